From an optimization exercise on the open Yosys and OpenROAD flow, aimed at a short achievable clock period and few clock cycles; shortcuts taken in it are not production practice.
The RTL was checked by simulation tests, not by an equivalence proof against the original design.
Order is by start time. A run may have started before the one above it ended, and the first run may already hold edits.
Not every run is shown, and edits may drop behaviour that the tests do not exercise.
No activity file was given, so power comes from the tool's default toggle rates.

`flow/run.sh`:
```
#!/bin/bash
# synth_recipe.tcl (not shown) runs the flow's synth.tcl, then flattens the netlist and writes it again
# the make line also repeats each setting of config.mk as NAME=value (left out here)
make -C /OpenROAD-flow-scripts/flow DESIGN_CONFIG=/design/flow/config.mk WORK_HOME=/design/flow/orfs CLKGATE_MAP_FILE= SYNTH_SCRIPT=/design/flow/synth_recipe.tcl finish
```
`flow/config.mk`:
```
export PLATFORM = sky130hd
export DESIGN_NAME = connect4_minimax_search
export DESIGN_NICKNAME = connect4_minimax_search
export VERILOG_FILES = /design/flow/design.v
export SDC_FILE = /design/flow/constraint.sdc
export NUM_CORES = 4
export LEC_CHECK = 0
export CAP_MARGIN = 20
export CORE_MARGIN = 2
export CORE_UTILIZATION = 30
export SLEW_MARGIN = 20
```
`flow/constraint.sdc`:
```
create_clock -name core_clock -period 7.0 [get_ports {w_clk}]
set_input_delay 1.4000 -clock core_clock [delete_from_list [all_inputs] [get_ports {w_clk}]]
set_output_delay 1.4000 -clock core_clock [all_outputs]
set_load 0.01 [all_outputs]
```
`flow/design.v`:
```
module connect4_minimax_search #(
  parameter int IS_ME = 1,
  parameter int DEPTH = 3
) (
  input  logic               w_clk,
  input  logic               w_rst,
  input  logic               w_en,
  input  logic [41:0]        i_me_field,
  input  logic [41:0]        i_op_field,
  input  logic [20:0]        i_piled_array,
  output logic               o_valid,
  output logic               o_finished,
  output logic signed [15:0] o_score,
  output logic [2:0]         o_selected_col
);
  localparam int LW = $clog2(DEPTH + 2);
  localparam logic signed [15:0] WIN_SCORE = 16'sd1000;
  localparam logic signed [15:0] NEG_INF   = -16'sd32767;
  localparam logic signed [15:0] POS_INF   = 16'sd32767;
  localparam logic ROOT_ME = (IS_ME != 0);
  typedef enum logic [2:0] {IDLE, LOAD, TRY, PLACE, CHECK, RETURN, DONE} state_t;
  typedef struct packed {
    logic [41:0]        me;
    logic [41:0]        op;
    logic [20:0]        h;
    logic [2:0]         cur;
    logic signed [15:0] best;
    logic [2:0]         bcol;
    logic               anyLegal;
  } entry_t;
  function automatic logic hasFour(input logic [41:0] b);
    logic f;
    f = 1'b0;
    for (int r = 0; r < 6; r++)
      for (int c = 0; c < 4; c++)
        f |= b[r*7+c] & b[r*7+c+1] & b[r*7+c+2] & b[r*7+c+3];
    for (int r = 0; r < 3; r++)
      for (int c = 0; c < 7; c++)
        f |= b[r*7+c] & b[r*7+c+7] & b[r*7+c+14] & b[r*7+c+21];
    for (int r = 0; r < 3; r++)
      for (int c = 0; c < 4; c++)
        f |= b[r*7+c] & b[r*7+c+8] & b[r*7+c+16] & b[r*7+c+24];
    for (int r = 0; r < 3; r++)
      for (int c = 3; c < 7; c++)
        f |= b[r*7+c] & b[r*7+c+6] & b[r*7+c+12] & b[r*7+c+18];
    hasFour = f;
  endfunction
  function automatic logic [2:0] getH(input logic [20:0] h, input logic [2:0] c);
    logic [2:0] r;
    r = 3'd6;
    for (int k = 0; k < 7; k++)
      if (c == 3'(k)) r = h[k*3 +: 3];
    getH = r;
  endfunction
  function automatic logic [20:0] incH(input logic [20:0] h, input logic [2:0] c);
    logic [20:0] r;
    r = h;
    for (int k = 0; k < 7; k++)
      if (c == 3'(k)) r[k*3 +: 3] = h[k*3 +: 3] + 3'd1;
    incH = r;
  endfunction
  state_t state_q, state_d;
  localparam int EW = 42 + 42 + 21 + 3 + 16 + 3 + 1;   
  logic [(DEPTH+1)*EW-1:0] stack_q, stack_d;
  logic [LW-1:0]      lv_q, lv_d;
  logic signed [15:0] ret_q, ret_d;
  logic               valid_q, valid_d, fin_q, fin_d;
  logic signed [15:0] score_q, score_d;
  logic [2:0]         col_q, col_d;
  entry_t     top, parent, child, curE, parE, rootE;
  logic       topMaxim, rootWin, childWin, atDepth, mergeEn;
  logic [2:0] topH;
  logic [41:0] placedBit;
  logic signed [15:0] mergeScore;
  always_comb begin
    top    = '0;
    parent = '0;
    for (int k = 0; k <= DEPTH; k++) begin
      if (lv_q == LW'(k))         top    = stack_q[k*EW +: EW];
      if (lv_q - LW'(1) == LW'(k)) parent = stack_q[k*EW +: EW];
    end
  end
  assign topMaxim  = ROOT_ME ^ lv_q[0];
  assign topH      = getH(top.h, top.cur);
  assign rootWin   = hasFour(i_me_field) | hasFour(i_op_field);
  assign childWin  = hasFour(topMaxim ? top.op : top.me);
  assign atDepth   = (lv_q == LW'(DEPTH));
  assign placedBit = 42'(1) << (int'(topH) * 7 + int'(top.cur));
  always_ff @(posedge w_clk) begin
    if (w_rst) state_q <= IDLE;
    else       state_q <= state_d;
  end
  always_comb begin
    state_d = state_q;
    if (w_en) begin
      case (state_q)
        IDLE:   state_d = LOAD;
        LOAD:   state_d = rootWin ? DONE : TRY;
        TRY: begin
          if (top.cur == 3'd7)    state_d = (lv_q == '0) ? DONE : RETURN;
          else if (topH < 3'd6)   state_d = PLACE;
        end
        PLACE:  state_d = CHECK;
        CHECK:  state_d = TRY;
        RETURN: state_d = TRY;
        DONE:   state_d = DONE;
        default: state_d = IDLE;
      endcase
    end
  end
  always_comb begin
    stack_d    = stack_q;
    lv_d       = lv_q;
    ret_d      = ret_q;
    valid_d    = valid_q;
    fin_d      = fin_q;
    score_d    = score_q;
    col_d      = col_q;
    mergeEn    = 1'b0;
    mergeScore = '0;
    child      = top;
    curE       = top;
    parE       = parent;
    rootE      = '0;
    if (w_en) begin
      case (state_q)
        LOAD: begin
          rootE.me       = i_me_field;
          rootE.op       = i_op_field;
          rootE.h        = i_piled_array;
          rootE.cur      = 3'd0;
          rootE.best     = ROOT_ME ? NEG_INF : POS_INF;
          rootE.bcol     = 3'd0;
          rootE.anyLegal = 1'b0;
          stack_d[0 +: EW] = rootE;
          lv_d = '0;
        end
        TRY: begin
          if (top.cur == 3'd7)  ret_d = top.anyLegal ? top.best : 16'sd0;
          else if (topH >= 3'd6) begin
            curE.cur      = top.cur + 3'd1;
            for (int k = 0; k <= DEPTH; k++)
              if (lv_q == LW'(k)) stack_d[k*EW +: EW] = curE;
          end
        end
        PLACE: begin
          child.me       = topMaxim ? (top.me | placedBit) : top.me;
          child.op       = topMaxim ? top.op : (top.op | placedBit);
          child.h        = incH(top.h, top.cur);
          child.cur      = 3'd0;
          child.best     = topMaxim ? POS_INF : NEG_INF;
          child.bcol     = 3'd0;
          child.anyLegal = 1'b0;
          for (int k = 0; k <= DEPTH; k++)
            if (lv_q + LW'(1) == LW'(k)) stack_d[k*EW +: EW] = child;
          curE.anyLegal           = 1'b1;
          for (int k = 0; k <= DEPTH; k++)
            if (lv_q == LW'(k)) stack_d[k*EW +: EW] = curE;
          lv_d = lv_q + LW'(1);
        end
        CHECK: begin
          if (childWin) begin
            mergeEn    = 1'b1;
            mergeScore = topMaxim ? -WIN_SCORE : WIN_SCORE;
          end else if (atDepth) begin
            mergeEn    = 1'b1;
            mergeScore = 16'sd0;
          end
        end
        RETURN: begin
          mergeEn    = 1'b1;
          mergeScore = ret_q;
        end
        default: ;
      endcase
      if (mergeEn) begin
        if ((!topMaxim && mergeScore > parent.best) || (topMaxim && mergeScore < parent.best)) begin
          parE.best = mergeScore;
          parE.bcol = parent.cur;
        end
        parE.cur = parent.cur + 3'd1;
        for (int k = 0; k <= DEPTH; k++)
          if (lv_q - LW'(1) == LW'(k)) stack_d[k*EW +: EW] = parE;
        lv_d = lv_q - LW'(1);
      end
      if (state_d == DONE && state_q != DONE) begin
        fin_d   = 1'b1;
        rootE   = stack_d[0 +: EW];
        valid_d = rootE.anyLegal;
        score_d = rootE.anyLegal ? rootE.best : 16'sd0;
        col_d   = rootE.anyLegal ? rootE.bcol : 3'd0;
      end
    end
  end
  always_ff @(posedge w_clk) begin
    if (w_rst) begin
      stack_q <= '0;
      lv_q    <= '0;
      ret_q   <= '0;
      valid_q <= 1'b0;
      fin_q   <= 1'b0;
      score_q <= '0;
      col_q   <= '0;
    end else begin
      stack_q <= stack_d;
      lv_q    <= lv_d;
      ret_q   <= ret_d;
      valid_q <= valid_d;
      fin_q   <= fin_d;
      score_q <= score_d;
      col_q   <= col_d;
    end
  end
  assign o_valid        = valid_q;
  assign o_finished     = fin_q;
  assign o_score        = score_q;
  assign o_selected_col = col_q;
endmodule
```
==> impl_metrics.json, run 1 <==
{
  "clock_latency_ps": 750,
  "worst_setup_path_end_kind": "flop",
  "period_needed_ps": 6870,
  "critical-path-top-delay-family": "compound AO/OA/AOI/OAI gates",
  "syn_inst": 6346,
  "rsz0062_at_grt": "true",
  "cp.required_ps": 7630,
  "leakagePower_nw": 18.1,
  "peakVddDrop_v": 0.000196,
  "dieHeight_um": 394,
  "worstPathArrival_ps": 7500,
  "clk_pin_slew_ps": 60,
  "crit_buf_inv": 8,
  "grt-busiest-layer": "met2",
  "synth_edf_count": 0,
  "yosys-top-cells-area": "dfxtp_1 (24%), a21oi_1 (6.6%), nor2_1 (6.1%)",
  "clockBufferDepth": 3,
  "ctsHoldBuffers": 0,
  "fin_skew_ps": 57.0,
  "htreeDepth": 3,
  "power_mw": 9.91,
  "synth_top_cell_by_area": "dfxtp_1",
  "cts-buffers-inserted": 76,
  "grt.overflow.total": 0,
  "hpwl_um": 170000,
  "use_met2": 0.473,
  "num_io_pins": 129,
  "place_inst": 8199,
  "maxSlewHeadroom": 0.144,
  "groute.layer.met3.usage": 0.117,
  "crit_type": "flop to flop",
  "stdcell_count": 8364,
  "grt_pass1_wl_um": 391000,
  "hold_class": "flop to flop",
  "drtIter0Drc": 11200,
  "post-route-period-util": 0.981,
  "r2r_slack_ps": 130,
  "drc": 0,
  "die_w_um": 394,
  "nets": 6436,
  "post-route-util": 0.357,
  "grt_pass1_vias": 54000,
  "setup_viol": 0,
  "syn_area_per_cell_um2": 7.21,
  "wire_per_inst_um": 33.0,
  "gp_congestion": 1.06,
  "synth_cell_types": 90,
  "drv_slew": 0,
  "ant_nets": 0,
  "rows": 143,
  "synth_top_area_frac": 0.243,
  "synth_seq_area_share": 0.243,
  "cts_tree": "done",
  "whs_ps": 455,
  "ys_top_cells_by_count": "nor2_1 (747), nand2_1 (631), a21oi_1 (599), dfxtp_1 (555), clkbuf_1 (540)",
  "syn-cell-area_um2": 45700,
  "worst_path_max_delay_cell": "or4_4",
  "firstDrtPassIters": 14,
  "viasPerCell": 7.06,
  "synth_ff_type": "dfxtp_1",
  "clock_sinks": 555,
  "coreArea_um2": 152000,
  "syn_to_final_growth_pct": 18.3,
  "crit_path_max_incr_delay_ps": 620,
  "fmax_ghz": 0.146,
  "hold_viol": 0,
  "layout-drive-gt1-share": 0.158,
  "cts-root-buf": "clkbuf_16",
  "fin_setup_tns_ps": 0,
  "grt_max_degree": 165,
  "max_cap_violations": 0,
  "worstSetupPathDepth": 29,
  "rr_worst_depth": 29,
  "vias": 59100,
  "grt.total_usage": 0.333,
  "ys_async_sr_fraction": 0,
  "start_kind": "flop",
  "die_area_um2": 156000,
  "yosys_warnings": 1,
  "critical_path.max_fanout": 22,
  "power_density_nw_per_um2": 183,
  "use_met1": 0.418,
  "numPortBuffers": 128,
  "hold_depth": 2,
  "antenna_found_initial": 18,
  "synth.most_common_cell": "nor2_1",
  "routed_wirelength_um": 276000,
  "worst_pin_slew_ps": 1280,
  "ys_ff_latch": 555,
  "start_util": 0.301,
  "status": "complete, no violations"
}
[cells in the final DEF (no fill, tap or decap), drive strengths merged, types with 49 or more instances in the layout]
cell type,count
nand2b,64
nor3,200
o22ai,286
a221oi,308
clkdlybuf4s50,126
o21ai,322
nand2,634
o221ai,60
a222oi,120
a31oi,70
mux2i,78
o21a,49
o211ai,72
inv,96
a211oi,257
dfxtp,555
a21oi,600
nand3,108
clkbuf,111
mux2,207
buf,426
a221o,100
ha,50
nor2,747
[path summary, 6_finish.rpt]
check / startpoint / to
worst max-delay path: lv_q[1]$_SDFFE_PP0P_ / stack_q[269]$_SDFFE_PP0P_
worst min register to register: valid_q$_SDFFE_PP0P_ / valid_q$_SDFFE_PP0P_
worst min-delay path: valid_q$_SDFFE_PP0P_ / valid_q$_SDFFE_PP0P_
worst max register to register: lv_q[1]$_SDFFE_PP0P_ / stack_q[269]$_SDFFE_PP0P_
[worst register-to-register path: cells and delay by family (launching register included)]
family	cells	cell delay, ps
compound gates	8	2230
flops	1	370
simple gates	10	2100
fa+ha+maj	2	500
mux	1	210
buf+inv	8	1360
[where the power goes]
part | switching, mW | internal, mW
registers | 0.103 | 3.22
clock network | 1.79 | 2.30
logic | 1.70 | 0.798
total | 3.59 | 6.32
[sequential cells by signal, summed over array words and instances, names as in the netlist]
register and cells:
state_q 3, valid_q 1, lv_q 3, fin_q 1
col_q 3, ret_q 16, stack_q 512, score_q 16
[logic make-up after synthesis]
| kind of cell | synth area share |
|---|---|
| AO/OA/AOI/OAI | 0.403 |
| XOR/XNOR | 0.00249 |
| adder cells (fa/ha/maj) | 0.0154 |
| buffers and inverters | 0.0713 |
| flip-flops | 0.243 |
| multiplexers | 0.0680 |
| AND/OR/NAND/NOR | 0.197 |
[final cells by class]
cell class	instances	area, um2
Antenna cell	5	12.5
Tap cell	2030	2540
Timing Repair Buffer	552	5010
Multi-Input combinational cell	4992	32600
Clock buffer	111	2210
Sequential cell	555	11100
Inverter	97	377
Clock inverter	22	249
Fill cell	16000	97600
[through the flow]
step           setup WS (ps)  area [um2]
2_1_floorplan           -197       46800
3_3_place_gp            -303       51200
3_5_place_dp            -204       51200
4_1_cts                 6.62       53600
5_1_grt                -37.0       54100
6_report                 130       54100
[routing by layer]
metal	routed length [um]	up-vias	part of all wire
li1	-	24400	-
met1	100000	27800	0.36
met2	111000	5455	0.40
met3	41700	1452	0.15
met4	22800	20	0.083
met5	180	-	0.00065
[timing repair]
item,in CTS,in global routing
setup buffers,0,26
hold endpoints to repair,0,0
pin swaps,0,8
resized for setup,7,45
gates cloned,0,1
setup endpoints to repair,71,276
Testbench counts, summed over its fixed seeds: cycles 405,384.
==> run 2: too many edits to list; what changed since run 1 <==
flow/design.v: 218 -> 731 lines; modules unchanged: 0
  connect4_minimax_search: edited, 218 -> 731 lines, shown in part
==> module connect4_minimax_search as of run 2, first 21 of 731 lines <==
module connect4_minimax_search #(
  parameter int IS_ME = 1,
  parameter int DEPTH = 3
) (
  input  logic               w_clk,
  input  logic               w_rst,
  input  logic               w_en,
  input  logic [41:0]        i_me_field,
  input  logic [41:0]        i_op_field,
  input  logic [20:0]        i_piled_array,
  output logic               o_valid,
  output logic               o_finished,
  output logic signed [15:0] o_score,
  output logic [2:0]         o_selected_col
);
  localparam logic signed [15:0] WIN_SCORE = 16'sd1000;
  logic [41:0] tme, top;
  assign tme[0] = (i_me_field[1] & i_me_field[2] & i_me_field[3]) | (i_me_field[7] & i_me_field[14] & i_me_field[21]) | (i_me_field[8] & i_me_field[16] & i_me_field[24]);
  assign tme[1] = (i_me_field[0] & i_me_field[2] & i_me_field[3]) | (i_me_field[2] & i_me_field[3] & i_me_field[4]) | (i_me_field[8] & i_me_field[15] & i_me_field[22]) | (i_me_field[9] & i_me_field[17] & i_me_field[25]);
  assign tme[2] = (i_me_field[0] & i_me_field[1] & i_me_field[3]) | (i_me_field[1] & i_me_field[3] & i_me_field[4]) | (i_me_field[3] & i_me_field[4] & i_me_field[5]) | (i_me_field[9] & i_me_field[16] & i_me_field[23]) | (i_me_field[10] & i_me_field[18] & i_me_field[26]);
  assign tme[3] = (i_me_field[0] & i_me_field[1] & i_me_field[2]) | (i_me_field[1] & i_me_field[2] & i_me_field[4]) | (i_me_field[2] & i_me_field[4] & i_me_field[5]) | (i_me_field[4] & i_me_field[5] & i_me_field[6]) | (i_me_field[10] & i_me_field[17] & i_me_field[24]) | (i_me_field[11] & i_me_field[19] & i_me_field[27]) | (i_me_field[9] & i_me_field[15] & i_me_field[21]);
--- a/flow/config.mk
+++ b/flow/config.mk
@@ -6,6 +6,10 @@
 export NUM_CORES = 4
 export LEC_CHECK = 0
 export CAP_MARGIN = 20
+export CELL_PAD_IN_SITES_DETAIL_PLACEMENT = 1
+export CELL_PAD_IN_SITES_GLOBAL_PLACEMENT = 2
 export CORE_MARGIN = 2
-export CORE_UTILIZATION = 30
+export CORE_UTILIZATION = 25
+export PLACE_DENSITY = 0.5
+export SETUP_SLACK_MARGIN = 4.5
 export SLEW_MARGIN = 20
==> run 2 against run 1 <==
  * Core utilization up 10 points
  * Total power down 34%
  * Final area down 41%
  * Critical path type unchanged
  * Still clean
  * Largest power group is now combinational logic
  * Flip-flop and latch count down 261
  * Clock skew down 27 ps
  * Critical path depth down 20
  * Hold slack worse by 0.78 ps
  * Largest cell class unchanged
==> impl_metrics.json, run 2 <==
{
  "internal_power_mw": 4.02,
  "yosys_warnings": 1,
  "ys_async_sr_fraction": 0,
  "synth_top_cell_by_area": "dfxtp_1",
  "cts-buffers-inserted": 38,
  "fmax_ghz": 0.330,
  "start_kind": "flop",
  "grt.overflow.total": 0,
  "critical_path.max_fanout": 4,
  "yosys-top-cells-area": "dfxtp_1 (34%), o22ai_1 (7.5%), nor2_1 (7.4%)",
  "seq_area_um2": 5900,
  "syn_area_per_cell_um2": 7.20,
  "cp.required_ps": 7490,
  "vias": 25800,
  "nets": 3041,
  "maxSlewHeadroom": 0.367,
  "cts-root-buf": "clkbuf_16",
  "switchingPower_mw": 2.49,
  "ys_ff_latch": 294,
  "routed_wirelength_um": 163000,
  "power_mw": 6.50,
  "ant_nets": 0,
  "gp_congestion": 1.01,
  "fillCellCount": 7754,
  "num_io_pins": 129,
  "rsz0062_at_grt": "true",
  "fin_skew_ps": 29.6,
  "setup_viol": 0,
  "synth_edf_count": 0,
  "placed_area_um2": 21000,
  "worst_pin_slew_ps": 949,
  "stdcell_count": 3905,
  "start_util": 0.252,
  "power.share.switching": 0.383,
  "r2r_start": "a1_q[1]$_DFF_P_",
  "worst_setup_path_end_kind": "flop",
  "drv_slew": 0,
  "coreArea_um2": 69800,
  "power_density_nw_per_um2": 204,
  "syn_inst": 2439,
  "clock_sinks": 294,
  "grt_pass1_vias": 24700,
  "period_needed_ps": 3030,
  "dieHeight_um": 269,
  "ctsHoldBuffers": 0,
  "place_inst": 3378,
  "synth_seq_area_share": 0.335,
  "syn-cell-area_um2": 17600,
  "r2r_slack_ps": 3970,
  "rows": 97,
  "syn_to_final_growth_pct": 81.6,
  "worst_slack_ps": 3970,
  "hpwl_um": 108000,
  "final_cell_mix": "buf_4 (348), dfxtp_1 (289), nor2_1 (230)",
  "synth_cell_types": 72,
  "p_clk_frac": 0.330,
  "post-route-util": 0.457,
  "hold_viol": 0,
  "clk_pin_slew_ps": 60,
  "finalInstanceArea_um2": 31900,
  "fin_setup_tns_ps": 0,
  "synth.most_common_cell": "nor2_1",
  "cts_tree": "done",
  "ys_top_cells_by_count": "nor2_1 (344), dfxtp_1 (294), nand2_1 (266), o22ai_1 (210), clkbuf_1 (195)",
  "r2r_end": "score_q[3]$_SDFFE_PP0P_",
  "worstSetupEndpoint": "score_q[3]$_SDFFE_PP0P_",
  "wire_per_inst_um": 41.8,
  "firstDrtPassIters": 7,
  "clock_latency_ps": 600,
  "viasPerCell": 6.61,
  "multiInputGateArea_um2": 15700,
  "grt_max_degree": 32,
  "post-route-period-util": 0.433,
  "whs_ps": 454,
  "pre_cts_slack_ps": 2290,
  "leakagePower_nw": 12.5,
  "pwr-share-seq": 0.284,
  "grt_pass1_wl_um": 216000,
  "final_common_cell": "buf_4",
  "rr_worst_depth": 9,
  "synth_ff_type": "dfxtp_1",
  "layout-drive-gt1-share": 0.498,
  "drtIter0Drc": 3511,
  "worstPathArrival_ps": 3520,
  "htreeDepth": 2,
  "combPwrFrac": 0.386,
  "grt.total_usage": 0.438,
  "peakVddDrop_v": 0.000139,
  "cp-startpoint": "a1_q[1]$_DFF_P_",
  "numPortBuffers": 125,
  "crit_type": "flop to flop",
  "synth_top_area_frac": 0.335,
  "clockBufferDepth": 3,
  "status": "complete, no violations",
  "antenna_found_initial": 10,
  "die_area_um2": 72400,
  "hold_class": "flop to flop",
  "drc": 0,
  "die_w_um": 269,
  "max_cap_violations": 0
}
-- run 2: changes by cell type in the layout (fill, tap and decap cells not counted), sizes merged, moves of 91 or more --
cell / change
clkdlybuf4s50: -124
mux2: -182
nand2: -368
a221o: -91
dfxtp: -261
o21ai: -164
buf: +204
nor2: -403
a211oi: -231
a21oi: -510
a222oi: -116
a221oi: -291
-- run 2: metal layers --
metal | vias to the layer above | part of all wire | track usage
met5 | - | 0.0021 | 0.00878
met4 | 22 | 0.077 | 0.255
met3 | 610 | 0.12 | 0.151
met2 | 2002 | 0.40 | 0.626
met1 | 13000 | 0.40 | 0.568
li1 | 10100 | - | -
-- run 2: power groups by stage --
stage	Combinational (mW)	Clock [mW]	Sequential, mW
6_report	2.51	2.15	1.85
3_3_place_gp	1.58	0	1.87
4_1_cts	2.20	2.16	1.84
3_5_place_dp	1.57	0	1.87
2_1_floorplan	0.871	0	1.85
5_1_grt	2.52	2.23	1.85
-- run 2: layout make-up --
class,count,share of cell area
well taps,940,0.0369
inverters,21,0.00349
clock inverters,22,0.0100
flip-flops and latches,294,0.185
diodes,3,0.000235
repair buffers,680,0.240
multi-input cells,1898,0.492
clock buffers,47,0.0324
-- run 2: worst min-delay path by stage --
stage / end / cells past startpoint / startpoint / slack (ps)
CTS: col_q[1]$_SDFFE_PP0P_ / 2 / col_q[1]$_SDFFE_PP0P_ / 450
global placement: col_q[1]$_SDFFE_PP0P_ / 2 / col_q[1]$_SDFFE_PP0P_ / 450
floorplan: col_q[1]$_SDFFE_PP0P_ / 2 / col_q[1]$_SDFFE_PP0P_ / 480
finish: col_q[0]$_SDFFE_PP0P_ / 1 / col_q[0]$_SDFFE_PP0P_ / 450
global route: col_q[0]$_SDFFE_PP0P_ / 1 / col_q[0]$_SDFFE_PP0P_ / 460
detailed placement: col_q[1]$_SDFFE_PP0P_ / 2 / col_q[1]$_SDFFE_PP0P_ / 450
-- run 2: timing repair --
item / 4_1_cts / 5_1_grt
setup endpoints to repair: 304 / 214
gates resized for setup: 1414 / 333
cloned: 25 / 1
pin swaps: 199 / 157
setup buffers: 354 / 75
-- run 2: cell families after synthesis --
logic type,after synthesis,synth area share
mux,33,0.0220
other cells,1,0.000213
buf+inv,251,0.0565
compound gates,810,0.311
simple gates,1050,0.276
flops,294,0.335
-- run 2: worst max-delay path: stages, from the launching register on --
cell and delay, ps:
dfxtp_1 310, nor3_2 560, a22oi_1 370, o32ai_1 370
o21ai_0 140, a21boi_0 240, buf_4 220, nand4b_4 130
or2_4 290, a221o_1 290
Testbench counts for the RTL of run 2, summed over its fixed seeds: cycles 768.
--- run 3: outline of the changes from run 2 ---
flow/design.v: 731 -> 853 lines; modules unchanged: 0
  connect4_minimax_search: edited, 731 -> 853 lines, shown in part
==> module connect4_minimax_search, changes in run 3, first 29 of 830 lines <==
@@ -142,354 +142,369 @@
   assign oh[39] = (i_piled_array[20:18] == 3'd3);
   assign oh[40] = (i_piled_array[20:18] == 3'd4);
   assign oh[41] = (i_piled_array[20:18] == 3'd5);
-  logic [6:0]  legal_d, legal2_d, w1_d, ow_d, owab_d;
+  logic [6:0]  legal_d, legal2_d;
+  logic [6:0]  w10_d, w11_d, w12_d, w1ab0_d, w1ab1_d, w1ab2_d;
+  logic [6:0]  ow0_d, owab0_d;
   logic [48:0] a0_d, a1_d, a2_d, b0_d, b1_d, b2_d;
-  logic [6:0]  w10_d, w11_d, w12_d;
   logic        bad_d;
   assign legal_d[0]  = |oh[5:0];
   assign legal2_d[0] = |oh[4:0];
-  assign w1_d[0]   = (oh[0] & tme[0]) | (oh[1] & tme[7]) | (oh[2] & tme[14]) | (oh[3] & tme[21]) | (oh[4] & tme[28]) | (oh[5] & tme[35]);
-  assign w10_d[0]  = (oh[0] & tme[0]) | (oh[1] & tme[7]);
-  assign w11_d[0]  = (oh[2] & tme[14]) | (oh[3] & tme[21]);
-  assign w12_d[0]  = (oh[4] & tme[28]) | (oh[5] & tme[35]);
-  assign ow_d[0]   = (oh[0] & top[0]) | (oh[1] & top[7]) | (oh[2] & top[14]) | (oh[3] & top[21]) | (oh[4] & top[28]) | (oh[5] & top[35]);
-  assign owab_d[0] = (oh[0] & top[7]) | (oh[1] & top[14]) | (oh[2] & top[21]) | (oh[3] & top[28]) | (oh[4] & top[35]);
+  assign w10_d[0] = (oh[0] & tme[0]) | (oh[1] & tme[7]);
+  assign w11_d[0] = (oh[2] & tme[14]) | (oh[3] & tme[21]);
+  assign w12_d[0] = (oh[4] & tme[28]) | (oh[5] & tme[35]);
+  assign w1ab0_d[0] = (oh[0] & tme[7]) | (oh[1] & tme[14]);
+  assign w1ab1_d[0] = (oh[2] & tme[21]) | (oh[3] & tme[28]);
+  assign w1ab2_d[0] = (oh[4] & tme[35]);
+  assign ow0_d[0] = (oh[0] & top[0]) | (oh[1] & top[7]) | (oh[2] & top[14]) | (oh[3] & top[21]) | (oh[4] & top[28]) | (oh[5] & top[35]);
+  assign owab0_d[0] = (oh[0] & top[7]) | (oh[1] & top[14]) | (oh[2] & top[21]) | (oh[3] & top[28]) | (oh[4] & top[35]);
   assign legal_d[1]  = |oh[11:6];
   assign legal2_d[1] = |oh[10:6];
--- a/flow/config.mk
+++ b/flow/config.mk
@@ -11,5 +11,5 @@
 export CORE_MARGIN = 2
 export CORE_UTILIZATION = 25
 export PLACE_DENSITY = 0.5
-export SETUP_SLACK_MARGIN = 4.5
+export SETUP_SLACK_MARGIN = 5
 export SLEW_MARGIN = 20
==> run 3 against run 2 <==
  * Setup slack better by 75 ps
  * Combinational power up 6%
  * Final area up 22%
  * Flip-flop and latch count up 2
  * Sequential power down 2%
  * Synthesized area up 1.0%
  * Count of clock-buffer cells in the layout up 2
  * Register-to-register slack better by 170 ps
  * Via count up 7.3%
  * First-iteration DRC count down 12%
  * Maximum frequency up 2.5%
  * Clock skew up 14 ps
  * Largest cell class unchanged
  * Highest routed layer unchanged
==> impl_metrics.json, run 3 <==
{
  "status": "complete, no violations",
  "maxSlewHeadroom": 0.457,
  "ys_top_cells_by_count": "nor2_1 (340), dfxtp_1 (296), nand2_1 (261), clkbuf_1 (197), o21ai_0 (181)",
  "crit_path_max_incr_delay_ps": 530,
  "fmax_ghz": 0.338,
  "clock_latency_ps": 610,
  "largest_reg_flops": 43,
  "leakagePower_nw": 14.9,
  "cts-buffers-inserted": 37,
  "rows": 97,
  "critical_path.max_fanout": 5,
  "cts-root-buf": "clkbuf_16",
  "critical-path-top-delay-family": "simple AND/OR/NAND/NOR gates",
  "die_w_um": 270,
  "routed_wirelength_um": 174000,
  "fin_setup_tns_ps": 0,
  "final_common_cell": "buf_4",
  "synth_seq_area_share": 0.334,
  "worstPathArrival_ps": 3460,
  "post-route-period-util": 0.423,
  "crit_type": "input port to flop",
  "yosys-top-cells-area": "dfxtp_1 (33%), nor2_1 (7.2%), nand2_1 (5.5%)",
  "syn_area_per_cell_um2": 7.11,
  "grt.overflow.total": 0,
  "firstDrtPassIters": 6,
  "wire_per_inst_um": 40.7,
  "crit_buf_inv": 2,
  "synth_edf_count": 0,
  "start_util": 0.253,
  "pre_cts_slack_ps": 2300,
  "power_density_nw_per_um2": 169,
  "period_needed_ps": 2960,
  "setup_viol": 0,
  "worst_path_max_delay_cell": "or4_4",
  "layout-drive-gt1-share": 0.641,
  "coreArea_um2": 70100,
  "syn_inst": 2494,
  "worst_setup_path_end_kind": "flop",
  "synth_ff_type": "dfxtp_1",
  "num_io_pins": 129,
  "worst_pin_slew_ps": 808,
  "grt_max_degree": 42,
  "dieHeight_um": 270,
  "die_area_um2": 73100,
  "synth_top_area_frac": 0.334,
  "hold_class": "flop to flop",
  "cp_cell_sequence": "buf_4 -> buf_12 -> nand2_4 -> o21ai_2 -> a22oi_1 -> nand3_2 -> a2111oi_4 -> nand4_1 -> or4_4 -> nor4_2",
  "start_kind": "input port",
  "peakVddDrop_v": 0.000149,
  "antenna_found_initial": 15,
  "gp_congestion": 0.979,
  "final_cell_mix": "buf_4 (453), dfxtp_1 (286), buf_6 (273)",
  "clock_sinks": 296,
  "ctsHoldBuffers": 0,
  "rsz0062_at_grt": "true",
  "hold_viol": 0,
  "synth_cell_types": 76,
  "post-route-util": 0.553,
  "fillCellCount": 7443,
  "vias": 27700,
  "top_register": "ab0_q",
  "grt.total_usage": 0.440,
  "clk_pin_slew_ps": 60,
  "numPortBuffers": 125,
  "hpwl_um": 105000,
  "cts_tree": "done",
  "fin_skew_ps": 43.1,
  "syn_to_final_growth_pct": 119,
  "drv_slew": 0,
  "clockBufferDepth": 3,
  "synth_top_cell_by_area": "dfxtp_1",
  "synth.most_common_cell": "nor2_1",
  "ant_nets": 0,
  "max_cap_violations": 0,
  "viasPerCell": 6.47,
  "ys_async_sr_fraction": 0,
  "grt_pass1_wl_um": 225000,
  "nets": 3417,
  "ys_ff_latch": 296,
  "cp.required_ps": 7500,
  "drc": 0,
  "grt_pass1_vias": 26700,
  "yosys_warnings": 1,
  "htreeDepth": 2,
  "whs_ps": 466,
  "drtIter0Drc": 3103,
  "worst_slack_ps": 4040,
  "syn-cell-area_um2": 17700
}
-- run 3: changes by cell type in the layout (fill, tap and decap cells not counted), sizes merged, moves of 19 or more --
| cell | before | now |
|---|---|---|
| a211oi | 26 | 65 |
| a21oi | 90 | 143 |
| a22oi | 45 | 26 |
| a311oi | 35 | 5 |
| a31oi | 31 | 50 |
| buf | 630 | 985 |
| nand3 | 108 | 136 |
| nand4 | 22 | 50 |
| o21ai | 158 | 182 |
| o22ai | 210 | 124 |
-- run 3: power breakdown --
| part | leakage, nW | switching [mW] | internal, mW |
|---|---|---|---|
| Sequential | 2.43 | 0.0546 | 1.75 |
| Combinational | 11.8 | 1.58 | 1.09 |
| Clock | 0.622 | 0.851 | 1.22 |
-- run 3: final timing paths --
check	to	slack, ps	cells after the start	from
worst max-delay path	valid_q1$_DFF_P_	4040	10	i_me_field[18]
worst min-delay path	col_q[2]$_SDFFE_PP0P_	470	2	col_q[2]$_SDFFE_PP0P_
worst max register to register	col_q[0]$_SDFFE_PP0P_	4140	8	w1ab0_q[5]$_DFF_P_
worst min register to register	col_q[2]$_SDFFE_PP0P_	470	2	col_q[2]$_SDFFE_PP0P_
-- run 3: cells by family after synthesis --
kind of cell	Yosys count	share of synthesized area
other	1	0.000211
buffers and inverters	287	0.0636
DFF	296	0.334
and+or+nand+nor	1057	0.275
muxes	37	0.0240
AOI/OAI and AO/OA	816	0.303
-- run 3: worst reg2reg max path: cells and delay by family, from the launching register on --
| kind | cells | cell delay [ps] |
|---|---|---|
| AND/OR/NAND/NOR | 4 | 1340 |
| AO/OA/AOI/OAI | 4 | 1100 |
| flip-flops | 1 | 370 |
-- run 3: metrics by stage --
step | cells | cell area, um2 | total power, mW
after floorplan | 2496 | 21700 | 2.68
after global placement | 3387 | 21500 | 3.25
after detailed placement | 3387 | 21600 | 3.25
after CTS | 4072 | 35000 | 6.15
after global routing | 4278 | 38800 | 6.64
final | 4280 | 38800 | 6.55
-- run 3: layer usage --
metal | GRT usage | wire length, um | part of all wire
met1 | 0.546 | 65100 | 0.37
met4 | 0.279 | 16400 | 0.094
met3 | 0.138 | 20800 | 0.12
met2 | 0.657 | 71800 | 0.41
met5 | 0.0118 | 229 | 0.0013
-- run 3: final cells by class --
type / count / area (um2) / area share
antenna: 3 / 7.51 / 0.000193
clock buffer: 49 / 1020 / 0.0263
clock inverter: 18 / 250 / 0.00645
inverter: 37 / 220 / 0.00568
multi-input combinational: 1915 / 18200 / 0.470
sequential: 296 / 5940 / 0.153
tap: 940 / 1180 / 0.0303
timing repair buffer: 1021 / 11900 / 0.307
timing repair inverter: 1 / 11.3 / 0.000290
-- run 3: what timing repair did --
action | 4_1_cts | 5_1_grt
gates resized for setup | 1974 | 468
setup buffers | 593 | 200
cloned | 25 | 5
setup endpoints to repair | 312 | 294
pin swaps | 417 | 339
Testbench counts for the RTL of run 3, summed over its fixed seeds: cycles 768.
==> run 4: changes to the inputs <==
--- a/flow/config.mk
+++ b/flow/config.mk
@@ -7,9 +7,7 @@
 export LEC_CHECK = 0
 export CAP_MARGIN = 20
 export CELL_PAD_IN_SITES_DETAIL_PLACEMENT = 1
-export CELL_PAD_IN_SITES_GLOBAL_PLACEMENT = 2
 export CORE_MARGIN = 2
 export CORE_UTILIZATION = 25
-export PLACE_DENSITY = 0.5
 export SETUP_SLACK_MARGIN = 5
 export SLEW_MARGIN = 20
==> run 4 against run 3 <==
  * The flow now stops in 5_1_grt
  * Synthesized area is the same
  * Synthesized cell count did not move
==> impl_metrics.json, run 4 <==
{
  "status": "did not finish",
  "haltStage": "5_1_grt",
  "error": "[ERROR GRT-0232] Routing congestion too high. Check the congestion heatmap in the GUI.",
  "endpoint_type": "register input",
  "grt.total_usage": 0.757,
  "grt_max_degree": 33,
  "die_w_um": 270,
  "synth_top_area_frac": 0.334,
  "cts-root-buf": "clkbuf_16",
  "ys_async_sr_fraction": 0,
  "syn_area_per_cell_um2": 7.11,
  "pre_cts_slack_ps": 2430,
  "num_io_pins": 129,
  "htreeDepth": 2,
  "grt-worst-endpoint": "valid_q1$_DFF_P_/D",
  "ys_ff_latch": 296,
  "clock_sinks": 296,
  "start_util": 0.253,
  "yosys_warnings": 1,
  "hpwl_um": 87400,
  "synth_seq_area_share": 0.334,
  "cts-buffers-inserted": 34,
  "synth_cell_types": 76,
  "dieHeight_um": 270,
  "rows": 97,
  "syn_inst": 2494,
  "place_inst": 3376,
  "clockBufferDepth": 3,
  "ctsHoldBuffers": 0,
  "grt.overflow.total": 176,
  "synth_edf_count": 0,
  "syn-cell-area_um2": 17700,
  "antenna_found_initial": 35,
  "gp_congestion": 1.06,
  "synth_ff_type": "dfxtp_1",
  "numPortBuffers": 125,
  "yosys-top-cells-area": "dfxtp_1 (33%), nor2_1 (7.2%), nand2_1 (5.5%)",
  "synth_top_cell_by_area": "dfxtp_1",
  "synth.most_common_cell": "nor2_1",
  "placed_area_um2": 21500,
  "ys_top_cells_by_count": "nor2_1 (340), dfxtp_1 (296), nand2_1 (261), clkbuf_1 (197), o21ai_0 (181)"
}
run 4: cell counts after synthesis:
Identical to the previous run, type by type.
run 4: repair_timing:
| item | in CTS |
|---|---|
| pin swaps | 368 |
| gates cloned | 28 |
| endpoints found under the setup margin | 311 |
| setup buffers | 453 |
| endpoints found under the hold margin | 0 |
| gates resized for setup | 1870 |
run 4: power by group through the flow:
stage               Combinational (mW)  Sequential (mW)  Clock (mW)
global placement                  1.30             1.83           0
floorplan                        0.867             1.81           0
detailed placement                1.30             1.83           0
CTS                               2.03             1.80        1.84
run 4: worst max-delay path by stage:
| stage | from | to | slack, ps | cells past startpoint |
|---|---|---|---|---|
| 2_1_floorplan | i_me_field[27] | valid_q1$_DFF_P_ | 3830 | 10 |
| 3_3_place_gp | i_piled_array[8] | valid_q1$_DFF_P_ | 2440 | 8 |
| 3_5_place_dp | i_piled_array[8] | valid_q1$_DFF_P_ | 2430 | 8 |
| 4_1_cts | i_op_field[13] | valid_q1$_DFF_P_ | 4000 | 8 |
run 4: cells by family after synthesis:
group,share of synthesized area
and+or+nand+nor,0.275
muxes,0.0240
buffers and inverters,0.0636
DFF,0.334
other,0.000211
AOI/OAI and AO/OA,0.303
run 4: routing by layer:
metal,GRT overflow,global-route usage
met2,80,0.866
met5,1,0.486
met1,11,0.740
met3,10,0.694
met4,74,0.731
==> run 5: changes to the inputs <==
--- a/flow/design.v
+++ b/flow/design.v
@@ -146,7 +146,6 @@
   logic [6:0]  w10_d, w11_d, w12_d, w1ab0_d, w1ab1_d, w1ab2_d;
   logic [6:0]  ow0_d, owab0_d;
   logic [48:0] a0_d, a1_d, a2_d, b0_d, b1_d, b2_d;
-  logic        bad_d;
   assign legal_d[0]  = |oh[5:0];
   assign legal2_d[0] = |oh[4:0];
   assign w10_d[0] = (oh[0] & tme[0]) | (oh[1] & tme[7]);
@@ -511,148 +510,149 @@
   assign b0_d[48] = (oh[36] & tme[20]) | (oh[37] & tme[27]);
   assign b1_d[48] = (oh[38] & tme[34]) | (oh[39] & tme[41]);
   assign b2_d[48] = 1'b0;
-  assign bad_d = (i_me_field[0] & i_me_field[1] & i_me_field[2] & i_me_field[3]) |
-    (i_me_field[1] & i_me_field[2] & i_me_field[3] & i_me_field[4]) |
-    (i_me_field[2] & i_me_field[3] & i_me_field[4] & i_me_field[5]) |
-    (i_me_field[3] & i_me_field[4] & i_me_field[5] & i_me_field[6]) |
+  logic [7:0] bad_d;
+  assign bad_d[0] = (i_me_field[0] & i_me_field[1] & i_me_field[2] & i_me_field[3]) |
     (i_me_field[7] & i_me_field[8] & i_me_field[9] & i_me_field[10]) |
-    (i_me_field[8] & i_me_field[9] & i_me_field[10] & i_me_field[11]) |
-    (i_me_field[9] & i_me_field[10] & i_me_field[11] & i_me_field[12]) |
-    (i_me_field[10] & i_me_field[11] & i_me_field[12] & i_me_field[13]) |
     (i_me_field[14] & i_me_field[15] & i_me_field[16] & i_me_field[17]) |
-    (i_me_field[15] & i_me_field[16] & i_me_field[17] & i_me_field[18]) |
-    (i_me_field[16] & i_me_field[17] & i_me_field[18] & i_me_field[19]) |
-    (i_me_field[17] & i_me_field[18] & i_me_field[19] & i_me_field[20]) |
     (i_me_field[21] & i_me_field[22] & i_me_field[23] & i_me_field[24]) |
-    (i_me_field[22] & i_me_field[23] & i_me_field[24] & i_me_field[25]) |
-    (i_me_field[23] & i_me_field[24] & i_me_field[25] & i_me_field[26]) |
-    (i_me_field[24] & i_me_field[25] & i_me_field[26] & i_me_field[27]) |
     (i_me_field[28] & i_me_field[29] & i_me_field[30] & i_me_field[31]) |
-    (i_me_field[29] & i_me_field[30] & i_me_field[31] & i_me_field[32]) |
-    (i_me_field[30] & i_me_field[31] & i_me_field[32] & i_me_field[33]) |
-    (i_me_field[31] & i_me_field[32] & i_me_field[33] & i_me_field[34]) |
     (i_me_field[35] & i_me_field[36] & i_me_field[37] & i_me_field[38]) |
-    (i_me_field[36] & i_me_field[37] & i_me_field[38] & i_me_field[39]) |
-    (i_me_field[37] & i_me_field[38] & i_me_field[39] & i_me_field[40]) |
-    (i_me_field[38] & i_me_field[39] & i_me_field[40] & i_me_field[41]) |
     (i_me_field[0] & i_me_field[7] & i_me_field[14] & i_me_field[21]) |
-    (i_me_field[1] & i_me_field[8] & i_me_field[15] & i_me_field[22]) |
-    (i_me_field[2] & i_me_field[9] & i_me_field[16] & i_me_field[23]) |
-    (i_me_field[3] & i_me_field[10] & i_me_field[17] & i_me_field[24]) |
     (i_me_field[4] & i_me_field[11] & i_me_field[18] & i_me_field[25]) |
-    (i_me_field[5] & i_me_field[12] & i_me_field[19] & i_me_field[26]) |
-    (i_me_field[6] & i_me_field[13] & i_me_field[20] & i_me_field[27]) |
-    (i_me_field[7] & i_me_field[14] & i_me_field[21] & i_me_field[28]) |
     (i_me_field[8] & i_me_field[15] & i_me_field[22] & i_me_field[29]) |
-    (i_me_field[9] & i_me_field[16] & i_me_field[23] & i_me_field[30]) |
-    (i_me_field[10] & i_me_field[17] & i_me_field[24] & i_me_field[31]) |
-    (i_me_field[11] & i_me_field[18] & i_me_field[25] & i_me_field[32]) |
     (i_me_field[12] & i_me_field[19] & i_me_field[26] & i_me_field[33]) |
-    (i_me_field[13] & i_me_field[20] & i_me_field[27] & i_me_field[34]) |
-    (i_me_field[14] & i_me_field[21] & i_me_field[28] & i_me_field[35]) |
-    (i_me_field[15] & i_me_field[22] & i_me_field[29] & i_me_field[36]) |
     (i_me_field[16] & i_me_field[23] & i_me_field[30] & i_me_field[37]) |
-    (i_me_field[17] & i_me_field[24] & i_me_field[31] & i_me_field[38]) |
-    (i_me_field[18] & i_me_field[25] & i_me_field[32] & i_me_field[39]) |
-    (i_me_field[19] & i_me_field[26] & i_me_field[33] & i_me_field[40]) |
     (i_me_field[20] & i_me_field[27] & i_me_field[34] & i_me_field[41]) |
-    (i_me_field[0] & i_me_field[8] & i_me_field[16] & i_me_field[24]) |
-    (i_me_field[1] & i_me_field[9] & i_me_field[17] & i_me_field[25]) |
-    (i_me_field[2] & i_me_field[10] & i_me_field[18] & i_me_field[26]) |
     (i_me_field[3] & i_me_field[11] & i_me_field[19] & i_me_field[27]) |
-    (i_me_field[7] & i_me_field[15] & i_me_field[23] & i_me_field[31]) |
-    (i_me_field[8] & i_me_field[16] & i_me_field[24] & i_me_field[32]) |
-    (i_me_field[9] & i_me_field[17] & i_me_field[25] & i_me_field[33]) |
     (i_me_field[10] & i_me_field[18] & i_me_field[26] & i_me_field[34]) |
-    (i_me_field[14] & i_me_field[22] & i_me_field[30] & i_me_field[38]) |
-    (i_me_field[15] & i_me_field[23] & i_me_field[31] & i_me_field[39]) |
-    (i_me_field[16] & i_me_field[24] & i_me_field[32] & i_me_field[40]) |
     (i_me_field[17] & i_me_field[25] & i_me_field[33] & i_me_field[41]) |
-    (i_me_field[3] & i_me_field[9] & i_me_field[15] & i_me_field[21]) |
-    (i_me_field[4] & i_me_field[10] & i_me_field[16] & i_me_field[22]) |
-    (i_me_field[5] & i_me_field[11] & i_me_field[17] & i_me_field[23]) |
     (i_me_field[6] & i_me_field[12] & i_me_field[18] & i_me_field[24]) |
+    (i_me_field[13] & i_me_field[19] & i_me_field[25] & i_me_field[31]) |
+    (i_me_field[20] & i_me_field[26] & i_me_field[32] & i_me_field[38]);
+  assign bad_d[1] = (i_me_field[1] & i_me_field[2] & i_me_field[3] & i_me_field[4]) |
+    (i_me_field[8] & i_me_field[9] & i_me_field[10] & i_me_field[11]) |
+    (i_me_field[15] & i_me_field[16] & i_me_field[17] & i_me_field[18]) |
+    (i_me_field[22] & i_me_field[23] & i_me_field[24] & i_me_field[25]) |
+    (i_me_field[29] & i_me_field[30] & i_me_field[31] & i_me_field[32]) |
+    (i_me_field[36] & i_me_field[37] & i_me_field[38] & i_me_field[39]) |
+    (i_me_field[1] & i_me_field[8] & i_me_field[15] & i_me_field[22]) |
+    (i_me_field[5] & i_me_field[12] & i_me_field[19] & i_me_field[26]) |
+    (i_me_field[9] & i_me_field[16] & i_me_field[23] & i_me_field[30]) |
+    (i_me_field[13] & i_me_field[20] & i_me_field[27] & i_me_field[34]) |
+    (i_me_field[17] & i_me_field[24] & i_me_field[31] & i_me_field[38]) |
+    (i_me_field[0] & i_me_field[8] & i_me_field[16] & i_me_field[24]) |
+    (i_me_field[7] & i_me_field[15] & i_me_field[23] & i_me_field[31]) |
+    (i_me_field[14] & i_me_field[22] & i_me_field[30] & i_me_field[38]) |
+    (i_me_field[3] & i_me_field[9] & i_me_field[15] & i_me_field[21]) |
     (i_me_field[10] & i_me_field[16] & i_me_field[22] & i_me_field[28]) |
+    (i_me_field[17] & i_me_field[23] & i_me_field[29] & i_me_field[35]);
+  assign bad_d[2] = (i_me_field[2] & i_me_field[3] & i_me_field[4] & i_me_field[5]) |
+    (i_me_field[9] & i_me_field[10] & i_me_field[11] & i_me_field[12]) |
+    (i_me_field[16] & i_me_field[17] & i_me_field[18] & i_me_field[19]) |
+    (i_me_field[23] & i_me_field[24] & i_me_field[25] & i_me_field[26]) |
+    (i_me_field[30] & i_me_field[31] & i_me_field[32] & i_me_field[33]) |
+    (i_me_field[37] & i_me_field[38] & i_me_field[39] & i_me_field[40]) |
+    (i_me_field[2] & i_me_field[9] & i_me_field[16] & i_me_field[23]) |
+    (i_me_field[6] & i_me_field[13] & i_me_field[20] & i_me_field[27]) |
+    (i_me_field[10] & i_me_field[17] & i_me_field[24] & i_me_field[31]) |
+    (i_me_field[14] & i_me_field[21] & i_me_field[28] & i_me_field[35]) |
+    (i_me_field[18] & i_me_field[25] & i_me_field[32] & i_me_field[39]) |
+    (i_me_field[1] & i_me_field[9] & i_me_field[17] & i_me_field[25]) |
+    (i_me_field[8] & i_me_field[16] & i_me_field[24] & i_me_field[32]) |
+    (i_me_field[15] & i_me_field[23] & i_me_field[31] & i_me_field[39]) |
+    (i_me_field[4] & i_me_field[10] & i_me_field[16] & i_me_field[22]) |
     (i_me_field[11] & i_me_field[17] & i_me_field[23] & i_me_field[29]) |
+    (i_me_field[18] & i_me_field[24] & i_me_field[30] & i_me_field[36]);
+  assign bad_d[3] = (i_me_field[3] & i_me_field[4] & i_me_field[5] & i_me_field[6]) |
+    (i_me_field[10] & i_me_field[11] & i_me_field[12] & i_me_field[13]) |
+    (i_me_field[17] & i_me_field[18] & i_me_field[19] & i_me_field[20]) |
+    (i_me_field[24] & i_me_field[25] & i_me_field[26] & i_me_field[27]) |
+    (i_me_field[31] & i_me_field[32] & i_me_field[33] & i_me_field[34]) |
+    (i_me_field[38] & i_me_field[39] & i_me_field[40] & i_me_field[41]) |
+    (i_me_field[3] & i_me_field[10] & i_me_field[17] & i_me_field[24]) |
+    (i_me_field[7] & i_me_field[14] & i_me_field[21] & i_me_field[28]) |
+    (i_me_field[11] & i_me_field[18] & i_me_field[25] & i_me_field[32]) |
+    (i_me_field[15] & i_me_field[22] & i_me_field[29] & i_me_field[36]) |
+    (i_me_field[19] & i_me_field[26] & i_me_field[33] & i_me_field[40]) |
+    (i_me_field[2] & i_me_field[10] & i_me_field[18] & i_me_field[26]) |
+    (i_me_field[9] & i_me_field[17] & i_me_field[25] & i_me_field[33]) |
+    (i_me_field[16] & i_me_field[24] & i_me_field[32] & i_me_field[40]) |
+    (i_me_field[5] & i_me_field[11] & i_me_field[17] & i_me_field[23]) |
     (i_me_field[12] & i_me_field[18] & i_me_field[24] & i_me_field[30]) |
-    (i_me_field[13] & i_me_field[19] & i_me_field[25] & i_me_field[31]) |
-    (i_me_field[17] & i_me_field[23] & i_me_field[29] & i_me_field[35]) |
-    (i_me_field[18] & i_me_field[24] & i_me_field[30] & i_me_field[36]) |
-    (i_me_field[19] & i_me_field[25] & i_me_field[31] & i_me_field[37]) |
-    (i_me_field[20] & i_me_field[26] & i_me_field[32] & i_me_field[38]) |
-    (i_op_field[0] & i_op_field[1] & i_op_field[2] & i_op_field[3]) |
-    (i_op_field[1] & i_op_field[2] & i_op_field[3] & i_op_field[4]) |
-    (i_op_field[2] & i_op_field[3] & i_op_field[4] & i_op_field[5]) |
-    (i_op_field[3] & i_op_field[4] & i_op_field[5] & i_op_field[6]) |
+    (i_me_field[19] & i_me_field[25] & i_me_field[31] & i_me_field[37]);
+  assign bad_d[4] = (i_op_field[0] & i_op_field[1] & i_op_field[2] & i_op_field[3]) |
     (i_op_field[7] & i_op_field[8] & i_op_field[9] & i_op_field[10]) |
-    (i_op_field[8] & i_op_field[9] & i_op_field[10] & i_op_field[11]) |
-    (i_op_field[9] & i_op_field[10] & i_op_field[11] & i_op_field[12]) |
-    (i_op_field[10] & i_op_field[11] & i_op_field[12] & i_op_field[13]) |
     (i_op_field[14] & i_op_field[15] & i_op_field[16] & i_op_field[17]) |
-    (i_op_field[15] & i_op_field[16] & i_op_field[17] & i_op_field[18]) |
-    (i_op_field[16] & i_op_field[17] & i_op_field[18] & i_op_field[19]) |
-    (i_op_field[17] & i_op_field[18] & i_op_field[19] & i_op_field[20]) |
     (i_op_field[21] & i_op_field[22] & i_op_field[23] & i_op_field[24]) |
-    (i_op_field[22] & i_op_field[23] & i_op_field[24] & i_op_field[25]) |
-    (i_op_field[23] & i_op_field[24] & i_op_field[25] & i_op_field[26]) |
-    (i_op_field[24] & i_op_field[25] & i_op_field[26] & i_op_field[27]) |
     (i_op_field[28] & i_op_field[29] & i_op_field[30] & i_op_field[31]) |
-    (i_op_field[29] & i_op_field[30] & i_op_field[31] & i_op_field[32]) |
-    (i_op_field[30] & i_op_field[31] & i_op_field[32] & i_op_field[33]) |
-    (i_op_field[31] & i_op_field[32] & i_op_field[33] & i_op_field[34]) |
     (i_op_field[35] & i_op_field[36] & i_op_field[37] & i_op_field[38]) |
-    (i_op_field[36] & i_op_field[37] & i_op_field[38] & i_op_field[39]) |
-    (i_op_field[37] & i_op_field[38] & i_op_field[39] & i_op_field[40]) |
-    (i_op_field[38] & i_op_field[39] & i_op_field[40] & i_op_field[41]) |
     (i_op_field[0] & i_op_field[7] & i_op_field[14] & i_op_field[21]) |
-    (i_op_field[1] & i_op_field[8] & i_op_field[15] & i_op_field[22]) |
-    (i_op_field[2] & i_op_field[9] & i_op_field[16] & i_op_field[23]) |
-    (i_op_field[3] & i_op_field[10] & i_op_field[17] & i_op_field[24]) |
     (i_op_field[4] & i_op_field[11] & i_op_field[18] & i_op_field[25]) |
-    (i_op_field[5] & i_op_field[12] & i_op_field[19] & i_op_field[26]) |
-    (i_op_field[6] & i_op_field[13] & i_op_field[20] & i_op_field[27]) |
-    (i_op_field[7] & i_op_field[14] & i_op_field[21] & i_op_field[28]) |
     (i_op_field[8] & i_op_field[15] & i_op_field[22] & i_op_field[29]) |
-    (i_op_field[9] & i_op_field[16] & i_op_field[23] & i_op_field[30]) |
-    (i_op_field[10] & i_op_field[17] & i_op_field[24] & i_op_field[31]) |
-    (i_op_field[11] & i_op_field[18] & i_op_field[25] & i_op_field[32]) |
     (i_op_field[12] & i_op_field[19] & i_op_field[26] & i_op_field[33]) |
-    (i_op_field[13] & i_op_field[20] & i_op_field[27] & i_op_field[34]) |
-    (i_op_field[14] & i_op_field[21] & i_op_field[28] & i_op_field[35]) |
-    (i_op_field[15] & i_op_field[22] & i_op_field[29] & i_op_field[36]) |
     (i_op_field[16] & i_op_field[23] & i_op_field[30] & i_op_field[37]) |
-    (i_op_field[17] & i_op_field[24] & i_op_field[31] & i_op_field[38]) |
-    (i_op_field[18] & i_op_field[25] & i_op_field[32] & i_op_field[39]) |
-    (i_op_field[19] & i_op_field[26] & i_op_field[33] & i_op_field[40]) |
     (i_op_field[20] & i_op_field[27] & i_op_field[34] & i_op_field[41]) |
-    (i_op_field[0] & i_op_field[8] & i_op_field[16] & i_op_field[24]) |
-    (i_op_field[1] & i_op_field[9] & i_op_field[17] & i_op_field[25]) |
-    (i_op_field[2] & i_op_field[10] & i_op_field[18] & i_op_field[26]) |
     (i_op_field[3] & i_op_field[11] & i_op_field[19] & i_op_field[27]) |
-    (i_op_field[7] & i_op_field[15] & i_op_field[23] & i_op_field[31]) |
-    (i_op_field[8] & i_op_field[16] & i_op_field[24] & i_op_field[32]) |
-    (i_op_field[9] & i_op_field[17] & i_op_field[25] & i_op_field[33]) |
     (i_op_field[10] & i_op_field[18] & i_op_field[26] & i_op_field[34]) |
-    (i_op_field[14] & i_op_field[22] & i_op_field[30] & i_op_field[38]) |
-    (i_op_field[15] & i_op_field[23] & i_op_field[31] & i_op_field[39]) |
-    (i_op_field[16] & i_op_field[24] & i_op_field[32] & i_op_field[40]) |
     (i_op_field[17] & i_op_field[25] & i_op_field[33] & i_op_field[41]) |
-    (i_op_field[3] & i_op_field[9] & i_op_field[15] & i_op_field[21]) |
-    (i_op_field[4] & i_op_field[10] & i_op_field[16] & i_op_field[22]) |
-    (i_op_field[5] & i_op_field[11] & i_op_field[17] & i_op_field[23]) |
     (i_op_field[6] & i_op_field[12] & i_op_field[18] & i_op_field[24]) |
+    (i_op_field[13] & i_op_field[19] & i_op_field[25] & i_op_field[31]) |
+    (i_op_field[20] & i_op_field[26] & i_op_field[32] & i_op_field[38]);
+  assign bad_d[5] = (i_op_field[1] & i_op_field[2] & i_op_field[3] & i_op_field[4]) |
+    (i_op_field[8] & i_op_field[9] & i_op_field[10] & i_op_field[11]) |
+    (i_op_field[15] & i_op_field[16] & i_op_field[17] & i_op_field[18]) |
+    (i_op_field[22] & i_op_field[23] & i_op_field[24] & i_op_field[25]) |
+    (i_op_field[29] & i_op_field[30] & i_op_field[31] & i_op_field[32]) |
+    (i_op_field[36] & i_op_field[37] & i_op_field[38] & i_op_field[39]) |
+    (i_op_field[1] & i_op_field[8] & i_op_field[15] & i_op_field[22]) |
+    (i_op_field[5] & i_op_field[12] & i_op_field[19] & i_op_field[26]) |
+    (i_op_field[9] & i_op_field[16] & i_op_field[23] & i_op_field[30]) |
+    (i_op_field[13] & i_op_field[20] & i_op_field[27] & i_op_field[34]) |
+    (i_op_field[17] & i_op_field[24] & i_op_field[31] & i_op_field[38]) |
+    (i_op_field[0] & i_op_field[8] & i_op_field[16] & i_op_field[24]) |
+    (i_op_field[7] & i_op_field[15] & i_op_field[23] & i_op_field[31]) |
+    (i_op_field[14] & i_op_field[22] & i_op_field[30] & i_op_field[38]) |
+    (i_op_field[3] & i_op_field[9] & i_op_field[15] & i_op_field[21]) |
     (i_op_field[10] & i_op_field[16] & i_op_field[22] & i_op_field[28]) |
+    (i_op_field[17] & i_op_field[23] & i_op_field[29] & i_op_field[35]);
+  assign bad_d[6] = (i_op_field[2] & i_op_field[3] & i_op_field[4] & i_op_field[5]) |
+    (i_op_field[9] & i_op_field[10] & i_op_field[11] & i_op_field[12]) |
+    (i_op_field[16] & i_op_field[17] & i_op_field[18] & i_op_field[19]) |
+    (i_op_field[23] & i_op_field[24] & i_op_field[25] & i_op_field[26]) |
+    (i_op_field[30] & i_op_field[31] & i_op_field[32] & i_op_field[33]) |
+    (i_op_field[37] & i_op_field[38] & i_op_field[39] & i_op_field[40]) |
+    (i_op_field[2] & i_op_field[9] & i_op_field[16] & i_op_field[23]) |
+    (i_op_field[6] & i_op_field[13] & i_op_field[20] & i_op_field[27]) |
+    (i_op_field[10] & i_op_field[17] & i_op_field[24] & i_op_field[31]) |
+    (i_op_field[14] & i_op_field[21] & i_op_field[28] & i_op_field[35]) |
+    (i_op_field[18] & i_op_field[25] & i_op_field[32] & i_op_field[39]) |
+    (i_op_field[1] & i_op_field[9] & i_op_field[17] & i_op_field[25]) |
+    (i_op_field[8] & i_op_field[16] & i_op_field[24] & i_op_field[32]) |
+    (i_op_field[15] & i_op_field[23] & i_op_field[31] & i_op_field[39]) |
+    (i_op_field[4] & i_op_field[10] & i_op_field[16] & i_op_field[22]) |
     (i_op_field[11] & i_op_field[17] & i_op_field[23] & i_op_field[29]) |
+    (i_op_field[18] & i_op_field[24] & i_op_field[30] & i_op_field[36]);
+  assign bad_d[7] = (i_op_field[3] & i_op_field[4] & i_op_field[5] & i_op_field[6]) |
+    (i_op_field[10] & i_op_field[11] & i_op_field[12] & i_op_field[13]) |
+    (i_op_field[17] & i_op_field[18] & i_op_field[19] & i_op_field[20]) |
+    (i_op_field[24] & i_op_field[25] & i_op_field[26] & i_op_field[27]) |
+    (i_op_field[31] & i_op_field[32] & i_op_field[33] & i_op_field[34]) |
+    (i_op_field[38] & i_op_field[39] & i_op_field[40] & i_op_field[41]) |
+    (i_op_field[3] & i_op_field[10] & i_op_field[17] & i_op_field[24]) |
+    (i_op_field[7] & i_op_field[14] & i_op_field[21] & i_op_field[28]) |
+    (i_op_field[11] & i_op_field[18] & i_op_field[25] & i_op_field[32]) |
+    (i_op_field[15] & i_op_field[22] & i_op_field[29] & i_op_field[36]) |
+    (i_op_field[19] & i_op_field[26] & i_op_field[33] & i_op_field[40]) |
+    (i_op_field[2] & i_op_field[10] & i_op_field[18] & i_op_field[26]) |
+    (i_op_field[9] & i_op_field[17] & i_op_field[25] & i_op_field[33]) |
+    (i_op_field[16] & i_op_field[24] & i_op_field[32] & i_op_field[40]) |
+    (i_op_field[5] & i_op_field[11] & i_op_field[17] & i_op_field[23]) |
     (i_op_field[12] & i_op_field[18] & i_op_field[24] & i_op_field[30]) |
-    (i_op_field[13] & i_op_field[19] & i_op_field[25] & i_op_field[31]) |
-    (i_op_field[17] & i_op_field[23] & i_op_field[29] & i_op_field[35]) |
-    (i_op_field[18] & i_op_field[24] & i_op_field[30] & i_op_field[36]) |
-    (i_op_field[19] & i_op_field[25] & i_op_field[31] & i_op_field[37]) |
-    (i_op_field[20] & i_op_field[26] & i_op_field[32] & i_op_field[38]);
+    (i_op_field[19] & i_op_field[25] & i_op_field[31] & i_op_field[37]);
   logic [48:0] ab0_d;
   logic [6:0]  e_d;
   logic [2:0]  colL_d;
-  logic        valid_d;
+  logic        legal_any_d;
   always_comb begin
     logic [6:0] l1;
     for (int c0 = 0; c0 < 7; c0++) begin
@@ -663,12 +663,13 @@
     colL_d = 3'd0;
     for (int c = 6; c >= 0; c--)
       if (legal_d[c]) colL_d = 3'(c);
-    valid_d = |legal_d & ~bad_d;
+    legal_any_d = |legal_d;
   end
   logic [6:0]  w10_q, w11_q, w12_q, w1ab0_q, w1ab1_q, w1ab2_q, ow0_q, owab0_q, legal_q, e_q;
   logic [48:0] a0_q, a1_q, a2_q, ab0_q, b1_q, b2_q;
   logic [2:0]  colL_q;
-  logic        valid_q1;
+  logic        legal_any_q;
+  logic [7:0]  bad_q;
   always_ff @(posedge w_clk) begin
     w10_q <= w10_d;
     w11_q <= w11_d;
@@ -687,10 +688,13 @@
     b1_q <= b1_d;
     b2_q <= b2_d;
     colL_q <= colL_d;
-    valid_q1 <= valid_d;
+    legal_any_q <= legal_any_d;
+    bad_q <= bad_d;
   end
   logic [6:0]  w1_q, w1ab_q, ow_q, owab_q;
   logic [48:0] a_q, ab_q;
+  logic        valid_q1;
+  assign valid_q1 = legal_any_q & ~|bad_q;
   assign w1_q = w10_q | w11_q | w12_q;
   assign w1ab_q = w1ab0_q | w1ab1_q | w1ab2_q;
   assign ow_q = ow0_q;
--- a/flow/config.mk
+++ b/flow/config.mk
@@ -7,7 +7,9 @@
 export LEC_CHECK = 0
 export CAP_MARGIN = 20
 export CELL_PAD_IN_SITES_DETAIL_PLACEMENT = 1
+export CELL_PAD_IN_SITES_GLOBAL_PLACEMENT = 2
 export CORE_MARGIN = 2
 export CORE_UTILIZATION = 25
+export PLACE_DENSITY = 0.5
 export SETUP_SLACK_MARGIN = 5
 export SLEW_MARGIN = 20
==> run 5 against run 4 <==
  * The run now finishes clean
  * Synthesized area is 3.5% higher
  * Synthesized cell count is 2.4% higher
==> impl_metrics.json, run 5 <==
{
  "status": "complete, no violations",
  "synth_comb_area_leader": "compound AO/OA/AOI/OAI gates",
  "start_kind": "input port",
  "fin_skew_ps": 25.0,
  "synth_top_area_frac": 0.331,
  "setup_viol": 0,
  "final_cell_mix": "buf_4 (532), dfxtp_1 (286), buf_6 (259)",
  "fillCellCount": 7587,
  "wl_met3_um": 29400,
  "die_area_um2": 75600,
  "grt.total_usage": 0.484,
  "routed_wirelength_um": 196000,
  "largest_reg_flops": 43,
  "htreeDepth": 2,
  "yosys_warnings": 1,
  "hold_viol": 0,
  "synth_seq_area_share": 0.331,
  "synthXorXnorAreaFrac": 0,
  "fin_setup_tns_ps": 0,
  "synth_simple_gate_area_frac": 0.281,
  "numPortBuffers": 125,
  "wl_met1_um": 70000,
  "drv_slew": 0,
  "grt.overflow.total": 0,
  "worst_setup_path_end_kind": "flop",
  "rsz0062_at_grt": "true",
  "rr_worst_depth": 9,
  "ctsHoldBuffers": 0,
  "leakagePower_nw": 16.1,
  "cp.required_ps": 7460,
  "final_common_cell": "buf_4",
  "synth.most_common_cell": "nor2_1",
  "ant_nets": 0,
  "yosys-top-cells-area": "dfxtp_1 (33%), nor2_1 (6.9%), nand2_1 (5.8%)",
  "cp-startpoint": "i_me_field[17]",
  "crit_path_max_incr_delay_ps": 320,
  "top_layer_used": "met5",
  "cts-buffers-inserted": 40,
  "finalInstanceArea_um2": 41500,
  "firstDrtPassIters": 6,
  "rows": 99,
  "synth_edf_count": 0,
  "synth_compound_area_frac": 0.303,
  "placed_area_um2": 22300,
  "drtIter0Drc": 4013,
  "hold_class": "flop to flop",
  "max_cap_violations": 0,
  "dieHeight_um": 275,
  "synthMuxAreaShare": 0.0199,
  "crit_type": "input port to flop",
  "clock_latency_ps": 610,
  "hold_depth": 2,
  "clk_pin_slew_ps": 60,
  "multiInputGateArea_um2": 18800,
  "r2r_end": "col_q[2]$_SDFFE_PP0P_",
  "grt_max_degree": 29,
  "power_density_nw_per_um2": 169,
  "clock_sinks": 304,
  "layout-drive-gt1-share": 0.659,
  "ys_top_cells_by_count": "nor2_1 (339), dfxtp_1 (304), nand2_1 (282), clkbuf_1 (210), o21ai_0 (171)",
  "wire_per_inst_um": 43.9,
  "detailroute.wirelength.met2_um": 76600,
  "cpMostUsedCell": "buf_16",
  "synth_cell_types": 91,
  "synth_ff_type": "dfxtp_1",
  "antenna_found_initial": 20,
  "ys_ff_latch": 304,
  "worst_path_max_delay_cell": "a222oi_1",
  "peakVddDrop_v": 0.000182,
  "start_util": 0.252,
  "drc": 0,
  "cp_cell_sequence": "buf_16 -> buf_12 -> buf_16 -> and2_4 -> a32o_1 -> a222oi_1 -> o2111ai_1 -> nor2_1 -> nand3_1",
  "critical_path.max_fanout": 5,
  "viasPerCell": 6.70,
  "grt_pass1_wl_um": 250000,
  "coreArea_um2": 72800,
  "fmax_ghz": 0.387,
  "num_io_pins": 129,
  "cts_tree": "done",
  "syn_to_final_growth_pct": 126,
  "hpwl_um": 107000,
  "period_needed_ps": 2580,
  "gp_congestion": 0.962,
  "r2r_start": "a0_q[10]$_DFF_P_",
  "vias": 30000,
  "ys_async_sr_fraction": 0,
  "syn_inst": 2555,
  "cts-root-buf": "clkbuf_16",
  "worstSetupEndpoint": "bad_q[2]$_DFF_P_",
  "maxSlewHeadroom": 0.418,
  "top_register": "ab0_q",
  "syn-cell-area_um2": 18400,
  "seq_area_um2": 6120,
  "r2r_slack_ps": 4570,
  "clockBufferDepth": 3,
  "grt_pass1_vias": 28600,
  "nets": 3579,
  "worstPathArrival_ps": 3040,
  "die_w_um": 275,
  "worst_pin_slew_ps": 868,
  "synth_top_cell_by_area": "dfxtp_1",
  "syn_area_per_cell_um2": 7.19,
  "synth_fa_ha_area_frac": 0,
  "post-route-period-util": 0.369
}
run 5: layout make-up:
type	instances	area share
inverters	33	0.00557
clock buffers	53	0.0275
well taps	959	0.0289
repair buffers	1130	0.333
clock inverters	21	0.00473
diodes	13	0.000783
repair inverters	1	0.000392
flip-flops and latches	304	0.147
multi-input cells	1961	0.452
run 5: what timing repair did:
item | CTS | global route
cloned | 61 | 5
endpoints found under the setup margin | 321 | 298
setup buffers | 685 | 176
pin swaps | 498 | 373
resized for setup | 2048 | 471
run 5: metrics by stage:
| stage | power, mW | hold slack, ps | instances | worst slack (ps) | utilization |
|---|---|---|---|---|---|
| floorplan | 2.78 | 471 | 2557 | 4310 | - |
| global placement | 3.35 | 446 | 3459 | 2330 | 0.305 |
| detailed placement | 3.35 | 446 | 3461 | 2440 | 0.305 |
| CTS | 6.53 | 464 | 4281 | 4490 | 0.517 |
| global route | 7.08 | 495 | 4464 | 4460 | 0.570 |
| finish | 7.03 | 460 | 4475 | 4420 | 0.570 |
run 5: metal layers:
| layer | vias up | track usage |
|---|---|---|
| li1 | 11400 | - |
| met3 | 1065 | 0.244 |
| met2 | 2747 | 0.680 |
| met1 | 14800 | 0.573 |
| met5 | - | 0.00313 |
| met4 | 36 | 0.329 |
run 5: worst min-delay path by stage:
stage,start,end
2_1_floorplan,col_q[2]$_SDFFE_PP0P_,col_q[2]$_SDFFE_PP0P_
3_3_place_gp,col_q[1]$_SDFFE_PP0P_,col_q[1]$_SDFFE_PP0P_
3_5_place_dp,col_q[1]$_SDFFE_PP0P_,col_q[1]$_SDFFE_PP0P_
4_1_cts,col_q[1]$_SDFFE_PP0P_,col_q[1]$_SDFFE_PP0P_
5_1_grt,col_q[1]$_SDFFE_PP0P_,col_q[1]$_SDFFE_PP0P_
6_report,col_q[1]$_SDFFE_PP0P_,col_q[1]$_SDFFE_PP0P_
run 5: report_power, final:
part | switching (mW) | internal (mW)
Clock | 0.949 | 1.23
Sequential | 0.0745 | 1.81
Combinational | 1.72 | 1.25
run 5: worst max-delay path, delay by kind of cell:
kind,cells,cell delay [ps]
and+or+nand+nor,3,470
buffers and inverters,3,410
AOI/OAI and AO/OA,3,760
run 5: cell families after synthesis:
family | count (synthesis)
AND/OR/NAND/NOR | 1090
flip-flops | 304
other | 1
multiplexers | 29
buffers and inverters | 295
AO/OA/AOI/OAI | 836
Testbench counts for the RTL of run 5, summed over its fixed seeds: cycles 768.
==> run 6: changes to the inputs <==
==> flow/flow/run.sh (new file) <==
#!/bin/bash
# Layout flow: the standard layout (standard.sh) unchanged, except that synthesis and timing
# repair may not use the slow multi-stage cells listed in flow/dont_use.txt (non-inverting complex
# gates, 4-input OR/NOR/AND and the like), on top of the platform's own don't-use cells, which
# the list repeats. The critical paths then map to single-stage inverting gates.
# The make output goes to flow_make.log here; ORFS's own logs stay under orfs/logs/.
set -euo pipefail
cd "$(dirname "$0")/.."
DONT_USE="$(grep -v '^#' flow/dont_use.txt | tr -s '\n' ' ')"
bash standard.sh "DONT_USE_CELLS=$DONT_USE" finish > flow_make.log 2>&1
==> flow/flow/dont_use.txt (new file) <==
sky130_fd_sc_hd__lpflow_bleeder_1
sky130_fd_sc_hd__lpflow_clkbufkapwr_1
sky130_fd_sc_hd__lpflow_clkbufkapwr_16
sky130_fd_sc_hd__lpflow_clkbufkapwr_2
sky130_fd_sc_hd__lpflow_clkbufkapwr_4
sky130_fd_sc_hd__lpflow_clkbufkapwr_8
sky130_fd_sc_hd__lpflow_clkinvkapwr_1
sky130_fd_sc_hd__lpflow_clkinvkapwr_16
sky130_fd_sc_hd__lpflow_clkinvkapwr_2
sky130_fd_sc_hd__lpflow_clkinvkapwr_4
sky130_fd_sc_hd__lpflow_clkinvkapwr_8
sky130_fd_sc_hd__lpflow_decapkapwr_12
sky130_fd_sc_hd__lpflow_decapkapwr_3
sky130_fd_sc_hd__lpflow_decapkapwr_4
sky130_fd_sc_hd__lpflow_decapkapwr_6
sky130_fd_sc_hd__lpflow_decapkapwr_8
sky130_fd_sc_hd__lpflow_inputiso0n_1
sky130_fd_sc_hd__lpflow_inputiso0p_1
sky130_fd_sc_hd__lpflow_inputiso1n_1
sky130_fd_sc_hd__lpflow_inputiso1p_1
sky130_fd_sc_hd__lpflow_inputisolatch_1
sky130_fd_sc_hd__lpflow_isobufsrc_1
sky130_fd_sc_hd__lpflow_isobufsrc_16
sky130_fd_sc_hd__lpflow_isobufsrc_2
sky130_fd_sc_hd__lpflow_isobufsrc_4
sky130_fd_sc_hd__lpflow_isobufsrc_8
sky130_fd_sc_hd__lpflow_isobufsrckapwr_16
sky130_fd_sc_hd__lpflow_lsbuf_lh_hl_isowell_tap_1
sky130_fd_sc_hd__lpflow_lsbuf_lh_hl_isowell_tap_2
sky130_fd_sc_hd__lpflow_lsbuf_lh_hl_isowell_tap_4
sky130_fd_sc_hd__lpflow_lsbuf_lh_isowell_4
sky130_fd_sc_hd__lpflow_lsbuf_lh_isowell_tap_1
sky130_fd_sc_hd__lpflow_lsbuf_lh_isowell_tap_2
sky130_fd_sc_hd__lpflow_lsbuf_lh_isowell_tap_4
sky130_fd_sc_hd__probe_p_8
sky130_fd_sc_hd__probec_p_8
sky130_fd_sc_hd__a2111o_1
sky130_fd_sc_hd__a2111o_2
sky130_fd_sc_hd__a2111o_4
sky130_fd_sc_hd__a2111oi_0
sky130_fd_sc_hd__a2111oi_1
sky130_fd_sc_hd__a2111oi_2
sky130_fd_sc_hd__a2111oi_4
sky130_fd_sc_hd__a211o_1
sky130_fd_sc_hd__a211o_2
sky130_fd_sc_hd__a211o_4
sky130_fd_sc_hd__a21bo_1
sky130_fd_sc_hd__a21bo_2
sky130_fd_sc_hd__a21bo_4
sky130_fd_sc_hd__a21o_1
sky130_fd_sc_hd__a21o_2
sky130_fd_sc_hd__a21o_4
sky130_fd_sc_hd__a221o_1
sky130_fd_sc_hd__a221o_2
sky130_fd_sc_hd__a221o_4
sky130_fd_sc_hd__a22o_1
sky130_fd_sc_hd__a22o_2
sky130_fd_sc_hd__a22o_4
sky130_fd_sc_hd__a2bb2o_1
sky130_fd_sc_hd__a2bb2o_2
sky130_fd_sc_hd__a2bb2o_4
sky130_fd_sc_hd__a311o_1
sky130_fd_sc_hd__a311o_2
sky130_fd_sc_hd__a311o_4
sky130_fd_sc_hd__a311oi_1
sky130_fd_sc_hd__a311oi_2
sky130_fd_sc_hd__a311oi_4
sky130_fd_sc_hd__a31o_1
sky130_fd_sc_hd__a31o_2
sky130_fd_sc_hd__a31o_4
sky130_fd_sc_hd__a32o_1
sky130_fd_sc_hd__a32o_2
sky130_fd_sc_hd__a32o_4
sky130_fd_sc_hd__a41o_1
sky130_fd_sc_hd__a41o_2
sky130_fd_sc_hd__a41o_4
sky130_fd_sc_hd__a41oi_1
sky130_fd_sc_hd__a41oi_2
sky130_fd_sc_hd__a41oi_4
sky130_fd_sc_hd__and3_1
sky130_fd_sc_hd__and3_2
sky130_fd_sc_hd__and3_4
sky130_fd_sc_hd__and3b_1
sky130_fd_sc_hd__and3b_2
sky130_fd_sc_hd__and3b_4
sky130_fd_sc_hd__and4_1
sky130_fd_sc_hd__and4_2
sky130_fd_sc_hd__and4_4
sky130_fd_sc_hd__and4b_1
sky130_fd_sc_hd__and4b_2
sky130_fd_sc_hd__and4b_4
sky130_fd_sc_hd__and4bb_1
sky130_fd_sc_hd__and4bb_2
sky130_fd_sc_hd__and4bb_4
sky130_fd_sc_hd__mux4_1
sky130_fd_sc_hd__mux4_2
sky130_fd_sc_hd__mux4_4
sky130_fd_sc_hd__nand4b_1
sky130_fd_sc_hd__nand4b_2
sky130_fd_sc_hd__nand4b_4
sky130_fd_sc_hd__nand4bb_1
sky130_fd_sc_hd__nand4bb_2
sky130_fd_sc_hd__nand4bb_4
sky130_fd_sc_hd__nor4_1
sky130_fd_sc_hd__nor4_2
sky130_fd_sc_hd__nor4_4
sky130_fd_sc_hd__nor4b_1
sky130_fd_sc_hd__nor4b_2
sky130_fd_sc_hd__nor4b_4
sky130_fd_sc_hd__nor4bb_1
sky130_fd_sc_hd__nor4bb_2
sky130_fd_sc_hd__nor4bb_4
sky130_fd_sc_hd__o2111a_1
sky130_fd_sc_hd__o2111a_2
sky130_fd_sc_hd__o2111a_4
sky130_fd_sc_hd__o2111ai_1
sky130_fd_sc_hd__o2111ai_2
sky130_fd_sc_hd__o2111ai_4
sky130_fd_sc_hd__o211a_1
sky130_fd_sc_hd__o211a_2
sky130_fd_sc_hd__o211a_4
sky130_fd_sc_hd__o21a_1
sky130_fd_sc_hd__o21a_2
sky130_fd_sc_hd__o21a_4
sky130_fd_sc_hd__o21ba_1
sky130_fd_sc_hd__o21ba_2
sky130_fd_sc_hd__o21ba_4
sky130_fd_sc_hd__o221a_1
sky130_fd_sc_hd__o221a_2
sky130_fd_sc_hd__o221a_4
sky130_fd_sc_hd__o22a_1
sky130_fd_sc_hd__o22a_2
sky130_fd_sc_hd__o22a_4
sky130_fd_sc_hd__o2bb2a_1
sky130_fd_sc_hd__o2bb2a_2
sky130_fd_sc_hd__o2bb2a_4
sky130_fd_sc_hd__o311a_1
sky130_fd_sc_hd__o311a_2
sky130_fd_sc_hd__o311a_4
sky130_fd_sc_hd__o311ai_0
sky130_fd_sc_hd__o311ai_1
sky130_fd_sc_hd__o311ai_2
sky130_fd_sc_hd__o311ai_4
sky130_fd_sc_hd__o31a_1
sky130_fd_sc_hd__o31a_2
sky130_fd_sc_hd__o31a_4
sky130_fd_sc_hd__o32a_1
sky130_fd_sc_hd__o32a_2
sky130_fd_sc_hd__o32a_4
sky130_fd_sc_hd__o41a_1
sky130_fd_sc_hd__o41a_2
sky130_fd_sc_hd__o41a_4
sky130_fd_sc_hd__o41ai_1
sky130_fd_sc_hd__o41ai_2
sky130_fd_sc_hd__o41ai_4
sky130_fd_sc_hd__or3_1
sky130_fd_sc_hd__or3_2
sky130_fd_sc_hd__or3_4
sky130_fd_sc_hd__or3b_1
sky130_fd_sc_hd__or3b_2
sky130_fd_sc_hd__or3b_4
sky130_fd_sc_hd__or4_1
sky130_fd_sc_hd__or4_2
sky130_fd_sc_hd__or4_4
sky130_fd_sc_hd__or4b_1
sky130_fd_sc_hd__or4b_2
sky130_fd_sc_hd__or4b_4
sky130_fd_sc_hd__or4bb_1
sky130_fd_sc_hd__or4bb_2
sky130_fd_sc_hd__or4bb_4
sky130_fd_sc_hd__xnor3_1
sky130_fd_sc_hd__xnor3_2
sky130_fd_sc_hd__xnor3_4
sky130_fd_sc_hd__xor3_1
sky130_fd_sc_hd__xor3_2
sky130_fd_sc_hd__xor3_4
==> flow/standard.sh (new file) <==
#!/bin/bash
# synth_recipe.tcl (not shown) runs the flow's synth.tcl, then flattens the netlist and writes it again
# the make line also repeats each setting of config.mk as NAME=value (left out here)
make -C /OpenROAD-flow-scripts/flow DESIGN_CONFIG=/design/flow/config.mk WORK_HOME=/design/flow/orfs CLKGATE_MAP_FILE= SYNTH_SCRIPT=/design/flow/synth_recipe.tcl "${@:-finish}"
removed: flow/run.sh
==> run 6 against run 5 <==
  * Count of clock-buffer cells in the layout grew 2
  * Still clean
  * Synthesized area grew 0.64%
  * Highest routed layer unchanged
  * Sequential power is essentially flat
  * Maximum frequency shrank 4.9%
  * Die area grew 0.63%
  * Final area grew 1.0%
  * Non-clock buffer count grew 11
  * Wire length grew 1.4%
  * Critical path type unchanged
  * First-iteration DRC count grew 6.7%
==> impl_metrics.json, run 6 <==
{
  "rsz0062_at_grt": "true",
  "post-route-period-util": 0.388,
  "drv_slew": 0,
  "peakVddDrop_v": 0.000161,
  "synth_fa_ha_area_frac": 0,
  "drtIter0Drc": 4282,
  "ys_async_sr_fraction": 0,
  "fillCellCount": 7716,
  "syn_area_per_cell_um2": 6.86,
  "routed_wirelength_um": 199000,
  "fin_skew_ps": 35.2,
  "grt_max_degree": 32,
  "finalInstanceArea_um2": 42000,
  "synthXorXnorAreaFrac": 0,
  "synth_top_cell_by_area": "dfxtp_1",
  "rows": 99,
  "whs_ps": 455,
  "synth_comb_area_leader": "simple AND/OR/NAND/NOR gates",
  "wire_per_inst_um": 43.1,
  "grt_pass1_wl_um": 247000,
  "antenna_found_initial": 17,
  "firstDrtPassIters": 9,
  "clockBufferDepth": 3,
  "worst_setup_path_end_kind": "flop",
  "maxSlewHeadroom": 0.296,
  "cts_tree": "done",
  "worstPathArrival_ps": 3220,
  "synth_cell_types": 54,
  "grt_pass1_vias": 29100,
  "setup_viol": 0,
  "period_needed_ps": 2720,
  "syn_to_final_growth_pct": 127,
  "hold_depth": 2,
  "gp_congestion": 1.03,
  "synth.most_common_cell": "nor2_1",
  "final_cell_mix": "buf_4 (565), dfxtp_1 (294), buf_6 (251)",
  "r2r_start": "w1ab0_q[4]$_DFF_P_",
  "largest_reg_flops": 43,
  "r2r_end": "col_q[1]$_SDFFE_PP0P_",
  "r2r_slack_ps": 4390,
  "synth_top_area_frac": 0.329,
  "num_io_pins": 129,
  "ctsHoldBuffers": 0,
  "final_common_cell": "buf_4",
  "hpwl_um": 109000,
  "hold_path_end": "col_q[1]$_SDFFE_PP0P_",
  "hold_viol": 0,
  "ys_ff_latch": 304,
  "start_kind": "input port",
  "coreArea_um2": 73100,
  "grt.overflow.total": 0,
  "viasPerCell": 6.73,
  "synth_simple_gate_area_frac": 0.314,
  "grt.total_usage": 0.473,
  "top_register": "ab0_q",
  "layout-drive-gt1-share": 0.644,
  "crit_type": "input port to flop",
  "clock_sinks": 304,
  "yosys-top-cells-area": "dfxtp_1 (33%), nor2_1 (7.8%), nand2_1 (6.2%)",
  "max_cap_violations": 0,
  "worst_pin_slew_ps": 1050,
  "rr_worst_depth": 9,
  "clock_latency_ps": 650,
  "hold_class": "flop to flop",
  "dieHeight_um": 276,
  "synth_compound_area_frac": 0.273,
  "syn-cell-area_um2": 18500,
  "htreeDepth": 2,
  "fin_setup_tns_ps": 0,
  "ys_top_cells_by_count": "nor2_1 (385), nand2_1 (307), dfxtp_1 (304), o21ai_0 (199), clkbuf_1 (198)",
  "leakagePower_nw": 16.2,
  "yosys_warnings": 1,
  "synth_seq_area_share": 0.329,
  "start_util": 0.253,
  "drc": 0,
  "power_density_nw_per_um2": 166,
  "cts-buffers-inserted": 39,
  "nets": 3735,
  "placed_area_um2": 22700,
  "clk_pin_slew_ps": 70,
  "hold_start": "col_q[1]$_SDFFE_PP0P_",
  "cts-root-buf": "clkbuf_16",
  "numPortBuffers": 125,
  "vias": 31100,
  "cp.required_ps": 7510,
  "synthMuxAreaShare": 0.0129,
  "fmax_ghz": 0.368,
  "syn_inst": 2696,
  "critical_path.max_fanout": 5,
  "synth_ff_type": "dfxtp_1",
  "status": "complete, no violations",
  "die_w_um": 276,
  "ant_nets": 0,
  "die_area_um2": 76100,
  "synth_edf_count": 0
}
-- run 6: through the flow --
stage | total power [mW] | setup WS (ps) | cells | utilization
after floorplan | 2.79 | 4400 | 2698 | -
after global placement | 3.37 | 2540 | 3608 | 0.310
after detailed placement | 3.36 | 2570 | 3609 | 0.310
after CTS | 6.43 | 4470 | 4390 | 0.514
after global routing | 7.02 | 4400 | 4611 | 0.574
final | 6.97 | 4280 | 4618 | 0.574
-- run 6: kinds of logic after synthesis --
| family | Yosys count |
|---|---|
| AO/OA/AOI/OAI | 806 |
| buffers and inverters | 319 |
| flip-flops | 304 |
| multiplexers | 23 |
| other | 1 |
| AND/OR/NAND/NOR | 1243 |
-- run 6: worst max path at each step --
stage                                  start                    end  slack, ps  depth (start not counted)
floorplan                     i_op_field[24]       ow0_q[5]$_DFF_P_       4400                          7
global placement              i_me_field[23]       b1_q[32]$_DFF_P_       2540                          9
detailed placement         i_piled_array[14]      ab0_q[29]$_DFF_P_       2570                          9
CTS                 score_q[14]$_SDFFE_PP0P_            o_score[10]       4470                          1
global route              w1ab0_q[4]$_DFF_P_  col_q[0]$_SDFFE_PP0P_       4400                          9
finish                        i_me_field[30]       b1_q[25]$_DFF_P_       4280                         11
-- run 6: cell type report --
cell class / instances / area, um2 / share of cell area
antenna: 8 / 20.0 / 0.000477
multi-input combinational: 2078 / 19400 / 0.461
clock buffer: 55 / 1060 / 0.0252
timing repair buffer: 1141 / 13700 / 0.326
sequential: 304 / 6100 / 0.145
tap: 959 / 1200 / 0.0286
inverter: 63 / 348 / 0.00829
clock inverter: 10 / 193 / 0.00459
-- run 6: timing repair --
action / CTS / global route
setup endpoints to repair: 319 / 296
setup buffers: 662 / 217
pin swaps: 488 / 392
cloned: 54 / 3
gates resized for setup: 2057 / 500
-- run 6: metal layers --
metal	vias up	part of all wire	track usage	routed length, um
met3	1253	0.15	0.236	29600
met4	46	0.098	0.298	19500
li1	11700	-	-	-
met1	15300	0.36	0.560	70800
met2	2832	0.39	0.672	78100
met5	-	0.0051	0.0395	1020
-- run 6: critical path, stage by stage --
cell	delay [ps]
buf_12	80
buf_12	130
buf_6	120
clkinvlp_4	300
nor2_4	210
a21oi_2	60
buf_4	150
buf_6	110
o21ai_4	140
a32oi_2	100
a211oi_1	390
-- run 6: power breakdown --
group | leakage [nW] | switching (mW) | internal, mW
logic | 13.1 | 1.78 | 1.22
clock network | 0.599 | 0.913 | 1.20
registers | 2.49 | 0.0526 | 1.81
total | 16.2 | 2.75 | 4.22
==> run 7: changes to the inputs <==
--- a/flow/design.v
+++ b/flow/design.v
@@ -510,145 +510,145 @@
   assign b0_d[48] = (oh[36] & tme[20]) | (oh[37] & tme[27]);
   assign b1_d[48] = (oh[38] & tme[34]) | (oh[39] & tme[41]);
   assign b2_d[48] = 1'b0;
-  logic [7:0] bad_d;
+  logic [15:0] bad_d;
   assign bad_d[0] = (i_me_field[0] & i_me_field[1] & i_me_field[2] & i_me_field[3]) |
-    (i_me_field[7] & i_me_field[8] & i_me_field[9] & i_me_field[10]) |
     (i_me_field[14] & i_me_field[15] & i_me_field[16] & i_me_field[17]) |
-    (i_me_field[21] & i_me_field[22] & i_me_field[23] & i_me_field[24]) |
     (i_me_field[28] & i_me_field[29] & i_me_field[30] & i_me_field[31]) |
-    (i_me_field[35] & i_me_field[36] & i_me_field[37] & i_me_field[38]) |
     (i_me_field[0] & i_me_field[7] & i_me_field[14] & i_me_field[21]) |
-    (i_me_field[4] & i_me_field[11] & i_me_field[18] & i_me_field[25]) |
     (i_me_field[8] & i_me_field[15] & i_me_field[22] & i_me_field[29]) |
-    (i_me_field[12] & i_me_field[19] & i_me_field[26] & i_me_field[33]) |
     (i_me_field[16] & i_me_field[23] & i_me_field[30] & i_me_field[37]) |
-    (i_me_field[20] & i_me_field[27] & i_me_field[34] & i_me_field[41]) |
     (i_me_field[3] & i_me_field[11] & i_me_field[19] & i_me_field[27]) |
-    (i_me_field[10] & i_me_field[18] & i_me_field[26] & i_me_field[34]) |
     (i_me_field[17] & i_me_field[25] & i_me_field[33] & i_me_field[41]) |
-    (i_me_field[6] & i_me_field[12] & i_me_field[18] & i_me_field[24]) |
-    (i_me_field[13] & i_me_field[19] & i_me_field[25] & i_me_field[31]) |
-    (i_me_field[20] & i_me_field[26] & i_me_field[32] & i_me_field[38]);
+    (i_me_field[13] & i_me_field[19] & i_me_field[25] & i_me_field[31]);
   assign bad_d[1] = (i_me_field[1] & i_me_field[2] & i_me_field[3] & i_me_field[4]) |
-    (i_me_field[8] & i_me_field[9] & i_me_field[10] & i_me_field[11]) |
     (i_me_field[15] & i_me_field[16] & i_me_field[17] & i_me_field[18]) |
-    (i_me_field[22] & i_me_field[23] & i_me_field[24] & i_me_field[25]) |
     (i_me_field[29] & i_me_field[30] & i_me_field[31] & i_me_field[32]) |
-    (i_me_field[36] & i_me_field[37] & i_me_field[38] & i_me_field[39]) |
     (i_me_field[1] & i_me_field[8] & i_me_field[15] & i_me_field[22]) |
-    (i_me_field[5] & i_me_field[12] & i_me_field[19] & i_me_field[26]) |
     (i_me_field[9] & i_me_field[16] & i_me_field[23] & i_me_field[30]) |
-    (i_me_field[13] & i_me_field[20] & i_me_field[27] & i_me_field[34]) |
     (i_me_field[17] & i_me_field[24] & i_me_field[31] & i_me_field[38]) |
-    (i_me_field[0] & i_me_field[8] & i_me_field[16] & i_me_field[24]) |
     (i_me_field[7] & i_me_field[15] & i_me_field[23] & i_me_field[31]) |
-    (i_me_field[14] & i_me_field[22] & i_me_field[30] & i_me_field[38]) |
     (i_me_field[3] & i_me_field[9] & i_me_field[15] & i_me_field[21]) |
-    (i_me_field[10] & i_me_field[16] & i_me_field[22] & i_me_field[28]) |
     (i_me_field[17] & i_me_field[23] & i_me_field[29] & i_me_field[35]);
   assign bad_d[2] = (i_me_field[2] & i_me_field[3] & i_me_field[4] & i_me_field[5]) |
-    (i_me_field[9] & i_me_field[10] & i_me_field[11] & i_me_field[12]) |
     (i_me_field[16] & i_me_field[17] & i_me_field[18] & i_me_field[19]) |
-    (i_me_field[23] & i_me_field[24] & i_me_field[25] & i_me_field[26]) |
     (i_me_field[30] & i_me_field[31] & i_me_field[32] & i_me_field[33]) |
-    (i_me_field[37] & i_me_field[38] & i_me_field[39] & i_me_field[40]) |
     (i_me_field[2] & i_me_field[9] & i_me_field[16] & i_me_field[23]) |
-    (i_me_field[6] & i_me_field[13] & i_me_field[20] & i_me_field[27]) |
     (i_me_field[10] & i_me_field[17] & i_me_field[24] & i_me_field[31]) |
-    (i_me_field[14] & i_me_field[21] & i_me_field[28] & i_me_field[35]) |
     (i_me_field[18] & i_me_field[25] & i_me_field[32] & i_me_field[39]) |
-    (i_me_field[1] & i_me_field[9] & i_me_field[17] & i_me_field[25]) |
     (i_me_field[8] & i_me_field[16] & i_me_field[24] & i_me_field[32]) |
-    (i_me_field[15] & i_me_field[23] & i_me_field[31] & i_me_field[39]) |
     (i_me_field[4] & i_me_field[10] & i_me_field[16] & i_me_field[22]) |
-    (i_me_field[11] & i_me_field[17] & i_me_field[23] & i_me_field[29]) |
     (i_me_field[18] & i_me_field[24] & i_me_field[30] & i_me_field[36]);
   assign bad_d[3] = (i_me_field[3] & i_me_field[4] & i_me_field[5] & i_me_field[6]) |
-    (i_me_field[10] & i_me_field[11] & i_me_field[12] & i_me_field[13]) |
     (i_me_field[17] & i_me_field[18] & i_me_field[19] & i_me_field[20]) |
-    (i_me_field[24] & i_me_field[25] & i_me_field[26] & i_me_field[27]) |
     (i_me_field[31] & i_me_field[32] & i_me_field[33] & i_me_field[34]) |
-    (i_me_field[38] & i_me_field[39] & i_me_field[40] & i_me_field[41]) |
     (i_me_field[3] & i_me_field[10] & i_me_field[17] & i_me_field[24]) |
-    (i_me_field[7] & i_me_field[14] & i_me_field[21] & i_me_field[28]) |
     (i_me_field[11] & i_me_field[18] & i_me_field[25] & i_me_field[32]) |
-    (i_me_field[15] & i_me_field[22] & i_me_field[29] & i_me_field[36]) |
     (i_me_field[19] & i_me_field[26] & i_me_field[33] & i_me_field[40]) |
-    (i_me_field[2] & i_me_field[10] & i_me_field[18] & i_me_field[26]) |
     (i_me_field[9] & i_me_field[17] & i_me_field[25] & i_me_field[33]) |
-    (i_me_field[16] & i_me_field[24] & i_me_field[32] & i_me_field[40]) |
     (i_me_field[5] & i_me_field[11] & i_me_field[17] & i_me_field[23]) |
-    (i_me_field[12] & i_me_field[18] & i_me_field[24] & i_me_field[30]) |
     (i_me_field[19] & i_me_field[25] & i_me_field[31] & i_me_field[37]);
-  assign bad_d[4] = (i_op_field[0] & i_op_field[1] & i_op_field[2] & i_op_field[3]) |
-    (i_op_field[7] & i_op_field[8] & i_op_field[9] & i_op_field[10]) |
+  assign bad_d[4] = (i_me_field[7] & i_me_field[8] & i_me_field[9] & i_me_field[10]) |
+    (i_me_field[21] & i_me_field[22] & i_me_field[23] & i_me_field[24]) |
+    (i_me_field[35] & i_me_field[36] & i_me_field[37] & i_me_field[38]) |
+    (i_me_field[4] & i_me_field[11] & i_me_field[18] & i_me_field[25]) |
+    (i_me_field[12] & i_me_field[19] & i_me_field[26] & i_me_field[33]) |
+    (i_me_field[20] & i_me_field[27] & i_me_field[34] & i_me_field[41]) |
+    (i_me_field[10] & i_me_field[18] & i_me_field[26] & i_me_field[34]) |
+    (i_me_field[6] & i_me_field[12] & i_me_field[18] & i_me_field[24]) |
+    (i_me_field[20] & i_me_field[26] & i_me_field[32] & i_me_field[38]);
+  assign bad_d[5] = (i_me_field[8] & i_me_field[9] & i_me_field[10] & i_me_field[11]) |
+    (i_me_field[22] & i_me_field[23] & i_me_field[24] & i_me_field[25]) |
+    (i_me_field[36] & i_me_field[37] & i_me_field[38] & i_me_field[39]) |
+    (i_me_field[5] & i_me_field[12] & i_me_field[19] & i_me_field[26]) |
+    (i_me_field[13] & i_me_field[20] & i_me_field[27] & i_me_field[34]) |
+    (i_me_field[0] & i_me_field[8] & i_me_field[16] & i_me_field[24]) |
+    (i_me_field[14] & i_me_field[22] & i_me_field[30] & i_me_field[38]) |
+    (i_me_field[10] & i_me_field[16] & i_me_field[22] & i_me_field[28]);
+  assign bad_d[6] = (i_me_field[9] & i_me_field[10] & i_me_field[11] & i_me_field[12]) |
+    (i_me_field[23] & i_me_field[24] & i_me_field[25] & i_me_field[26]) |
+    (i_me_field[37] & i_me_field[38] & i_me_field[39] & i_me_field[40]) |
+    (i_me_field[6] & i_me_field[13] & i_me_field[20] & i_me_field[27]) |
+    (i_me_field[14] & i_me_field[21] & i_me_field[28] & i_me_field[35]) |
+    (i_me_field[1] & i_me_field[9] & i_me_field[17] & i_me_field[25]) |
+    (i_me_field[15] & i_me_field[23] & i_me_field[31] & i_me_field[39]) |
+    (i_me_field[11] & i_me_field[17] & i_me_field[23] & i_me_field[29]);
+  assign bad_d[7] = (i_me_field[10] & i_me_field[11] & i_me_field[12] & i_me_field[13]) |
+    (i_me_field[24] & i_me_field[25] & i_me_field[26] & i_me_field[27]) |
+    (i_me_field[38] & i_me_field[39] & i_me_field[40] & i_me_field[41]) |
+    (i_me_field[7] & i_me_field[14] & i_me_field[21] & i_me_field[28]) |
+    (i_me_field[15] & i_me_field[22] & i_me_field[29] & i_me_field[36]) |
+    (i_me_field[2] & i_me_field[10] & i_me_field[18] & i_me_field[26]) |
+    (i_me_field[16] & i_me_field[24] & i_me_field[32] & i_me_field[40]) |
+    (i_me_field[12] & i_me_field[18] & i_me_field[24] & i_me_field[30]);
+  assign bad_d[8] = (i_op_field[0] & i_op_field[1] & i_op_field[2] & i_op_field[3]) |
     (i_op_field[14] & i_op_field[15] & i_op_field[16] & i_op_field[17]) |
-    (i_op_field[21] & i_op_field[22] & i_op_field[23] & i_op_field[24]) |
     (i_op_field[28] & i_op_field[29] & i_op_field[30] & i_op_field[31]) |
-    (i_op_field[35] & i_op_field[36] & i_op_field[37] & i_op_field[38]) |
     (i_op_field[0] & i_op_field[7] & i_op_field[14] & i_op_field[21]) |
-    (i_op_field[4] & i_op_field[11] & i_op_field[18] & i_op_field[25]) |
     (i_op_field[8] & i_op_field[15] & i_op_field[22] & i_op_field[29]) |
-    (i_op_field[12] & i_op_field[19] & i_op_field[26] & i_op_field[33]) |
     (i_op_field[16] & i_op_field[23] & i_op_field[30] & i_op_field[37]) |
-    (i_op_field[20] & i_op_field[27] & i_op_field[34] & i_op_field[41]) |
     (i_op_field[3] & i_op_field[11] & i_op_field[19] & i_op_field[27]) |
-    (i_op_field[10] & i_op_field[18] & i_op_field[26] & i_op_field[34]) |
     (i_op_field[17] & i_op_field[25] & i_op_field[33] & i_op_field[41]) |
-    (i_op_field[6] & i_op_field[12] & i_op_field[18] & i_op_field[24]) |
-    (i_op_field[13] & i_op_field[19] & i_op_field[25] & i_op_field[31]) |
-    (i_op_field[20] & i_op_field[26] & i_op_field[32] & i_op_field[38]);
-  assign bad_d[5] = (i_op_field[1] & i_op_field[2] & i_op_field[3] & i_op_field[4]) |
-    (i_op_field[8] & i_op_field[9] & i_op_field[10] & i_op_field[11]) |
+    (i_op_field[13] & i_op_field[19] & i_op_field[25] & i_op_field[31]);
+  assign bad_d[9] = (i_op_field[1] & i_op_field[2] & i_op_field[3] & i_op_field[4]) |
     (i_op_field[15] & i_op_field[16] & i_op_field[17] & i_op_field[18]) |
-    (i_op_field[22] & i_op_field[23] & i_op_field[24] & i_op_field[25]) |
     (i_op_field[29] & i_op_field[30] & i_op_field[31] & i_op_field[32]) |
-    (i_op_field[36] & i_op_field[37] & i_op_field[38] & i_op_field[39]) |
     (i_op_field[1] & i_op_field[8] & i_op_field[15] & i_op_field[22]) |
-    (i_op_field[5] & i_op_field[12] & i_op_field[19] & i_op_field[26]) |
     (i_op_field[9] & i_op_field[16] & i_op_field[23] & i_op_field[30]) |
-    (i_op_field[13] & i_op_field[20] & i_op_field[27] & i_op_field[34]) |
     (i_op_field[17] & i_op_field[24] & i_op_field[31] & i_op_field[38]) |
-    (i_op_field[0] & i_op_field[8] & i_op_field[16] & i_op_field[24]) |
     (i_op_field[7] & i_op_field[15] & i_op_field[23] & i_op_field[31]) |
-    (i_op_field[14] & i_op_field[22] & i_op_field[30] & i_op_field[38]) |
     (i_op_field[3] & i_op_field[9] & i_op_field[15] & i_op_field[21]) |
-    (i_op_field[10] & i_op_field[16] & i_op_field[22] & i_op_field[28]) |
     (i_op_field[17] & i_op_field[23] & i_op_field[29] & i_op_field[35]);
-  assign bad_d[6] = (i_op_field[2] & i_op_field[3] & i_op_field[4] & i_op_field[5]) |
-    (i_op_field[9] & i_op_field[10] & i_op_field[11] & i_op_field[12]) |
+  assign bad_d[10] = (i_op_field[2] & i_op_field[3] & i_op_field[4] & i_op_field[5]) |
     (i_op_field[16] & i_op_field[17] & i_op_field[18] & i_op_field[19]) |
-    (i_op_field[23] & i_op_field[24] & i_op_field[25] & i_op_field[26]) |
     (i_op_field[30] & i_op_field[31] & i_op_field[32] & i_op_field[33]) |
-    (i_op_field[37] & i_op_field[38] & i_op_field[39] & i_op_field[40]) |
     (i_op_field[2] & i_op_field[9] & i_op_field[16] & i_op_field[23]) |
-    (i_op_field[6] & i_op_field[13] & i_op_field[20] & i_op_field[27]) |
     (i_op_field[10] & i_op_field[17] & i_op_field[24] & i_op_field[31]) |
-    (i_op_field[14] & i_op_field[21] & i_op_field[28] & i_op_field[35]) |
     (i_op_field[18] & i_op_field[25] & i_op_field[32] & i_op_field[39]) |
-    (i_op_field[1] & i_op_field[9] & i_op_field[17] & i_op_field[25]) |
     (i_op_field[8] & i_op_field[16] & i_op_field[24] & i_op_field[32]) |
-    (i_op_field[15] & i_op_field[23] & i_op_field[31] & i_op_field[39]) |
     (i_op_field[4] & i_op_field[10] & i_op_field[16] & i_op_field[22]) |
-    (i_op_field[11] & i_op_field[17] & i_op_field[23] & i_op_field[29]) |
     (i_op_field[18] & i_op_field[24] & i_op_field[30] & i_op_field[36]);
-  assign bad_d[7] = (i_op_field[3] & i_op_field[4] & i_op_field[5] & i_op_field[6]) |
-    (i_op_field[10] & i_op_field[11] & i_op_field[12] & i_op_field[13]) |
+  assign bad_d[11] = (i_op_field[3] & i_op_field[4] & i_op_field[5] & i_op_field[6]) |
     (i_op_field[17] & i_op_field[18] & i_op_field[19] & i_op_field[20]) |
-    (i_op_field[24] & i_op_field[25] & i_op_field[26] & i_op_field[27]) |
     (i_op_field[31] & i_op_field[32] & i_op_field[33] & i_op_field[34]) |
-    (i_op_field[38] & i_op_field[39] & i_op_field[40] & i_op_field[41]) |
     (i_op_field[3] & i_op_field[10] & i_op_field[17] & i_op_field[24]) |
-    (i_op_field[7] & i_op_field[14] & i_op_field[21] & i_op_field[28]) |
     (i_op_field[11] & i_op_field[18] & i_op_field[25] & i_op_field[32]) |
-    (i_op_field[15] & i_op_field[22] & i_op_field[29] & i_op_field[36]) |
     (i_op_field[19] & i_op_field[26] & i_op_field[33] & i_op_field[40]) |
-    (i_op_field[2] & i_op_field[10] & i_op_field[18] & i_op_field[26]) |
     (i_op_field[9] & i_op_field[17] & i_op_field[25] & i_op_field[33]) |
-    (i_op_field[16] & i_op_field[24] & i_op_field[32] & i_op_field[40]) |
     (i_op_field[5] & i_op_field[11] & i_op_field[17] & i_op_field[23]) |
-    (i_op_field[12] & i_op_field[18] & i_op_field[24] & i_op_field[30]) |
     (i_op_field[19] & i_op_field[25] & i_op_field[31] & i_op_field[37]);
+  assign bad_d[12] = (i_op_field[7] & i_op_field[8] & i_op_field[9] & i_op_field[10]) |
+    (i_op_field[21] & i_op_field[22] & i_op_field[23] & i_op_field[24]) |
+    (i_op_field[35] & i_op_field[36] & i_op_field[37] & i_op_field[38]) |
+    (i_op_field[4] & i_op_field[11] & i_op_field[18] & i_op_field[25]) |
+    (i_op_field[12] & i_op_field[19] & i_op_field[26] & i_op_field[33]) |
+    (i_op_field[20] & i_op_field[27] & i_op_field[34] & i_op_field[41]) |
+    (i_op_field[10] & i_op_field[18] & i_op_field[26] & i_op_field[34]) |
+    (i_op_field[6] & i_op_field[12] & i_op_field[18] & i_op_field[24]) |
+    (i_op_field[20] & i_op_field[26] & i_op_field[32] & i_op_field[38]);
+  assign bad_d[13] = (i_op_field[8] & i_op_field[9] & i_op_field[10] & i_op_field[11]) |
+    (i_op_field[22] & i_op_field[23] & i_op_field[24] & i_op_field[25]) |
+    (i_op_field[36] & i_op_field[37] & i_op_field[38] & i_op_field[39]) |
+    (i_op_field[5] & i_op_field[12] & i_op_field[19] & i_op_field[26]) |
+    (i_op_field[13] & i_op_field[20] & i_op_field[27] & i_op_field[34]) |
+    (i_op_field[0] & i_op_field[8] & i_op_field[16] & i_op_field[24]) |
+    (i_op_field[14] & i_op_field[22] & i_op_field[30] & i_op_field[38]) |
+    (i_op_field[10] & i_op_field[16] & i_op_field[22] & i_op_field[28]);
+  assign bad_d[14] = (i_op_field[9] & i_op_field[10] & i_op_field[11] & i_op_field[12]) |
+    (i_op_field[23] & i_op_field[24] & i_op_field[25] & i_op_field[26]) |
+    (i_op_field[37] & i_op_field[38] & i_op_field[39] & i_op_field[40]) |
+    (i_op_field[6] & i_op_field[13] & i_op_field[20] & i_op_field[27]) |
+    (i_op_field[14] & i_op_field[21] & i_op_field[28] & i_op_field[35]) |
+    (i_op_field[1] & i_op_field[9] & i_op_field[17] & i_op_field[25]) |
+    (i_op_field[15] & i_op_field[23] & i_op_field[31] & i_op_field[39]) |
+    (i_op_field[11] & i_op_field[17] & i_op_field[23] & i_op_field[29]);
+  assign bad_d[15] = (i_op_field[10] & i_op_field[11] & i_op_field[12] & i_op_field[13]) |
+    (i_op_field[24] & i_op_field[25] & i_op_field[26] & i_op_field[27]) |
+    (i_op_field[38] & i_op_field[39] & i_op_field[40] & i_op_field[41]) |
+    (i_op_field[7] & i_op_field[14] & i_op_field[21] & i_op_field[28]) |
+    (i_op_field[15] & i_op_field[22] & i_op_field[29] & i_op_field[36]) |
+    (i_op_field[2] & i_op_field[10] & i_op_field[18] & i_op_field[26]) |
+    (i_op_field[16] & i_op_field[24] & i_op_field[32] & i_op_field[40]) |
+    (i_op_field[12] & i_op_field[18] & i_op_field[24] & i_op_field[30]);
   logic [48:0] ab0_d;
   logic [6:0]  e_d;
   logic [2:0]  colL_d;
@@ -669,7 +669,7 @@
   logic [48:0] a0_q, a1_q, a2_q, ab0_q, b1_q, b2_q;
   logic [2:0]  colL_q;
   logic        legal_any_q;
-  logic [7:0]  bad_q;
+  logic [15:0] bad_q;
   always_ff @(posedge w_clk) begin
     w10_q <= w10_d;
     w11_q <= w11_d;
==> flow/run.sh (new file) <==
#!/bin/bash
# synth_recipe.tcl (not shown) runs the flow's synth.tcl, then flattens the netlist and writes it again
# the make line also repeats each setting of config.mk as NAME=value (left out here)
make -C /OpenROAD-flow-scripts/flow DESIGN_CONFIG=/design/flow/config.mk WORK_HOME=/design/flow/orfs CLKGATE_MAP_FILE= SYNTH_SCRIPT=/design/flow/synth_recipe.tcl finish
removed: flow/flow/run.sh
removed: flow/flow/dont_use.txt
removed: flow/standard.sh
==> run 7 against run 6 <==
  * Register-to-register slack worse by 270 ps
  * Count of clock-buffer cells in the layout is 4 lower
  * First-iteration DRC count is 6.8% lower
  * Sequential share of layout area hardly changed
  * Largest cell class unchanged
  * Highest routed layer unchanged
==> impl_metrics.json, run 7 <==
{
  "ctsHoldBuffers": 0,
  "status": "complete, no violations",
  "start_util": 0.253,
  "worst_setup_path_end_kind": "flop",
  "syn_area_per_cell_um2": 7.15,
  "clockBufferDepth": 3,
  "worstPathArrival_ps": 3450,
  "multiInputGateArea_um2": 19300,
  "final_cell_mix": "buf_4 (598), buf_6 (312), dfxtp_1 (303)",
  "internal_power_mw": 4.58,
  "switchingPower_mw": 2.85,
  "rsz0062_at_grt": "true",
  "maxSlewHeadroom": 0.232,
  "routed_wirelength_um": 200000,
  "final_common_cell": "buf_4",
  "hold_class": "flop to flop",
  "nets": 3728,
  "worst_pin_slew_ps": 1140,
  "coreArea_um2": 73200,
  "wire_per_inst_um": 43.3,
  "fmax_ghz": 0.347,
  "hold_depth": 1,
  "pwr-share-seq": 0.259,
  "yosys_warnings": 1,
  "power.share.switching": 0.384,
  "htreeDepth": 2,
  "antenna_found_initial": 19,
  "period_needed_ps": 2880,
  "clk_pin_slew_ps": 60,
  "p_clk_frac": 0.332,
  "die_area_um2": 76300,
  "grt.total_usage": 0.463,
  "setup_viol": 0,
  "synth_top_area_frac": 0.337,
  "drv_slew": 0,
  "fin_skew_ps": 30.1,
  "firstDrtPassIters": 12,
  "placed_area_um2": 22600,
  "ys_async_sr_fraction": 0,
  "synth_top_cell_by_area": "dfxtp_1",
  "hold_viol": 0,
  "stdcell_count": 4623,
  "cp_cell_sequence": "nor3_1 -> buf_4 -> nand4_1 -> a31oi_1 -> a21o_1 -> o31ai_4 -> buf_6 -> buf_12 -> a211oi_4 -> o2111a_1 -> a211o_1",
  "grt_pass1_vias": 29600,
  "start_kind": "flop",
  "cp.required_ps": 7560,
  "rows": 99,
  "cts_tree": "done",
  "seq_area_um2": 6260,
  "power_density_nw_per_um2": 173,
  "grt.overflow.total": 0,
  "syn-cell-area_um2": 18500,
  "leakagePower_nw": 16.6,
  "post-route-util": 0.587,
  "synth_seq_area_share": 0.337,
  "peakVddDrop_v": 0.000176,
  "num_io_pins": 129,
  "critical_path.max_fanout": 7,
  "fillCellCount": 7529,
  "yosys-top-cells-area": "dfxtp_1 (34%), nor2_1 (7.4%), nand2_1 (5.4%)",
  "drc": 0,
  "numPortBuffers": 125,
  "ys_top_cells_by_count": "nor2_1 (364), dfxtp_1 (312), nand2_1 (267), clkbuf_1 (217), a21oi_1 (159)",
  "ant_nets": 0,
  "ys_ff_latch": 312,
  "layout-drive-gt1-share": 0.672,
  "syn_to_final_growth_pct": 132,
  "combPwrFrac": 0.409,
  "synth_cell_types": 86,
  "synth_ff_type": "dfxtp_1",
  "crit_path_max_incr_delay_ps": 490,
  "cts-buffers-inserted": 42,
  "clock_sinks": 312,
  "crit_type": "flop to flop",
  "viasPerCell": 6.71,
  "rr_worst_depth": 11,
  "grt_max_degree": 45,
  "hpwl_um": 108000,
  "fin_setup_tns_ps": 0,
  "synth_edf_count": 0,
  "clock_latency_ps": 650,
  "post-route-period-util": 0.412,
  "grt_pass1_wl_um": 247000,
  "synth.most_common_cell": "nor2_1",
  "syn_inst": 2591,
  "cts-root-buf": "clkbuf_16",
  "finalInstanceArea_um2": 43000,
  "max_cap_violations": 0,
  "drtIter0Drc": 3991,
  "gp_congestion": 0.996,
  "top_register": "ab0_q",
  "largest_reg_flops": 43,
  "place_inst": 3509,
  "dieHeight_um": 276,
  "vias": 31000,
  "die_w_um": 276,
  "worst_path_max_delay_cell": "dfxtp_1"
}
==> run 7: changes by cell type in the layout (fill, tap and decap cells not counted), moves of 22 or more <==
| cell | change |
|---|---|
| nor2_1 | -24 |
| buf_6 | +61 |
| nand2_1 | -23 |
| inv_1 | -26 |
| and3_4 | +22 |
| buf_8 | +22 |
| buf_4 | +33 |
| o21ai_2 | -24 |
| nand3_1 | -38 |
==> run 7: power by group through the flow <==
| stage | logic (mW) | registers (mW) | clock network [mW] |
|---|---|---|---|
| finish | 3.04 | 1.92 | 2.47 |
| global route | 3.03 | 1.93 | 2.54 |
| CTS | 2.53 | 1.92 | 2.44 |
| detailed placement | 1.50 | 1.95 | 0 |
| global placement | 1.50 | 1.95 | 0 |
| floorplan | 0.940 | 1.92 | 0 |
==> run 7: path summary, 6_finish.rpt <==
kind         slack [ps]               endpoint                   from
max reg2reg        4120  col_q[0]$_SDFFE_PP0P_       ow0_q[0]$_DFF_P_
min                 480  col_q[0]$_SDFFE_PP0P_  col_q[0]$_SDFFE_PP0P_
min reg2reg         480  col_q[0]$_SDFFE_PP0P_  col_q[0]$_SDFFE_PP0P_
max                4120  col_q[0]$_SDFFE_PP0P_       ow0_q[0]$_DFF_P_
==> run 7: cell families (layout without fill, tap and decap cells) <==
logic type | count (synthesis) | count (layout) | share of synthesized area
buf+inv | 293 | 1347 | 0.0620
simple gates | 1135 | 1142 | 0.288
compound gates | 819 | 819 | 0.295
other cells | 1 | 13 | 0.000202
flops | 312 | 312 | 0.337
mux | 31 | 31 | 0.0183
==> run 7: layer usage <==
| metal | wire length (um) | up-vias | global-route usage | share of wire |
|---|---|---|---|---|
| met5 | 197 | - | 0.0100 | 0.00098 |
| met4 | 21000 | 20 | 0.330 | 0.11 |
| met3 | 29600 | 1239 | 0.186 | 0.15 |
| met2 | 79600 | 2765 | 0.678 | 0.40 |
| met1 | 69800 | 15200 | 0.547 | 0.35 |
| li1 | - | 11800 | - | - |
==> run 7: layout make-up <==
type / count / area share
repair buffers: 1242 / 0.337
inverters: 26 / 0.00498
well taps: 959 / 0.0279
flip-flops and latches: 312 / 0.146
diodes: 10 / 0.000582
repair inverters: 1 / 0.000204
clock buffers: 51 / 0.0266
multi-input cells: 1995 / 0.449
clock inverters: 27 / 0.00882
==> run 7: worst max-delay path: cells and delay by family (launching register included) <==
kind,cells,cell delay [ps]
AOI/OAI and AO/OA,6,1230
buffers and inverters,3,460
DFF,1,490
and+or+nand+nor,2,590
==> run 7: per-stage QoR <==
stage / hold slack [ps] / setup WS, ps / power [mW]
after floorplan: 491 / 4210 / 2.86
after CTS: 467 / 4260 / 6.88
after global placement: 459 / 2380 / 3.45
after global routing: 482 / 4150 / 7.49
after detailed placement: 454 / 2320 / 3.45
final: 480 / 4120 / 7.44
==> run 7: what timing repair did <==
| item | CTS | global route |
|---|---|---|
| hold endpoints to repair | 0 | 0 |
| gates resized for setup | 2118 | 513 |
| pin swaps | 516 | 409 |
| endpoints found under the setup margin | 325 | 311 |
| gates cloned | 44 | 1 |
| setup buffers | 764 | 217 |
Testbench counts for the RTL of run 7, summed over its fixed seeds: cycles 768.
==> run 8: changes to the inputs <==
==> flow/flow/run.sh (new file) <==
#!/bin/bash
# Layout flow: the standard layout (standard.sh) unchanged, except that synthesis and timing
# repair may not use the slow multi-stage cells listed in flow/dont_use.txt (non-inverting complex
# gates, 4-input OR/NOR/AND and the like), on top of the platform's own don't-use cells, which
# the list repeats. The critical paths then map to single-stage inverting gates.
# The make output goes to flow_make.log here; ORFS's own logs stay under orfs/logs/.
set -euo pipefail
cd "$(dirname "$0")/.."
DONT_USE="$(grep -v '^#' flow/dont_use.txt | tr -s '\n' ' ')"
bash standard.sh "DONT_USE_CELLS=$DONT_USE" finish > flow_make.log 2>&1
==> flow/flow/dont_use.txt (new file) <==
sky130_fd_sc_hd__lpflow_bleeder_1
sky130_fd_sc_hd__lpflow_clkbufkapwr_1
sky130_fd_sc_hd__lpflow_clkbufkapwr_16
sky130_fd_sc_hd__lpflow_clkbufkapwr_2
sky130_fd_sc_hd__lpflow_clkbufkapwr_4
sky130_fd_sc_hd__lpflow_clkbufkapwr_8
sky130_fd_sc_hd__lpflow_clkinvkapwr_1
sky130_fd_sc_hd__lpflow_clkinvkapwr_16
sky130_fd_sc_hd__lpflow_clkinvkapwr_2
sky130_fd_sc_hd__lpflow_clkinvkapwr_4
sky130_fd_sc_hd__lpflow_clkinvkapwr_8
sky130_fd_sc_hd__lpflow_decapkapwr_12
sky130_fd_sc_hd__lpflow_decapkapwr_3
sky130_fd_sc_hd__lpflow_decapkapwr_4
sky130_fd_sc_hd__lpflow_decapkapwr_6
sky130_fd_sc_hd__lpflow_decapkapwr_8
sky130_fd_sc_hd__lpflow_inputiso0n_1
sky130_fd_sc_hd__lpflow_inputiso0p_1
sky130_fd_sc_hd__lpflow_inputiso1n_1
sky130_fd_sc_hd__lpflow_inputiso1p_1
sky130_fd_sc_hd__lpflow_inputisolatch_1
sky130_fd_sc_hd__lpflow_isobufsrc_1
sky130_fd_sc_hd__lpflow_isobufsrc_16
sky130_fd_sc_hd__lpflow_isobufsrc_2
sky130_fd_sc_hd__lpflow_isobufsrc_4
sky130_fd_sc_hd__lpflow_isobufsrc_8
sky130_fd_sc_hd__lpflow_isobufsrckapwr_16
sky130_fd_sc_hd__lpflow_lsbuf_lh_hl_isowell_tap_1
sky130_fd_sc_hd__lpflow_lsbuf_lh_hl_isowell_tap_2
sky130_fd_sc_hd__lpflow_lsbuf_lh_hl_isowell_tap_4
sky130_fd_sc_hd__lpflow_lsbuf_lh_isowell_4
sky130_fd_sc_hd__lpflow_lsbuf_lh_isowell_tap_1
sky130_fd_sc_hd__lpflow_lsbuf_lh_isowell_tap_2
sky130_fd_sc_hd__lpflow_lsbuf_lh_isowell_tap_4
sky130_fd_sc_hd__probe_p_8
sky130_fd_sc_hd__probec_p_8
sky130_fd_sc_hd__a2111o_1
sky130_fd_sc_hd__a2111o_2
sky130_fd_sc_hd__a2111o_4
sky130_fd_sc_hd__a2111oi_0
sky130_fd_sc_hd__a2111oi_1
sky130_fd_sc_hd__a2111oi_2
sky130_fd_sc_hd__a2111oi_4
sky130_fd_sc_hd__a211o_1
sky130_fd_sc_hd__a211o_2
sky130_fd_sc_hd__a211o_4
sky130_fd_sc_hd__a21bo_1
sky130_fd_sc_hd__a21bo_2
sky130_fd_sc_hd__a21bo_4
sky130_fd_sc_hd__a21o_1
sky130_fd_sc_hd__a21o_2
sky130_fd_sc_hd__a21o_4
sky130_fd_sc_hd__a221o_1
sky130_fd_sc_hd__a221o_2
sky130_fd_sc_hd__a221o_4
sky130_fd_sc_hd__a22o_1
sky130_fd_sc_hd__a22o_2
sky130_fd_sc_hd__a22o_4
sky130_fd_sc_hd__a2bb2o_1
sky130_fd_sc_hd__a2bb2o_2
sky130_fd_sc_hd__a2bb2o_4
sky130_fd_sc_hd__a311o_1
sky130_fd_sc_hd__a311o_2
sky130_fd_sc_hd__a311o_4
sky130_fd_sc_hd__a311oi_1
sky130_fd_sc_hd__a311oi_2
sky130_fd_sc_hd__a311oi_4
sky130_fd_sc_hd__a31o_1
sky130_fd_sc_hd__a31o_2
sky130_fd_sc_hd__a31o_4
sky130_fd_sc_hd__a32o_1
sky130_fd_sc_hd__a32o_2
sky130_fd_sc_hd__a32o_4
sky130_fd_sc_hd__a41o_1
sky130_fd_sc_hd__a41o_2
sky130_fd_sc_hd__a41o_4
sky130_fd_sc_hd__a41oi_1
sky130_fd_sc_hd__a41oi_2
sky130_fd_sc_hd__a41oi_4
sky130_fd_sc_hd__and3_1
sky130_fd_sc_hd__and3_2
sky130_fd_sc_hd__and3_4
sky130_fd_sc_hd__and3b_1
sky130_fd_sc_hd__and3b_2
sky130_fd_sc_hd__and3b_4
sky130_fd_sc_hd__and4_1
sky130_fd_sc_hd__and4_2
sky130_fd_sc_hd__and4_4
sky130_fd_sc_hd__and4b_1
sky130_fd_sc_hd__and4b_2
sky130_fd_sc_hd__and4b_4
sky130_fd_sc_hd__and4bb_1
sky130_fd_sc_hd__and4bb_2
sky130_fd_sc_hd__and4bb_4
sky130_fd_sc_hd__mux4_1
sky130_fd_sc_hd__mux4_2
sky130_fd_sc_hd__mux4_4
sky130_fd_sc_hd__nand4b_1
sky130_fd_sc_hd__nand4b_2
sky130_fd_sc_hd__nand4b_4
sky130_fd_sc_hd__nand4bb_1
sky130_fd_sc_hd__nand4bb_2
sky130_fd_sc_hd__nand4bb_4
sky130_fd_sc_hd__nor4_1
sky130_fd_sc_hd__nor4_2
sky130_fd_sc_hd__nor4_4
sky130_fd_sc_hd__nor4b_1
sky130_fd_sc_hd__nor4b_2
sky130_fd_sc_hd__nor4b_4
sky130_fd_sc_hd__nor4bb_1
sky130_fd_sc_hd__nor4bb_2
sky130_fd_sc_hd__nor4bb_4
sky130_fd_sc_hd__o2111a_1
sky130_fd_sc_hd__o2111a_2
sky130_fd_sc_hd__o2111a_4
sky130_fd_sc_hd__o2111ai_1
sky130_fd_sc_hd__o2111ai_2
sky130_fd_sc_hd__o2111ai_4
sky130_fd_sc_hd__o211a_1
sky130_fd_sc_hd__o211a_2
sky130_fd_sc_hd__o211a_4
sky130_fd_sc_hd__o21a_1
sky130_fd_sc_hd__o21a_2
sky130_fd_sc_hd__o21a_4
sky130_fd_sc_hd__o21ba_1
sky130_fd_sc_hd__o21ba_2
sky130_fd_sc_hd__o21ba_4
sky130_fd_sc_hd__o221a_1
sky130_fd_sc_hd__o221a_2
sky130_fd_sc_hd__o221a_4
sky130_fd_sc_hd__o22a_1
sky130_fd_sc_hd__o22a_2
sky130_fd_sc_hd__o22a_4
sky130_fd_sc_hd__o2bb2a_1
sky130_fd_sc_hd__o2bb2a_2
sky130_fd_sc_hd__o2bb2a_4
sky130_fd_sc_hd__o311a_1
sky130_fd_sc_hd__o311a_2
sky130_fd_sc_hd__o311a_4
sky130_fd_sc_hd__o311ai_0
sky130_fd_sc_hd__o311ai_1
sky130_fd_sc_hd__o311ai_2
sky130_fd_sc_hd__o311ai_4
sky130_fd_sc_hd__o31a_1
sky130_fd_sc_hd__o31a_2
sky130_fd_sc_hd__o31a_4
sky130_fd_sc_hd__o32a_1
sky130_fd_sc_hd__o32a_2
sky130_fd_sc_hd__o32a_4
sky130_fd_sc_hd__o41a_1
sky130_fd_sc_hd__o41a_2
sky130_fd_sc_hd__o41a_4
sky130_fd_sc_hd__o41ai_1
sky130_fd_sc_hd__o41ai_2
sky130_fd_sc_hd__o41ai_4
sky130_fd_sc_hd__or3_1
sky130_fd_sc_hd__or3_2
sky130_fd_sc_hd__or3_4
sky130_fd_sc_hd__or3b_1
sky130_fd_sc_hd__or3b_2
sky130_fd_sc_hd__or3b_4
sky130_fd_sc_hd__or4_1
sky130_fd_sc_hd__or4_2
sky130_fd_sc_hd__or4_4
sky130_fd_sc_hd__or4b_1
sky130_fd_sc_hd__or4b_2
sky130_fd_sc_hd__or4b_4
sky130_fd_sc_hd__or4bb_1
sky130_fd_sc_hd__or4bb_2
sky130_fd_sc_hd__or4bb_4
sky130_fd_sc_hd__xnor3_1
sky130_fd_sc_hd__xnor3_2
sky130_fd_sc_hd__xnor3_4
sky130_fd_sc_hd__xor3_1
sky130_fd_sc_hd__xor3_2
sky130_fd_sc_hd__xor3_4
sky130_fd_sc_hd__bufbuf_16
sky130_fd_sc_hd__bufbuf_8
sky130_fd_sc_hd__bufinv_16
sky130_fd_sc_hd__bufinv_8
sky130_fd_sc_hd__clkinvlp_2
sky130_fd_sc_hd__clkinvlp_4
==> flow/standard.sh (new file) <==
#!/bin/bash
# synth_recipe.tcl (not shown) runs the flow's synth.tcl, then flattens the netlist and writes it again
# the make line also repeats each setting of config.mk as NAME=value (left out here)
make -C /OpenROAD-flow-scripts/flow DESIGN_CONFIG=/design/flow/config.mk WORK_HOME=/design/flow/orfs CLKGATE_MAP_FILE= SYNTH_SCRIPT=/design/flow/synth_recipe.tcl "${@:-finish}"
removed: flow/run.sh
==> run 8 against run 7 <==
  * Total power down 6.9%
  * Wire length decreased by 10%
  * Non-clock buffer count decreased by 15
  * Clock power fell by 9.3%
  * Cell count increased by 2.6%
  * Flip-flop and latch count unchanged
  * Setup slack better by 360 ps
  * Register-to-register slack better by 390 ps
  * Final area shrank 6.9%
  * Sequential power hardly changed
  * Core utilization is 5.0 points lower
==> impl_metrics.json, run 8 <==
{
  "synth_seq_area_share": 0.333,
  "use_met1": 0.532,
  "synth_top_cell_by_area": "dfxtp_1",
  "ys_top_cells_by_count": "nor2_1 (391), nand2_1 (333), dfxtp_1 (312), clkbuf_1 (202), o21ai_0 (188)",
  "status": "complete, no violations",
  "htreeDepth": 2,
  "power_density_nw_per_um2": 173,
  "cts-buffers-inserted": 42,
  "hpwl_um": 111000,
  "antenna_found_initial": 5,
  "drv_slew": 0,
  "cp_cell_sequence": "buf_6",
  "finalInstanceArea_um2": 40000,
  "rows": 100,
  "use_met2": 0.650,
  "stdcell_count": 4745,
  "ctsHoldBuffers": 0,
  "coreArea_um2": 74400,
  "hold_viol": 0,
  "grt.overflow.total": 0,
  "largest_reg_flops": 43,
  "pwr-share-seq": 0.279,
  "synth_ff_type": "dfxtp_1",
  "final_common_cell": "buf_2",
  "p_clk_frac": 0.324,
  "yosys-top-cells-area": "dfxtp_1 (33%), nor2_1 (7.8%), nand2_1 (6.7%)",
  "start_kind": "flop",
  "layout-drive-gt1-share": 0.652,
  "numPortBuffers": 125,
  "cts-root-buf": "clkbuf_16",
  "cts_tree": "done",
  "grt.total_usage": 0.435,
  "critical_path.max_fanout": 8,
  "gp_congestion": 0.982,
  "worst_setup_path_end_kind": "primary output",
  "critical-path-top-delay-family": "flip-flops",
  "clock_sinks": 312,
  "synthXorXnorAreaFrac": 0,
  "nets": 3847,
  "die_w_um": 278,
  "vias": 29900,
  "fmax_ghz": 0.396,
  "ys_ff_latch": 312,
  "cp.required_ps": 5600,
  "hold_start": "col_q[1]$_SDFFE_PP0P_",
  "crit_buf_inv": 1,
  "fin_skew_ps": 26.3,
  "placed_area_um2": 22400,
  "die_area_um2": 77300,
  "syn_to_final_growth_pct": 113,
  "worst_path_max_delay_cell": "dfxtp_4",
  "grt-busiest-layer": "met2",
  "synth_simple_gate_area_frac": 0.314,
  "syn_area_per_cell_um2": 6.88,
  "setup_viol": 0,
  "wire_per_inst_um": 37.8,
  "synth.most_common_cell": "nor2_1",
  "dieHeight_um": 278,
  "synthMuxAreaShare": 0.0187,
  "power.share.switching": 0.390,
  "clock_latency_ps": 610,
  "maxSlewHeadroom": 0.464,
  "synth_comb_area_leader": "simple AND/OR/NAND/NOR gates",
  "fin_setup_tns_ps": 0,
  "grt_pass1_wl_um": 237000,
  "drtIter0Drc": 3385,
  "synth_cell_types": 54,
  "yosys_warnings": 1,
  "ys_async_sr_fraction": 0,
  "worst_pin_slew_ps": 798,
  "post-route-period-util": 0.360,
  "leakagePower_nw": 15.7,
  "cp-startpoint": "score_q[14]$_SDFFE_PP0P_",
  "num_io_pins": 129,
  "peakVddDrop_v": 0.000171,
  "clockBufferDepth": 3,
  "groute.layer.met3.usage": 0.146,
  "synth_top_area_frac": 0.333,
  "synth_fa_ha_area_frac": 0,
  "grt_max_degree": 44,
  "routed_wirelength_um": 179000,
  "syn_inst": 2729,
  "grt_pass1_vias": 29100,
  "final_cell_mix": "buf_2 (535), buf_6 (385), dfxtp_1 (298)",
  "rsz0062_at_grt": "true",
  "clk_pin_slew_ps": 60,
  "hold_class": "flop to flop",
  "max_cap_violations": 0,
  "worstPathArrival_ps": 1120,
  "viasPerCell": 6.30,
  "top_register": "ab0_q",
  "firstDrtPassIters": 7,
  "synth_compound_area_frac": 0.267,
  "start_util": 0.252,
  "r2r_slack_ps": 4510,
  "period_needed_ps": 2520,
  "drc": 0,
  "syn-cell-area_um2": 18800,
  "internal_power_mw": 4.22,
  "switchingPower_mw": 2.70,
  "place_inst": 3646,
  "ant_nets": 0,
  "crit_type": "flop to primary output",
  "crit_path_max_incr_delay_ps": 410,
  "synth_edf_count": 0,
  "combPwrFrac": 0.397,
  "r2r_start": "b1_q[26]$_DFF_P_"
}
-- run 8: final timing paths --
path	to	cells past startpoint
setup / recovery	o_score[15]	1
hold / removal	col_q[1]$_SDFFE_PP0P_	2
hold reg to reg	col_q[1]$_SDFFE_PP0P_	2
setup reg to reg	col_q[1]$_SDFFE_PP0P_	8
-- run 8: per-layer routing --
layer  wire [um]  part of all wire
met5          10          0.000056
met4       16000             0.089
met3       21100              0.12
met2       74700              0.42
met1       67600              0.38
-- run 8: kinds of logic (layout without fill, tap and decap cells) --
| family | after synthesis | after routing |
|---|---|---|
| AND/OR/NAND/NOR | 1274 | 1276 |
| buffers and inverters | 312 | 1351 |
| flip-flops | 312 | 312 |
| multiplexers | 33 | 33 |
| AO/OA/AOI/OAI | 797 | 797 |
| other | 1 | 7 |
-- run 8: power by group through the flow --
stage | logic, mW | clock network (mW) | registers, mW
floorplan | 0.940 | 0 | 1.92
global placement | 1.46 | 0 | 1.95
detailed placement | 1.46 | 0 | 1.95
CTS | 2.28 | 2.24 | 1.92
global route | 2.78 | 2.32 | 1.93
finish | 2.75 | 2.24 | 1.93
-- run 8: area by class of cell --
cell class | count | area, um2
Multi-Input combinational cell | 2109 | 19000
Fill cell | 8157 | 34400
Tap cell | 969 | 1210
Clock inverter | 16 | 124
Timing Repair Buffer | 1227 | 11800
Antenna cell | 4 | 10.0
Clock buffer | 61 | 1280
Inverter | 47 | 292
Sequential cell | 312 | 6270
-- run 8: through the flow --
stage | utilization | setup slack [ps] | power (mW) | hold slack, ps
floorplan | - | 4200 | 2.86 | 492
global placement | 0.300 | 1880 | 3.42 | 460
detailed placement | 0.301 | 2330 | 3.42 | 462
CTS | 0.474 | 4430 | 6.44 | 477
global route | 0.537 | 4450 | 7.03 | 504
finish | 0.537 | 4480 | 6.92 | 477
-- run 8: timing repair --
action / CTS / global route
endpoints found under the setup margin: 325 / 295
gates resized for setup: 2059 / 687
setup buffers: 743 / 240
pin swaps: 455 / 424
gates cloned: 30 / 5
==> run 9: changes to the inputs <==
==> flow/design.v: back to that of run 5 <==
==> run 9 against run 8 <==
  * Still clean
  * Clock power decreased by 4%
  * Count of clock-buffer cells in the layout decreased by 7
  * Non-clock buffer count increased by 30
  * Clock skew increased by 12 ps
  * Sequential share of layout area decreased by 0.56 points
  * Setup slack got worse by 200 ps
  * Combinational power increased by 4%
  * Critical path type is now flop to flop
  * Critical endpoint is now col_q[1]$_SDFFE_PP0P_
  * Largest cell class unchanged
  * Largest power group unchanged
  * Highest routed layer unchanged
==> impl_metrics.json, run 9 <==
{
  "post-route-util": 0.554,
  "grt.overflow.total": 0,
  "clock_sinks": 304,
  "ys_top_cells_by_count": "nor2_1 (385), nand2_1 (307), dfxtp_1 (304), clkbuf_1 (199), o21ai_0 (199)",
  "rr_worst_depth": 11,
  "synth_seq_area_share": 0.329,
  "die_w_um": 276,
  "pwr-share-seq": 0.272,
  "hold_depth": 2,
  "grt.total_usage": 0.465,
  "synth_top_cell_by_area": "dfxtp_1",
  "hold_viol": 0,
  "yosys-top-cells-area": "dfxtp_1 (33%), nor2_1 (7.8%), nand2_1 (6.2%)",
  "viasPerCell": 6.62,
  "crit_type": "flop to flop",
  "leakagePower_nw": 15.9,
  "fin_setup_tns_ps": 0,
  "clk_pin_slew_ps": 70,
  "post-route-period-util": 0.389,
  "wire_per_inst_um": 41.4,
  "synth.most_common_cell": "nor2_1",
  "worstPathArrival_ps": 3210,
  "r2r_start": "ow0_q[6]$_DFF_P_",
  "firstDrtPassIters": 19,
  "cp.required_ps": 7490,
  "numPortBuffers": 125,
  "nets": 3852,
  "power_density_nw_per_um2": 170,
  "coreArea_um2": 73100,
  "internal_power_mw": 4.11,
  "synth_cell_types": 54,
  "cts-buffers-inserted": 41,
  "yosys_warnings": 1,
  "critical_path.max_fanout": 5,
  "status": "complete, no violations",
  "drc": 0,
  "worst_setup_path_end_kind": "flop",
  "vias": 31400,
  "r2r_end": "col_q[1]$_SDFFE_PP0P_",
  "clock_latency_ps": 630,
  "syn_to_final_growth_pct": 119,
  "fmax_ghz": 0.368,
  "syn_area_per_cell_um2": 6.86,
  "syn_inst": 2696,
  "die_area_um2": 76100,
  "p_clk_frac": 0.313,
  "grt_max_degree": 28,
  "rsz0062_at_grt": "true",
  "combPwrFrac": 0.415,
  "start_kind": "flop",
  "r2r_slack_ps": 4280,
  "grt_pass1_vias": 28800,
  "final_common_cell": "buf_2",
  "dieHeight_um": 276,
  "fin_skew_ps": 38.1,
  "cts-root-buf": "clkbuf_16",
  "final_cell_mix": "buf_2 (555), buf_6 (386), dfxtp_1 (288)",
  "hpwl_um": 112000,
  "largest_reg_flops": 43,
  "drtIter0Drc": 4556,
  "switchingPower_mw": 2.78,
  "top_register": "ab0_q",
  "syn-cell-area_um2": 18500,
  "power.share.switching": 0.404,
  "hold_class": "flop to flop",
  "max_cap_violations": 0,
  "peakVddDrop_v": 0.000198,
  "synth_ff_type": "dfxtp_1",
  "gp_congestion": 1.01,
  "setup_viol": 0,
  "maxSlewHeadroom": 0.388,
  "cts_tree": "done",
  "fillCellCount": 8002,
  "num_io_pins": 129,
  "grt_pass1_wl_um": 243000,
  "antenna_found_initial": 10,
  "rows": 99,
  "hold_path_end": "col_q[1]$_SDFFE_PP0P_",
  "ant_nets": 0,
  "drv_slew": 0,
  "clockBufferDepth": 3,
  "start_util": 0.253,
  "ys_async_sr_fraction": 0,
  "hold_start": "col_q[1]$_SDFFE_PP0P_",
  "ys_ff_latch": 304,
  "worst_pin_slew_ps": 917,
  "synth_edf_count": 0,
  "routed_wirelength_um": 196000,
  "synth_top_area_frac": 0.329,
  "period_needed_ps": 2720,
  "layout-drive-gt1-share": 0.668,
  "htreeDepth": 2
}
==> run 9: cell types whose count changed after synthesis, sizes merged, moves of 15 or more <==
cell,change
nand4,-22
o22ai,+21
nand2,-25
inv,+16
nand2b,+15
a31oi,+18
==> run 9: critical path, cell delays in order, from the launching register on <==
cell,delay (ps)
dfxtp_1,910
nor3_1,140
buf_4,230
and2_2,220
nand3_1,80
a21oi_1,50
o211ai_2,150
buf_6,140
nand4_4,110
nor3_4,290
and2_1,160
o21ai_1,60
==> run 9: final cells by class <==
class / count / area, um2 / share of cell area
clock inverters: 19 / 153 / 0.00377
diodes: 8 / 20.0 / 0.000495
repair buffers: 1257 / 12100 / 0.299
multi-input cells: 2077 / 19400 / 0.479
well taps: 959 / 1200 / 0.0296
clock buffers: 54 / 1180 / 0.0291
inverters: 63 / 347 / 0.00856
flip-flops and latches: 304 / 6110 / 0.151
==> run 9: kinds of logic after synthesis <==
family,after synthesis,share of synthesized area
muxes,23,0.0129
and+or+nand+nor,1243,0.314
DFF,304,0.329
AOI/OAI and AO/OA,806,0.273
buffers and inverters,319,0.0701
other,1,0.000203
==> run 9: how the worst max path moves through the flow <==
| stage | start | endpoint | depth (start not counted) |
|---|---|---|---|
| 3_5_place_dp | i_me_field[16] | a1_q[32]$_DFF_P_ | 7 |
| 5_1_grt | ow0_q[6]$_DFF_P_ | col_q[0]$_SDFFE_PP0P_ | 10 |
| 2_1_floorplan | i_op_field[24] | ow0_q[5]$_DFF_P_ | 7 |
| 6_report | ow0_q[6]$_DFF_P_ | col_q[1]$_SDFFE_PP0P_ | 11 |
| 4_1_cts | score_q[14]$_SDFFE_PP0P_ | o_score[11] | 1 |
| 3_3_place_gp | i_me_field[16] | a1_q[32]$_DFF_P_ | 7 |
==> run 9: layer usage <==
layer / vias up / track usage / wire (um)
met3: 1148 / 0.199 / 28200
met5: - / 0.0201 / 239
met4: 10 / 0.312 / 19500
met2: 2778 / 0.664 / 77500
li1: 11900 / - / -
met1: 15500 / 0.563 / 70900
==> run 9: power by group through the flow <==
stage	sequential (mW)	combinational, mW	clock [mW]
final	1.87	2.86	2.16
after global routing	1.87	2.85	2.24
after CTS	1.86	2.32	2.15
after detailed placement	1.89	1.46	0
after global placement	1.89	1.46	0
after floorplan	1.86	0.928	0
==> run 9: what timing repair did <==
action                                  4_1_cts  5_1_grt
hold buffers                                  0        0
pin swaps                                   495      412
setup buffers                               735      272
resized for setup                          2145      660
gates cloned                                 42        4
endpoints found under the setup margin      320      295
==> run 9: per-stage QoR <==
step                cells  hold slack [ps]  setup WS, ps  total power, mW  instance area (um2)
global placement     3607              450          2440             3.35                22500
global route         4734              490          4250             6.96                40500
detailed placement   3607              465          2440             3.35                22500
finish               4741              463          4280             6.90                40500
CTS                  4457              471          4470             6.33                35700
floorplan            2698              469          4400             2.79                22900
Testbench counts for the RTL of run 9, summed over its fixed seeds: cycles 768.

## port drivers added, routing unchanged
No port has a modelled driver above. Below, the same layouts with a new extraction and two added sets of constraints.
Step 1 (the two cells are an assumption about what drives the block):
set clk [get_ports {w_clk}]
set_driving_cell -lib_cell sky130_fd_sc_hd__clkbuf_16 $clk
set_driving_cell -lib_cell sky130_fd_sc_hd__buf_2 [delete_from_list [all_inputs] $clk]
Step 2, shift: input delay + t, output delay - t, t = (earliest + latest rising clock arrival at the registers) / 2. This alone moves slack from input paths to output paths.
Slacks: ideal ports / drivers / drivers and shift; pairs: ideal ports / drivers.
run | t (ns) | setup WS [ns] | hold slack, ns | worst register clock-pin slew, ns
run 1 | 0.803 | 0.130 / 0.130 / 0.130 | 0.455 / 0.455 / 0.455 | 0.07 / 0.07
run 2 | 0.655 | 3.967 / 3.891 / 3.236 | 0.454 / 0.454 / 0.454 | 0.07 / 0.07
run 3 | 0.651 | 4.042 / 4.083 / 3.432 | 0.466 / 0.466 / 0.466 | 0.08 / 0.08
run 5 | 0.669 | 4.419 / 4.432 / 3.763 | 0.460 / 0.460 / 0.460 | 0.07 / 0.07
run 6 | 0.694 | 4.285 / 4.297 / 3.603 | 0.455 / 0.455 / 0.455 | 0.07 / 0.07
run 7 | 0.710 | 4.117 / 4.117 / 3.608 | 0.480 / 0.480 / 0.480 | 0.07 / 0.07
run 8 | 0.671 | 4.477 / 4.403 / 3.852 | 0.477 / 0.477 / 0.477 | 0.07 / 0.07
run 9 | 0.679 | 4.279 / 4.279 / 3.754 | 0.463 / 0.463 / 0.463 | 0.08 / 0.08
After both steps setup and hold are still met in every run listed. The setup slack of run 2, which loses most, moves by -0.076 ns with the drivers and by -0.731 ns with both steps.
